Source: an optimization exercise on an open RTL-to-GDS flow (aim: small area, a short achievable clock period and few clock cycles per item). Production flows keep margins and buffers that such runs may drop.
Only simulation tests tie the RTL to the original design; equivalence was not proved.
The runs stand in the order in which they began. Some may have run side by side, so a run need not build on the results above it, and the first need not be the original design.
Not every run is shown, and edits may drop behaviour that the tests do not exercise.
No activity file was given, so power comes from the tool's default toggle rates.

File: design/flow/design.v
package sudoku_grid_pkg;
    typedef logic [4-1:0] digit_t;
    typedef logic [7-1:0] cell_idx_t;
    typedef logic [9*4-1:0] house_t;
    typedef logic [81-1:0] fixed_map_t;
endpackage
package sudoku_ctrl_pkg;
    typedef enum logic [1:0] {
        IDLE,
        LOAD,
        SOLVE,
        WRITE_OUT
    } solver_state_t;
    typedef logic [7-1:0] mem_addr_t;
    typedef logic [8-1:0] mem_word_t;
endpackage
module grid_store (
    input  logic       clk,
    input  logic       rst,
    input  sudoku_grid_pkg::cell_idx_t  cursor_i,
    input  logic       load_en_i,
    input  sudoku_grid_pkg::digit_t     load_digit_i,
    input  logic       load_fixed_i,
    input  logic       solve_wr_i,
    input  sudoku_grid_pkg::digit_t     solve_digit_i,
    output sudoku_grid_pkg::digit_t     cur_digit_o,
    output logic       cur_fixed_o,
    output sudoku_grid_pkg::fixed_map_t fixed_map_o,
    output sudoku_grid_pkg::house_t     row_o,
    output sudoku_grid_pkg::house_t     col_o,
    output sudoku_grid_pkg::house_t     blk_o
);
    logic [4-1:0] cells [81];
    sudoku_grid_pkg::fixed_map_t fixed_q;
    sudoku_grid_pkg::cell_idx_t  cell_sel;
    logic [3:0] row_sel;
    logic [3:0] col_sel;
    logic [3:0] blk_sel;
    logic [9*9*4-1:0] row_bus;
    logic [9*9*4-1:0] col_bus;
    logic [9*9*4-1:0] blk_bus;
    assign cell_sel = (cursor_i < 7'(81)) ? cursor_i : '0;
    assign row_sel = 4'(cell_sel / 9);
    assign col_sel = 4'(cell_sel % 9);
    assign blk_sel = 4'((row_sel / 3) * 3 + col_sel / 3);
    always_ff @(posedge clk) begin
        for (int i = 0; i < 81; i++) begin
            if (cell_sel == sudoku_grid_pkg::cell_idx_t'(i)) begin
                if (load_en_i) begin
                    cells[i] <= load_digit_i;
                end else if (solve_wr_i) begin
                    cells[i] <= solve_digit_i;
                end
            end
        end
    end
    always_ff @(posedge clk or posedge rst) begin
        if (rst) begin
            fixed_q <= '0;
        end else if (load_en_i) begin
            fixed_q[cell_sel] <= load_fixed_i;
        end
    end
    for (genvar r = 0; r < 9; r++) begin : g_row
        for (genvar c = 0; c < 9; c++) begin : g_col
            assign row_bus[(r * 9 + c) * 4 +: 4] = cells[r * 9 + c];
            assign col_bus[(c * 9 + r) * 4 +: 4] = cells[r * 9 + c];
            assign blk_bus[(((r / 3) * 3 + c / 3) * 9 +
                            (r % 3) * 3 + c % 3) * 4
                           +: 4] =
                cells[r * 9 + c];
        end
    end
    assign row_o = row_bus[row_sel * (9 * 4) +: (9 * 4)];
    assign col_o = col_bus[col_sel * (9 * 4) +: (9 * 4)];
    assign blk_o = blk_bus[blk_sel * (9 * 4) +: (9 * 4)];
    assign cur_digit_o = cells[cell_sel];
    assign cur_fixed_o = fixed_q[cell_sel];
    assign fixed_map_o = fixed_q;
endmodule
module candidate_picker (
    input  sudoku_grid_pkg::digit_t cur_digit_i,
    input  sudoku_grid_pkg::house_t row_i,
    input  sudoku_grid_pkg::house_t col_i,
    input  sudoku_grid_pkg::house_t blk_i,
    output sudoku_grid_pkg::digit_t cand_digit_o,
    output logic   backtrack_o
);
    logic [9:1] used_mask;
    logic [9:1] above_mask;
    logic [9:1] avail_mask;
    always_comb begin
        used_mask = '0;
        for (int d = 1; d <= 9; d++) begin
            for (int i = 0; i < 9; i++) begin
                if (row_i[i * 4 +: 4] == sudoku_grid_pkg::digit_t'(d) || col_i[i * 4 +: 4] == sudoku_grid_pkg::digit_t'(d) ||
                    blk_i[i * 4 +: 4] == sudoku_grid_pkg::digit_t'(d)) begin
                    used_mask[d] = 1'b1;
                end
            end
        end
    end
    always_comb begin
        for (int d = 1; d <= 9; d++) begin
            above_mask[d] = (sudoku_grid_pkg::digit_t'(d) > cur_digit_i);
        end
    end
    assign avail_mask = ~used_mask & above_mask;
    always_comb begin
        cand_digit_o = '0;
        for (int d = 9; d >= 1; d--) begin
            if (avail_mask[d]) begin
                cand_digit_o = sudoku_grid_pkg::digit_t'(d);
            end
        end
    end
    assign backtrack_o = ~|avail_mask;
endmodule
module cell_cursor (
    input  sudoku_grid_pkg::fixed_map_t fixed_map_i,
    input  sudoku_grid_pkg::cell_idx_t  cursor_i,
    output sudoku_grid_pkg::cell_idx_t  next_idx_o,
    output sudoku_grid_pkg::cell_idx_t  prev_idx_o
);
    always_comb begin
        next_idx_o = sudoku_grid_pkg::cell_idx_t'(81);
        for (int i = 81 - 1; i >= 0; i--) begin
            if (sudoku_grid_pkg::cell_idx_t'(i) > cursor_i && !fixed_map_i[i]) begin
                next_idx_o = sudoku_grid_pkg::cell_idx_t'(i);
            end
        end
    end
    always_comb begin
        prev_idx_o = '0;
        for (int i = 0; i < 81; i++) begin
            if (sudoku_grid_pkg::cell_idx_t'(i) < cursor_i && !fixed_map_i[i]) begin
                prev_idx_o = sudoku_grid_pkg::cell_idx_t'(i);
            end
        end
    end
endmodule
module solver_fsm (
    input  logic      clk,
    input  logic      rst,
    input  sudoku_ctrl_pkg::mem_word_t rom_data_i,
    input  logic      cur_fixed_i,
    input  sudoku_grid_pkg::digit_t    cand_digit_i,
    input  logic      backtrack_i,
    input  sudoku_grid_pkg::cell_idx_t next_idx_i,
    input  sudoku_grid_pkg::cell_idx_t prev_idx_i,
    output sudoku_grid_pkg::cell_idx_t cursor_o,
    output logic      load_en_o,
    output sudoku_grid_pkg::digit_t    load_digit_o,
    output logic      load_fixed_o,
    output logic      solve_wr_o,
    output sudoku_grid_pkg::digit_t    solve_digit_o,
    output logic      rom_rd_o,
    output logic      ram_ce_o,
    output logic      ram_we_n_o,
    output logic      done_o
);
    localparam sudoku_grid_pkg::cell_idx_t last_idx = sudoku_grid_pkg::cell_idx_t'(81 - 1);
    localparam sudoku_grid_pkg::cell_idx_t end_idx  = sudoku_grid_pkg::cell_idx_t'(81);
    sudoku_ctrl_pkg::solver_state_t state_q;
    sudoku_grid_pkg::cell_idx_t     cursor_q;
    logic          in_grid;
    assign in_grid = (cursor_q != end_idx);
    always_ff @(posedge clk or posedge rst) begin
        if (rst) begin
            state_q  <= sudoku_ctrl_pkg::IDLE;
            cursor_q <= '0;
        end else begin
            case (state_q)
                sudoku_ctrl_pkg::IDLE: begin
                    state_q  <= sudoku_ctrl_pkg::LOAD;
                    cursor_q <= '0;
                end
                sudoku_ctrl_pkg::LOAD: begin
                    if (cursor_q == last_idx) begin
                        state_q  <= sudoku_ctrl_pkg::SOLVE;
                        cursor_q <= '0;
                    end else begin
                        cursor_q <= cursor_q + 1'b1;
                    end
                end
                sudoku_ctrl_pkg::SOLVE: begin
                    if (!in_grid) begin
                        state_q  <= sudoku_ctrl_pkg::WRITE_OUT;
                        cursor_q <= '0;
                    end else if (!cur_fixed_i && backtrack_i) begin
                        cursor_q <= prev_idx_i;
                    end else begin
                        cursor_q <= next_idx_i;
                    end
                end
                sudoku_ctrl_pkg::WRITE_OUT: begin
                    if (in_grid) begin
                        cursor_q <= cursor_q + 1'b1;
                    end
                end
                default: begin
                    state_q <= sudoku_ctrl_pkg::IDLE;
                end
            endcase
        end
    end
    assign cursor_o     = cursor_q;
    assign load_en_o    = (state_q == sudoku_ctrl_pkg::LOAD);
    assign load_digit_o = rom_data_i[4-1:0];
    assign load_fixed_o = |rom_data_i;
    assign solve_wr_o    = (state_q == sudoku_ctrl_pkg::SOLVE) && in_grid && !cur_fixed_i;
    assign solve_digit_o = backtrack_i ? '0 : cand_digit_i;
    assign rom_rd_o   = (state_q == sudoku_ctrl_pkg::LOAD);
    assign ram_ce_o   = (state_q == sudoku_ctrl_pkg::WRITE_OUT) && in_grid;
    assign ram_we_n_o = !ram_ce_o;
    assign done_o     = (state_q == sudoku_ctrl_pkg::WRITE_OUT) && !in_grid;
endmodule
module sudoku_top (
    input  logic      clk,
    input  logic      rst,
    output logic      rom_rd_o,
    output sudoku_ctrl_pkg::mem_addr_t rom_addr_o,
    input  sudoku_ctrl_pkg::mem_word_t rom_data_i,
    output logic      ram_ce_o,
    output logic      ram_we_n_o,
    output sudoku_ctrl_pkg::mem_addr_t ram_addr_o,
    output sudoku_ctrl_pkg::mem_word_t ram_data_o,
    output logic      done_o
);
    sudoku_grid_pkg::cell_idx_t  cursor;
    logic       load_en;
    sudoku_grid_pkg::digit_t     load_digit;
    logic       load_fixed;
    logic       solve_wr;
    sudoku_grid_pkg::digit_t     solve_digit;
    sudoku_grid_pkg::digit_t     cur_digit;
    logic       cur_fixed;
    sudoku_grid_pkg::fixed_map_t fixed_map;
    sudoku_grid_pkg::house_t     row;
    sudoku_grid_pkg::house_t     col;
    sudoku_grid_pkg::house_t     blk;
    sudoku_grid_pkg::digit_t     cand_digit;
    logic       backtrack;
    sudoku_grid_pkg::cell_idx_t  next_idx;
    sudoku_grid_pkg::cell_idx_t  prev_idx;
    solver_fsm solver_fsm_inst (
        .clk           (clk),
        .rst           (rst),
        .rom_data_i    (rom_data_i),
        .cur_fixed_i   (cur_fixed),
        .cand_digit_i  (cand_digit),
        .backtrack_i   (backtrack),
        .next_idx_i    (next_idx),
        .prev_idx_i    (prev_idx),
        .cursor_o      (cursor),
        .load_en_o     (load_en),
        .load_digit_o  (load_digit),
        .load_fixed_o  (load_fixed),
        .solve_wr_o    (solve_wr),
        .solve_digit_o (solve_digit),
        .rom_rd_o      (rom_rd_o),
        .ram_ce_o      (ram_ce_o),
        .ram_we_n_o    (ram_we_n_o),
        .done_o        (done_o)
    );
    grid_store grid_store_inst (
        .clk           (clk),
        .rst           (rst),
        .cursor_i      (cursor),
        .load_en_i     (load_en),
        .load_digit_i  (load_digit),
        .load_fixed_i  (load_fixed),
        .solve_wr_i    (solve_wr),
        .solve_digit_i (solve_digit),
        .cur_digit_o   (cur_digit),
        .cur_fixed_o   (cur_fixed),
        .fixed_map_o   (fixed_map),
        .row_o         (row),
        .col_o         (col),
        .blk_o         (blk)
    );
    candidate_picker candidate_picker_inst (
        .cur_digit_i  (cur_digit),
        .row_i        (row),
        .col_i        (col),
        .blk_i        (blk),
        .cand_digit_o (cand_digit),
        .backtrack_o  (backtrack)
    );
    cell_cursor cell_cursor_inst (
        .fixed_map_i (fixed_map),
        .cursor_i    (cursor),
        .next_idx_o  (next_idx),
        .prev_idx_o  (prev_idx)
    );
    assign rom_addr_o = cursor;
    assign ram_addr_o = cursor;
    assign ram_data_o = {{(8 - 4){1'b0}}, cur_digit};
endmodule
File: design/flow/run.sh
#!/bin/bash
# synth_recipe.tcl (not shown) runs the flow's synth.tcl, then flattens the netlist and writes it again
# the make line also repeats each setting of config.mk as NAME=value (left out here)
make -C /OpenROAD-flow-scripts/flow DESIGN_CONFIG=/design/flow/config.mk WORK_HOME=/design/flow/orfs CLKGATE_MAP_FILE= SYNTH_SCRIPT=/design/flow/synth_recipe.tcl finish
File: design/flow/config.mk
export PLATFORM = sky130hd
export DESIGN_NAME = sudoku_top
export DESIGN_NICKNAME = sudoku_top
export VERILOG_FILES = /design/flow/design.v
export SDC_FILE = /design/flow/constraint.sdc
export NUM_CORES = 4
export LEC_CHECK = 0
export CAP_MARGIN = 20
export CORE_MARGIN = 2
export CORE_UTILIZATION = 30
export SETUP_SLACK_MARGIN = 0.3
export SLEW_MARGIN = 20
File: design/flow/constraint.sdc
create_clock -name core_clock -period 12.5 [get_ports {clk}]
set_input_delay 2.5000 -clock core_clock [delete_from_list [all_inputs] [get_ports {clk}]]
set_output_delay 2.5000 -clock core_clock [all_outputs]
set_load 0.01 [all_outputs]
==> metrics.md, run 1 <==
| Metric | Value |
|---|---|
| Post-DP HPWL | 242100 um |
| Final hold viol count | 0 |
| Largest net degree at the start of global routing | between 80 and 90 |
| H-tree depth | 2 |
| Cell Area, Synth | between 30000 and 40000 sq um |
| Drt initial violations | approximately 9000 |
| Initial Utilization | between 30 and 40% |
| Core ar. | 124000 sq um |
| Final setup fails | 0 |
| CP Capture Type | flip-flop |
| Hold_buf cts | 0 |
| CP bufs+invs | 10 |
| Worst skew pair latency | ~0.63 ns |
| Synth Area per Inst | ~8.6 sq um |
| Slowest stage delay, CP | 0.72 ns |
| Port buffer count | 31 |
| Min-delay src | grid_store_inst.fixed_q[73] |
| Synth Instances | 4345 |
| Met2 Use GR | ~67% |
| Nets@finish | approximately 4400 |
| Placed cells | around 5900 |
| Row Count | 129 |
| Synth top cells by count | 495 x nand2_1, 391 x nor2_1, 330 x o21ai_0, 324 x edfxtp_1, 265 x a21oi_1 |
| Total Routing Usage GR | around half |
| Clock buffer depth | 3 |
| Status | finished clean |
| Worst Setup SP | solver_fsm_inst.cursor_q[5] |
| Final Critical Period | 11.97 ns |
| CTS tree | built |
| CTS Buf Count | 42 |
| EDFF count, synth | ~320 |
| Chip height | ~360 um |
| Post-DP Area | slightly above 40000 sq um |
| Crit path max fanout | 81 |
| Share of cells above drive strength 1 | between 15 and 20% |
| Least-Margin Pin Slew | around 1.3 ns |
| Required @ worst endpoint | roughly 13 ns |
| Vias in the first global route | between 40000 and 50000 |
| Via count | ~46000 |
| Routed len/inst | 53.39 um |
| Max Slew Vio Count | 0 |
| Area leader, netlist | edfxtp_1 |
| Pre-Repair DR Iteration Count | 10 |
| Grt ovf | 0 |
| Max-Cap Viols | 0 |
| Share of flip-flops with an asynchronous set or reset | 21.74% |
| Yosys cell types | between 100 and 150 |
| Worst EP arrival | between 10 and 15 ns |
| CTS Sinks | about 410 |
| Global-route wire length before repair | about 420000 um |
| HP Class | flip-flop to flip-flop |
| Setup Skew | between 0.03 and 0.04 ns |
| CTS root buf | clkbuf_16 |
| Busiest grt layer | met2 |
| Residual DRC | 0 |
| Cell area after layout | around 43000 sq um |
| I/O pins | 36 |
| Vias per cell | 7.646 |
| Synth area leaders | edfxtp_1 26%, mux4_2 7.0%, dfrtp_1 6.0%, nand2_1 4.9%, o21ai_0 4.4% |
| CP top delay family | simple AND/OR/NAND/NOR gates |
| Synth warn | 5 |
| Achievable Freq | 83.56 MHz |
| Tcrit/Tclk final | a little over nine tenths |
| Max_slew headroom | around a tenth |
| Final ANT Viol Nets | 0 |
| Post-Layout Cell Count | 6075 |
| P&R area growth vs syn | 13.79% |
| Startpoint types | flip-flop |
| Die ar. | ~130000 sq um |
| Fill cells | 12820 |
| Post-Route WL | approximately 320000 um |
| WHS | between 0.5 and 0.6 ns |
| Final setup TNS | 0 ns |
| DIE WIDTH | between 300 and 400 um |
| Yosys top cell area share | about 26% |
| CTS clk-pin slew, worst paths | 0.06 ns |
| Yosys reg bits | just over 400 |
| Worst R2R Start | solver_fsm_inst.cursor_q[5] |
| Met3 usage | between 20% and 30% |
| Most numerous cell in the Yosys netlist | nand2_1 |
| Most common flop cell mapped by yosys | edfxtp_1 |
| RSZ-0062 raised after global routing | false |
| CP max-delay cell | fa_2 |
| Met1 Use GR | a little under three fifths |
| Placer congestion estimate | ~1.2 |
| Antenna violations before repair | between 70 and 80 |
| Register area share after synthesis | 31.92% |
| CP Class | flip-flop to flip-flop |
==> kinds of logic after synthesis <==
group | Yosys count | synth area share, %
multiplexers | 316 | 12.56
other | 1 | 0.009990
AO/OA/AOI/OAI | 1440 | 26.25
XOR/XNOR | 19 | 0.4834
adder cells (fa/ha/maj) | 35 | 1.207
AND/OR/NAND/NOR | 1701 | 22.46
buffers and inverters | 419 | 5.117
flip-flops | 414 | 31.92
==> layer usage <==
layer	vias to the layer above	share of wire, %
li1	17080	-
met3	1441	15
met2	4799	39
met1	23100	35
met5	-	0.10
met4	28	10
==> final cells by class <==
class / instances / area, sq um / share of cell area (%)
Antenna cell: 70 / 175.2 / 0.4101
Clock inverter: 27 / 270.3 / 0.6327
Clock buffer: 49 / 1109 / 2.595
Tap cell: 1637 / 2048 / 4.795
Multi-Input combinational cell: 3517 / 24280 / 56.85
Timing Repair Buffer: 290 / 2559 / 5.990
Inverter: 71 / 275.3 / 0.6444
Sequential cell: 414 / 11990 / 28.08
==> registers in the layout, indices dropped and copies added (netlist names) <==
signal	flops
grid_store_inst.cells	324
solver_fsm_inst.state_q	2
grid_store_inst.fixed_q	81
solver_fsm_inst.cursor_q	7
==> metrics by stage <==
stage	util [%]	setup slack, ns
floorplan	-	0.2456
CTS	33.93	0.3987
global route	34.35	0.2717
global placement	32.80	0.3379
detailed placement	32.81	0.1731
finish	34.46	0.5329
==> what timing repair did <==
item / in CTS / in global routing
setup endpoints to repair: 81 / 331
endpoints found under the hold margin: 0 / 0
setup buffers: 0 / 23
gates resized for setup: 1 / 27
pin swaps: 0 / 7
gates cloned: 0 / 3
==> path summary, 6_finish.rpt <==
path                                                      to  slack (ns)  cells past startpoint
worst min-delay path             grid_store_inst.fixed_q[73]        0.57                      2
worst max-delay path            grid_store_inst.cells[77][2]        0.53                     48
max in group asynchronous        grid_store_inst.fixed_q[40]        9.00                      3
worst min register to register   grid_store_inst.fixed_q[73]        0.57                      2
worst max register to register  grid_store_inst.cells[77][2]        0.53                     48
min in group asynchronous        grid_store_inst.fixed_q[66]        2.24                      2
==> worst reg2reg max path: cells and delay by family, from the launching register on <==
| family | cells | cell delay, ns |
|---|---|---|
| muxes | 2 | 0.63 |
| adders and majority gates | 7 | 2.14 |
| AOI/OAI and AO/OA | 14 | 3.20 |
| and+or+nand+nor | 15 | 3.65 |
| DFF | 1 | 0.36 |
| buffers and inverters | 10 | 1.53 |
==> placed cells by master (no fill, tap or decap), drive strengths merged, types with 18 or more instances in the layout <==
| cell | instances |
|---|---|
| nand2 | 496 |
| nor2 | 398 |
| o21ai | 346 |
| edfxtp | 324 |
| a21oi | 270 |
| buf | 258 |
| nand3 | 204 |
| a22oi | 132 |
| mux2i | 131 |
| mux4 | 116 |
| nor3 | 108 |
| dfrtp | 90 |
| a31oi | 80 |
| inv | 71 |
| diode | 70 |
| mux2 | 69 |
| nand4 | 67 |
| nor2b | 64 |
| a211oi | 62 |
| nand2b | 61 |
| o22ai | 55 |
| and3 | 50 |
| clkbuf | 50 |
| a32oi | 45 |
| and2 | 45 |
| nor4 | 45 |
| o211ai | 43 |
| a221oi | 43 |
| a21o | 33 |
| clkdlybuf4s50 | 31 |
| o31ai | 29 |
| ha | 29 |
| a222oi | 27 |
| or3 | 25 |
| a2111oi | 24 |
| nor3b | 23 |
| nand4b | 21 |
| clkinv | 21 |
| or2 | 20 |
| a311oi | 18 |
Testbench counts, summed over its fixed seeds: cycles 1,036,496, puzzles 128.
Power of run 1 is not shown: the default activity estimate is doubtful for this run.
==> run 2: changes to the inputs <==
==> design/flow/design.v (replaced) <==
package sudoku_grid_pkg;
    typedef logic [4-1:0] digit_t;
    typedef logic [7-1:0] cell_idx_t;
    typedef logic [9*4-1:0] house_t;
    typedef logic [81-1:0] fixed_map_t;
endpackage
package sudoku_ctrl_pkg;
    typedef enum logic [1:0] {
        IDLE,
        LOAD,
        SOLVE,
        WRITE_OUT
    } solver_state_t;
    typedef logic [7-1:0] mem_addr_t;
    typedef logic [8-1:0] mem_word_t;
endpackage
module sudoku_top (
    input  logic       clk,
    input  logic       rst,
    output logic       rom_rd_o,
    output logic [6:0] rom_addr_o,
    input  logic [7:0] rom_data_i,
    output logic       ram_ce_o,
    output logic       ram_we_n_o,
    output logic [6:0] ram_addr_o,
    output logic [7:0] ram_data_o,
    output logic       done_o
);
    localparam int N  = 81;
    localparam int SD = 64;    
    function automatic integer cr(input integer i);
        cr = i / 9;
    endfunction
    function automatic integer cc(input integer i);
        cc = i % 9;
    endfunction
    function automatic integer cb(input integer i);
        cb = (i / 27) * 3 + (i % 9) / 3;
    endfunction
    function automatic integer hcell(input integer h, input integer p);
        if (h < 9)       hcell = h * 9 + p;
        else if (h < 18) hcell = p * 9 + (h - 9);
        else             hcell = ((h - 18) / 3) * 27 + ((h - 18) % 3) * 3 + (p / 3) * 9 + (p % 3);
    endfunction
    logic          load_q, solve_q, done_q;
    logic [6:0]    cnt_q;
    logic [8:0]    lrow_q, lcol_q;           
    logic [80:0]   rm_q, cm_q, bm_q;         
    logic [80:0]   filled_q;
    logic [SD*7-1:0] stkc_q;
    logic [SD*4-1:0] stkd_q;
    logic [5:0]    tp_q;                     
    logic          bt_q;                     
    logic          wr_q;
    logic [6:0]    wa_q;
    logic [3:0]    wd_q;
    logic [N*9-1:0] cand;
    logic [N-1:0]   empty, dead_cell;
    logic [27*9-1:0] uniq;
    logic [26:0]    dead_house;
    logic [N-1:0]   single;
    logic [N*9-1:0] eff;
    always_comb begin
        for (int i = 0; i < N; i++) begin
            empty[i] = ~filled_q[i];
            cand[i*9 +: 9] = ~(rm_q[cr(i)*9 +: 9] | cm_q[cc(i)*9 +: 9] | bm_q[cb(i)*9 +: 9])
                             & {9{empty[i]}};
            dead_cell[i] = empty[i] & ~|cand[i*9 +: 9];
        end
    end
    always_comb begin
        for (int h = 0; h < 27; h++) begin
            logic [8:0] hm;
            logic [8:0] dh;
            hm = (h < 9) ? rm_q[h*9 +: 9] : (h < 18) ? cm_q[(h-9)*9 +: 9] : bm_q[(h-18)*9 +: 9];
            for (int d = 0; d < 9; d++) begin
                logic [8:0] b;
                logic [2:0] any3, two3;
                logic none, atleast2;
                for (int p = 0; p < 9; p++) b[p] = cand[hcell(h, p)*9 + d];
                for (int g = 0; g < 3; g++) begin
                    any3[g] = b[3*g] | b[3*g+1] | b[3*g+2];
                    two3[g] = (b[3*g] & b[3*g+1]) | (b[3*g] & b[3*g+2]) | (b[3*g+1] & b[3*g+2]);
                end
                none     = ~|any3;
                atleast2 = |two3 | (any3[0] & any3[1]) | (any3[0] & any3[2]) | (any3[1] & any3[2]);
                uniq[h*9 + d] = ~none & ~atleast2;
                dh[d] = none & ~hm[d];
            end
            dead_house[h] = |dh;
        end
    end
    always_comb begin
        for (int i = 0; i < N; i++) begin
            logic [8:0] c, hs;
            logic [2:0] any3, two3;
            logic one;
            c  = cand[i*9 +: 9];
            hs = c & (uniq[cr(i)*9 +: 9] | uniq[(9+cc(i))*9 +: 9] | uniq[(18+cb(i))*9 +: 9]);
            for (int g = 0; g < 3; g++) begin
                any3[g] = c[3*g] | c[3*g+1] | c[3*g+2];
                two3[g] = (c[3*g] & c[3*g+1]) | (c[3*g] & c[3*g+2]) | (c[3*g+1] & c[3*g+2]);
            end
            one = |any3 & ~(|two3 | (any3[0] & any3[1]) | (any3[0] & any3[2]) | (any3[1] & any3[2]));
            single[i] = |hs | one;
            eff[i*9 +: 9] = |hs ? hs : c;
        end
    end
    logic          any_single, all_filled, dead;
    logic [N-1:0]  pick, first;
    logic [8:0]    row_any, row_before;
    logic [8:0]    sel_eff, dig_oh;
    logic [3:0]    dig;
    logic [6:0]    sel_idx;
    logic [8:0]    sel_row, sel_col, sel_box;
    assign any_single = |single;
    assign all_filled = &filled_q;
    assign dead       = |dead_cell | |dead_house;
    assign pick       = any_single ? single : empty;
    always_comb begin
        for (int r = 0; r < 9; r++) row_any[r] = |pick[r*9 +: 9];
        row_before[0] = 1'b0;
        for (int r = 1; r < 9; r++) row_before[r] = row_before[r-1] | row_any[r-1];
        for (int r = 0; r < 9; r++) begin
            logic seen;
            seen = row_before[r];
            for (int c = 0; c < 9; c++) begin
                first[r*9+c] = pick[r*9+c] & ~seen;
                seen = seen | pick[r*9+c];
            end
        end
    end
    always_comb begin
        sel_eff = '0;
        sel_idx = '0;
        sel_row = '0;
        sel_col = '0;
        sel_box = '0;
        for (int i = 0; i < N; i++) begin
            sel_eff = sel_eff | (eff[i*9 +: 9] & {9{first[i]}});
            sel_idx = sel_idx | (7'(i) & {7{first[i]}});
            sel_row[cr(i)] = sel_row[cr(i)] | first[i];
            sel_col[cc(i)] = sel_col[cc(i)] | first[i];
            sel_box[cb(i)] = sel_box[cb(i)] | first[i];
        end
        dig_oh = sel_eff & ~(sel_eff - 9'd1);
        dig = '0;
        for (int d = 0; d < 9; d++) dig = dig | (4'(d + 1) & {4{dig_oh[d]}});
    end
    logic [6:0]   tcell;
    logic [3:0]   tdig;
    logic [N-1:0] tdec;
    logic [8:0]   t_row, t_col, t_box;
    logic [8:0]   t_used, t_avail, t_new_oh, t_old_oh;
    logic [3:0]   t_new;
    logic         retry;
    assign tcell = stkc_q[tp_q*7 +: 7];
    assign tdig  = stkd_q[tp_q*4 +: 4];
    always_comb begin
        t_row = '0;
        t_col = '0;
        t_box = '0;
        for (int i = 0; i < N; i++) begin
            tdec[i] = (tcell == 7'(i));
            t_row[cr(i)] = t_row[cr(i)] | tdec[i];
            t_col[cc(i)] = t_col[cc(i)] | tdec[i];
            t_box[cb(i)] = t_box[cb(i)] | tdec[i];
        end
        t_used = '0;
        for (int k = 0; k < 9; k++) begin
            t_used = t_used | (rm_q[k*9 +: 9] & {9{t_row[k]}}) | (cm_q[k*9 +: 9] & {9{t_col[k]}})
                            | (bm_q[k*9 +: 9] & {9{t_box[k]}});
        end
        for (int d = 0; d < 9; d++) begin
            t_avail[d]  = ~t_used[d] & (4'(d + 1) > tdig);
            t_old_oh[d] = (tdig == 4'(d + 1));
        end
        t_new_oh = t_avail & ~(t_avail - 9'd1);
        t_new = '0;
        for (int d = 0; d < 9; d++) t_new = t_new | (4'(d + 1) & {4{t_new_oh[d]}});
        retry = |t_avail;
    end
    logic [3:0] rom_dig;
    logic [8:0] rom_oh;
    logic [8:0] lbox;
    assign rom_dig = rom_data_i[3:0];
    always_comb begin
        for (int d = 0; d < 9; d++) rom_oh[d] = (rom_dig == 4'(d + 1));
        for (int b = 0; b < 9; b++)
            lbox[b] = (lrow_q[(b/3)*3] | lrow_q[(b/3)*3+1] | lrow_q[(b/3)*3+2])
                    & (lcol_q[(b%3)*3] | lcol_q[(b%3)*3+1] | lcol_q[(b%3)*3+2]);
    end
    logic       do_place, do_bt, solving;
    logic [8:0] u_row, u_col, u_box, u_clr, u_set;
    assign solving  = solve_q & ~all_filled;
    assign do_place = solving & ~dead & ~bt_q;
    assign do_bt    = solving & (dead | bt_q);
    always_comb begin
        if (load_q) begin
            u_row = lrow_q;
            u_col = lcol_q;
            u_box = lbox;
            u_clr = '0;
            u_set = rom_oh;
        end else if (do_place) begin
            u_row = sel_row;
            u_col = sel_col;
            u_box = sel_box;
            u_clr = '0;
            u_set = dig_oh;
        end else if (do_bt) begin
            u_row = t_row;
            u_col = t_col;
            u_box = t_box;
            u_clr = t_old_oh;
            u_set = t_new_oh;
        end else begin
            u_row = '0;
            u_col = '0;
            u_box = '0;
            u_clr = '0;
            u_set = '0;
        end
    end
    always_ff @(posedge clk or posedge rst) begin
        if (rst) begin
            rm_q <= '0;
            cm_q <= '0;
            bm_q <= '0;
        end else begin
            for (int k = 0; k < 9; k++) begin
                if (u_row[k]) rm_q[k*9 +: 9] <= (rm_q[k*9 +: 9] & ~u_clr) | u_set;
                if (u_col[k]) cm_q[k*9 +: 9] <= (cm_q[k*9 +: 9] & ~u_clr) | u_set;
                if (u_box[k]) bm_q[k*9 +: 9] <= (bm_q[k*9 +: 9] & ~u_clr) | u_set;
            end
        end
    end
    logic [5:0] tp_inc;
    assign tp_inc = tp_q + 6'd1;
    always_ff @(posedge clk) begin
        if (load_q) begin
            filled_q <= {|rom_dig, filled_q[80:1]};
        end else if (do_place) begin
            filled_q <= filled_q | first;
        end else if (do_bt && !retry) begin
            filled_q <= filled_q & ~tdec;
        end
    end
    always_ff @(posedge clk) begin
        for (int s = 0; s < SD; s++) begin
            if (do_place && tp_inc == 6'(s)) begin
                stkc_q[s*7 +: 7] <= sel_idx;
                stkd_q[s*4 +: 4] <= dig;
            end else if (do_bt && retry && tp_q == 6'(s)) begin
                stkd_q[s*4 +: 4] <= t_new;
            end
        end
    end
    always_ff @(posedge clk or posedge rst) begin
        if (rst) begin
            load_q  <= 1'b1;
            solve_q <= 1'b0;
            done_q  <= 1'b0;
            cnt_q   <= '0;
            lrow_q  <= 9'd1;
            lcol_q  <= 9'd1;
            tp_q    <= '1;
            bt_q    <= 1'b0;
            wr_q    <= 1'b0;
            wa_q    <= '0;
            wd_q    <= '0;
        end else if (load_q) begin
            cnt_q  <= cnt_q + 7'd1;
            lcol_q <= {lcol_q[7:0], lcol_q[8]};
            if (lcol_q[8]) lrow_q <= {lrow_q[7:0], lrow_q[8]};
            wr_q <= 1'b1;
            wa_q <= cnt_q;
            wd_q <= rom_dig;
            if (cnt_q == 7'd80) begin
                load_q  <= 1'b0;
                solve_q <= 1'b1;
            end
        end else if (solve_q) begin
            if (all_filled) begin
                solve_q <= 1'b0;
                done_q  <= 1'b1;
                wr_q    <= 1'b0;
            end else if (do_place) begin
                tp_q <= tp_inc;
                wr_q <= 1'b1;
                wa_q <= sel_idx;
                wd_q <= dig;
            end else if (retry) begin
                bt_q <= 1'b0;
                wr_q <= 1'b1;
                wa_q <= tcell;
                wd_q <= t_new;
            end else begin
                tp_q <= tp_q - 6'd1;
                bt_q <= 1'b1;
                wr_q <= 1'b0;
            end
        end
    end
    assign rom_rd_o   = load_q & ~rst;
    assign rom_addr_o = cnt_q;
    assign ram_ce_o   = wr_q;
    assign ram_we_n_o = ~wr_q;
    assign ram_addr_o = wa_q;
    assign ram_data_o = {4'b0000, wd_q};
    assign done_o     = done_q;
endmodule
==> run 2 against run 1 <==
The run now fails in global routing (5_1_grt). Synthesized cell count increased to 3.6 times the previous value. Area after synthesis increased to 3.2 times the previous value.
==> metrics.md, run 2 <==
| Metric | Value |
|---|---|
| Status | did not finish |
| Largest net degree at the start of global routing | approximately 160 |
| Global-route wire length before repair | 2594000 um |
| Vias in the first global route | 219100 |
| Hold_buf cts | 0 |
| Area leader, netlist | edfxtp_1 |
| Chip height | between 600 and 700 um |
| Post-DP HPWL | roughly 1400000 um |
| Synth warn | 1 |
| Row Count | about 230 |
| Synth area leaders | edfxtp_1 20%, dfrtp_1 5.9%, nor2_1 5.4%, a21oi_1 5.1%, o21ai_0 4.6% |
| Yosys top cell area share | about a fifth |
| Most numerous cell in the Yosys netlist | nor2_1 |
| CTS Sinks | ~1100 |
| Most common flop cell mapped by yosys | edfxtp_1 |
| I/O pins | 36 |
| Register area share after synthesis | between 20% and 30% |
| Initial Utilization | approximately 30% |
| Share of flip-flops with an asynchronous set or reset | 26.98% |
| H-tree depth | 3 |
| Clock buffer depth | 3 |
| Total Routing Usage GR | 92.95% |
| Post-DP Area | around 160000 sq um |
| CTS root buf | clkbuf_16 |
| Synth Instances | 15850 |
| Tool Error | [ERROR GRT-0116] Global routing finished with congestion. Check the congestion regions in the DRC Viewer. |
| Cell Area, Synth | roughly 120000 sq um |
| Yosys reg bits | ~1100 |
| Synth Area per Inst | between 7 and 8 sq um |
| Setup repair bufs after CTS | 0 |
| CTS Buf Count | 103 |
| Grt ovf | ~12000 |
| Synth top cells by count | 1718 x nor2_1, 1353 x nand2_1, 1226 x a21oi_1, 1109 x o21ai_0, 1018 x clkbuf_1 |
| DIE WIDTH | around 640 um |
| Yosys cell types | 121 |
| Placer congestion estimate | approximately 1.6 |
| Exit stage | global routing (5_1_grt) |
| EDFF count, synth | 785 |
| Port buffer count | 27 |
[run 2: cell count changes after synthesis, sizes merged, moves of 482 or more]
cell | previous run | this run
a21oi | 270 | 1228
nor4 | 45 | 935
clkbuf | 203 | 1018
o21ai | 346 | 1224
nand2 | 496 | 1354
nand3 | 204 | 686
nor2 | 398 | 1719
nor3 | 108 | 630
[run 2: stage by stage]
step,worst slack (ns),instances
4_1_cts,0.3568,23470
2_1_floorplan,2.009,15860
3_3_place_gp,-0.7018,23260
3_5_place_dp,0.3694,23270
[run 2: cells by family after synthesis]
family                     share of synthesized area, %
muxes                                             6.180
xor gates and xnor gates                          1.801
AOI/OAI and AO/OA                                 30.18
adders and majority gates                        0.9038
buffers and inverters                             5.719
and+or+nand+nor                                   29.43
other                                          0.003135
DFF                                               25.79
[run 2: repair_timing]
item,CTS
pin swaps,0
setup endpoints to repair,10
resized for setup,1
[run 2: how the worst min path moves through the flow]
stage / startpoint / endpoint
3_5_place_dp: done_q / done_q
3_3_place_gp: done_q / done_q
4_1_cts: done_q / done_q
2_1_floorplan: bt_q / bt_q
[run 2: layer usage]
metal | track usage [%] | GRT overflow
met1 | 92.79 | 926
met4 | 88.05 | 2836
met3 | 86.18 | 814
met5 | 72.10 | 90
met2 | 102.7 | 6861
[run 2: power groups by stage]
stage,clock (mW),combinational [mW],sequential [mW]
4_1_cts,3.45,0.0297,3.79
3_3_place_gp,0,0.0294,3.86
2_1_floorplan,0,0.0160,3.86
3_5_place_dp,0,0.0295,3.86
Testbench counts for the RTL of run 2, summed over its fixed seeds: cycles 17,719, puzzles 128.
==> run 3: changes to the inputs <==
==> design/flow/design.v (replaced) <==
package sudoku_grid_pkg;
    typedef logic [4-1:0] digit_t;
    typedef logic [7-1:0] cell_idx_t;
    typedef logic [9*4-1:0] house_t;
    typedef logic [81-1:0] fixed_map_t;
endpackage
package sudoku_ctrl_pkg;
    typedef enum logic [1:0] {
        IDLE,
        LOAD,
        SOLVE,
        WRITE_OUT
    } solver_state_t;
    typedef logic [7-1:0] mem_addr_t;
    typedef logic [8-1:0] mem_word_t;
endpackage
module sudoku_top (
    input  logic       clk,
    input  logic       rst,
    output logic       rom_rd_o,
    output logic [6:0] rom_addr_o,
    input  logic [7:0] rom_data_i,
    output logic       ram_ce_o,
    output logic       ram_we_n_o,
    output logic [6:0] ram_addr_o,
    output logic [7:0] ram_data_o,
    output logic       done_o
);
    localparam int N  = 81;
    localparam int SD = 64;    
    function automatic integer cr(input integer i);
        cr = i / 9;
    endfunction
    function automatic integer cc(input integer i);
        cc = i % 9;
    endfunction
    function automatic integer cb(input integer i);
        cb = (i / 27) * 3 + (i % 9) / 3;
    endfunction
    logic          start_q, load_q, solve_q, done_q;
    logic [1:0]    ph_q;                     
    logic [6:0]    cnt_q;
    logic [8:0]    lrow_q, lcol_q;           
    logic [80:0]   rm_q, cm_q, bm_q;         
    logic [80:0]   filled_q;
    logic [SD*11-1:0] stk_q;                 
    logic          bt_q;                     
    logic          pend_q;                   
    logic [10:0]   pend_ent_q;
    logic          wr_q;
    logic [6:0]    wa_q;
    logic [3:0]    wd_q;
    logic [N-1:0]  q_single_q;               
    logic [80:0]   q_buq_q;                  
    logic          q_dead_q;
    logic [6:0]    p_idx_q, p2_idx_q;        
    logic [8:0]    p_row_q, p_col_q, p_box_q;
    logic [8:0]    p2_row_q, p2_col_q, p2_box_q;
    logic          p_ok2_q;                  
    logic [N*9-1:0] cand;
    logic [N-1:0]   empty, dead_cell, one;
    always_comb begin
        for (int i = 0; i < N; i++) begin
            logic [8:0] c;
            logic [2:0] a3, t3;
            empty[i] = ~filled_q[i];
            c = ~(rm_q[cr(i)*9 +: 9] | cm_q[cc(i)*9 +: 9] | bm_q[cb(i)*9 +: 9]) & {9{empty[i]}};
            cand[i*9 +: 9] = c;
            for (int g = 0; g < 3; g++) begin
                a3[g] = c[3*g] | c[3*g+1] | c[3*g+2];
                t3[g] = (c[3*g] & c[3*g+1]) | (c[3*g] & c[3*g+2]) | (c[3*g+1] & c[3*g+2]);
            end
            dead_cell[i] = empty[i] & ~|a3;
            one[i] = |a3 & ~(|t3 | (a3[0] & a3[1]) | (a3[0] & a3[2]) | (a3[1] & a3[2]));
        end
    end
    logic [27*9-1:0] rt_any, rt_two;    
    always_comb begin
        for (int r = 0; r < 9; r++) begin
            for (int s = 0; s < 3; s++) begin
                for (int d = 0; d < 9; d++) begin
                    logic x0, x1, x2;
                    x0 = cand[(r*9+3*s)*9 + d];
                    x1 = cand[(r*9+3*s+1)*9 + d];
                    x2 = cand[(r*9+3*s+2)*9 + d];
                    rt_any[(r*3+s)*9+d] = x0 | x1 | x2;
                    rt_two[(r*3+s)*9+d] = (x0 & x1) | (x0 & x2) | (x1 & x2);
                end
            end
        end
    end
    logic [80:0] r_none, b_none, b_two;    
    always_comb begin
        for (int k = 0; k < 9; k++) begin
            for (int d = 0; d < 9; d++) begin
                logic a0, a1, a2, t0, t1, t2;
                r_none[k*9+d] = ~(rt_any[(k*3+0)*9+d] | rt_any[(k*3+1)*9+d] | rt_any[(k*3+2)*9+d]);
                a0 = rt_any[(((k/3)*3+0)*3 + k%3)*9+d];
                a1 = rt_any[(((k/3)*3+1)*3 + k%3)*9+d];
                a2 = rt_any[(((k/3)*3+2)*3 + k%3)*9+d];
                t0 = rt_two[(((k/3)*3+0)*3 + k%3)*9+d];
                t1 = rt_two[(((k/3)*3+1)*3 + k%3)*9+d];
                t2 = rt_two[(((k/3)*3+2)*3 + k%3)*9+d];
                b_none[k*9+d] = ~(a0 | a1 | a2);
                b_two[k*9+d]  = t0 | t1 | t2 | (a0 & a1) | (a0 & a2) | (a1 & a2);
            end
        end
    end
    logic dead;
    assign dead = |dead_cell | |(r_none & ~rm_q) | |(b_none & ~bm_q);
    logic [80:0]  b_uq;
    logic [N-1:0] single;
    assign b_uq = ~b_two;
    always_comb begin
        for (int i = 0; i < N; i++) begin
            single[i] = one[i] | |(cand[i*9 +: 9] & b_uq[cb(i)*9 +: 9]);
        end
    end
    always_ff @(posedge clk) begin
        q_single_q <= single;
        q_buq_q    <= b_uq;
        q_dead_q   <= dead;
    end
    function automatic logic [33:0] lowest_cell(input logic [N-1:0] v);
        logic [8:0] rany, rseen, row, col, box;
        logic [6:0] idx;
        logic [N-1:0] f;
        for (int r = 0; r < 9; r++) rany[r] = |v[r*9 +: 9];
        rseen[0] = 1'b0;
        for (int r = 1; r < 9; r++) rseen[r] = rseen[r-1] | rany[r-1];
        for (int r = 0; r < 9; r++) begin
            logic seen;
            seen = rseen[r];
            for (int c = 0; c < 9; c++) begin
                f[r*9+c] = v[r*9+c] & ~seen;
                seen = seen | v[r*9+c];
            end
        end
        idx = '0;
        row = '0;
        col = '0;
        box = '0;
        for (int i = 0; i < N; i++) begin
            idx = idx | (7'(i) & {7{f[i]}});
            row[cr(i)] = row[cr(i)] | f[i];
            col[cc(i)] = col[cc(i)] | f[i];
            box[cb(i)] = box[cb(i)] | f[i];
        end
        lowest_cell = {idx, row, col, box};
    endfunction
    function automatic logic [33:0] highest_cell(input logic [N-1:0] v);
        logic [8:0] rany, rseen, row, col, box;
        logic [6:0] idx;
        logic [N-1:0] f;
        for (int r = 0; r < 9; r++) rany[r] = |v[r*9 +: 9];
        rseen[8] = 1'b0;
        for (int r = 7; r >= 0; r--) rseen[r] = rseen[r+1] | rany[r+1];
        for (int r = 0; r < 9; r++) begin
            logic seen;
            seen = rseen[r];
            for (int c = 8; c >= 0; c--) begin
                f[r*9+c] = v[r*9+c] & ~seen;
                seen = seen | v[r*9+c];
            end
        end
        idx = '0;
        row = '0;
        col = '0;
        box = '0;
        for (int i = 0; i < N; i++) begin
            idx = idx | (7'(i) & {7{f[i]}});
            row[cr(i)] = row[cr(i)] | f[i];
            col[cc(i)] = col[cc(i)] | f[i];
            box[cb(i)] = box[cb(i)] | f[i];
        end
        highest_cell = {idx, row, col, box};
    endfunction
    logic        any_single, all_filled;
    logic [33:0] fs, fe, ls, f1;
    assign all_filled = &filled_q;
    logic        ok2;
    assign any_single = |q_single_q;
    assign fs = lowest_cell(q_single_q);     
    assign fe = lowest_cell(empty);          
    assign ls = highest_cell(q_single_q);    
    assign f1 = any_single ? fs : fe;
    assign ok2 = any_single & ~(|(fs[26:18] & ls[26:18]) | |(fs[17:9] & ls[17:9]) | |(fs[8:0] & ls[8:0]));
    always_ff @(posedge clk) begin
        {p_idx_q, p_row_q, p_col_q, p_box_q}     <= f1;
        {p2_idx_q, p2_row_q, p2_col_q, p2_box_q} <= ls;
        p_ok2_q <= ok2;
    end
    logic [6:0]   tcell;
    logic [3:0]   tdig;
    logic [N-1:0] tdec;
    logic [8:0]   t_row, t_col, t_box, t_old_oh, t_above;
    assign tcell = stk_q[10:4];
    assign tdig  = stk_q[3:0];
    always_comb begin
        t_row = '0;
        t_col = '0;
        t_box = '0;
        for (int i = 0; i < N; i++) begin
            tdec[i] = (tcell == 7'(i));
            t_row[cr(i)] = t_row[cr(i)] | tdec[i];
            t_col[cc(i)] = t_col[cc(i)] | tdec[i];
            t_box[cb(i)] = t_box[cb(i)] | tdec[i];
        end
        for (int d = 0; d < 9; d++) begin
            t_above[d]  = (4'(d + 1) > tdig);
            t_old_oh[d] = (tdig == 4'(d + 1));
        end
    end
    logic       upd, do_place, do_place2, do_bt;
    assign upd       = solve_q & (ph_q == 2'd2);
    assign do_bt     = upd & (q_dead_q | bt_q);
    assign do_place  = upd & ~do_bt;
    assign do_place2 = do_place & p_ok2_q;
    logic [8:0]   h_row, h_col, h_box;
    logic [8:0]   h_used, h_uq, h_cand, h_hs, h_vec, h_oh;
    logic [3:0]   h_dig;
    logic [N-1:0] p_first;
    assign h_row = do_bt ? t_row : p_row_q;
    assign h_col = do_bt ? t_col : p_col_q;
    assign h_box = do_bt ? t_box : p_box_q;
    always_comb begin
        h_used = '0;
        h_uq   = '0;
        for (int k = 0; k < 9; k++) begin
            h_used = h_used | (rm_q[k*9 +: 9] & {9{h_row[k]}}) | (cm_q[k*9 +: 9] & {9{h_col[k]}})
                            | (bm_q[k*9 +: 9] & {9{h_box[k]}});
            h_uq   = h_uq | (q_buq_q[k*9 +: 9] & {9{p_box_q[k]}});
        end
        h_cand = ~h_used;
        h_hs   = h_cand & h_uq;
        h_vec  = do_bt ? (h_cand & t_above) : (|h_hs ? h_hs : h_cand);
        h_oh   = h_vec & ~(h_vec - 9'd1);
        h_dig  = '0;
        for (int d = 0; d < 9; d++) h_dig = h_dig | (4'(d + 1) & {4{h_oh[d]}});
        for (int i = 0; i < N; i++) p_first[i] = p_row_q[cr(i)] & p_col_q[cc(i)];
    end
    logic retry;
    assign retry = |h_vec;
    logic [8:0]   h2_used, h2_uq, h2_cand, h2_hs, h2_vec, h2_oh;
    logic [3:0]   h2_dig;
    logic [N-1:0] p2_first;
    always_comb begin
        h2_used = '0;
        h2_uq   = '0;
        for (int k = 0; k < 9; k++) begin
            h2_used = h2_used | (rm_q[k*9 +: 9] & {9{p2_row_q[k]}}) | (cm_q[k*9 +: 9] & {9{p2_col_q[k]}})
                              | (bm_q[k*9 +: 9] & {9{p2_box_q[k]}});
            h2_uq   = h2_uq | (q_buq_q[k*9 +: 9] & {9{p2_box_q[k]}});
        end
        h2_cand = ~h2_used;
        h2_hs   = h2_cand & h2_uq;
        h2_vec  = |h2_hs ? h2_hs : h2_cand;
        h2_oh   = h2_vec & ~(h2_vec - 9'd1);
        h2_dig  = '0;
        for (int d = 0; d < 9; d++) h2_dig = h2_dig | (4'(d + 1) & {4{h2_oh[d]}});
        for (int i = 0; i < N; i++) p2_first[i] = p2_row_q[cr(i)] & p2_col_q[cc(i)];
    end
    logic [3:0] rom_dig;
    logic [8:0] rom_oh;
    logic [8:0] lbox;
    assign rom_dig = rom_data_i[3:0];
    always_comb begin
        for (int d = 0; d < 9; d++) rom_oh[d] = (rom_dig == 4'(d + 1));
        for (int b = 0; b < 9; b++)
            lbox[b] = (lrow_q[(b/3)*3] | lrow_q[(b/3)*3+1] | lrow_q[(b/3)*3+2])
                    & (lcol_q[(b%3)*3] | lcol_q[(b%3)*3+1] | lcol_q[(b%3)*3+2]);
    end
    logic [8:0] u_row, u_col, u_box, u_clr, u_set;
    logic [8:0] v_row, v_col, v_box;          
    assign v_row = do_place2 ? p2_row_q : 9'd0;
    assign v_col = do_place2 ? p2_col_q : 9'd0;
    assign v_box = do_place2 ? p2_box_q : 9'd0;
    always_comb begin
        if (load_q) begin
            u_row = lrow_q;
            u_col = lcol_q;
            u_box = lbox;
            u_clr = '0;
            u_set = rom_oh;
        end else if (upd) begin
            u_row = h_row;
            u_col = h_col;
            u_box = h_box;
            u_clr = do_bt ? t_old_oh : 9'd0;
            u_set = h_oh;
        end else begin
            u_row = '0;
            u_col = '0;
            u_box = '0;
            u_clr = '0;
            u_set = '0;
        end
    end
    always_ff @(posedge clk or posedge rst) begin
        if (rst) begin
            rm_q <= '0;
            cm_q <= '0;
            bm_q <= '0;
        end else begin
            for (int k = 0; k < 9; k++) begin
                if (u_row[k])      rm_q[k*9 +: 9] <= (rm_q[k*9 +: 9] & ~u_clr) | u_set;
                else if (v_row[k]) rm_q[k*9 +: 9] <= rm_q[k*9 +: 9] | h2_oh;
                if (u_col[k])      cm_q[k*9 +: 9] <= (cm_q[k*9 +: 9] & ~u_clr) | u_set;
                else if (v_col[k]) cm_q[k*9 +: 9] <= cm_q[k*9 +: 9] | h2_oh;
                if (u_box[k])      bm_q[k*9 +: 9] <= (bm_q[k*9 +: 9] & ~u_clr) | u_set;
                else if (v_box[k]) bm_q[k*9 +: 9] <= bm_q[k*9 +: 9] | h2_oh;
            end
        end
    end
    always_ff @(posedge clk) begin
        if (load_q) begin
            filled_q <= {|rom_dig, filled_q[80:1]};
        end else if (do_place) begin
            filled_q <= filled_q | p_first | (p2_first & {N{p_ok2_q}});
        end else if (do_bt && !retry) begin
            filled_q <= filled_q & ~tdec;
        end
    end
    always_ff @(posedge clk) begin
        if (do_place) begin
            stk_q <= {stk_q[(SD-1)*11-1:0], p_idx_q, h_dig};
        end else if (pend_q) begin
            stk_q <= {stk_q[(SD-1)*11-1:0], pend_ent_q};
        end else if (do_bt) begin
            if (retry) stk_q[3:0] <= h_dig;
            else       stk_q <= {11'd0, stk_q[SD*11-1:11]};
        end
    end
    always_ff @(posedge clk or posedge rst) begin
        if (rst) begin
            start_q    <= 1'b1;
            load_q     <= 1'b0;
            solve_q    <= 1'b0;
            done_q     <= 1'b0;
            ph_q       <= 2'd0;
            cnt_q      <= '0;
            lrow_q     <= 9'd1;
            lcol_q     <= 9'd1;
            bt_q       <= 1'b0;
            pend_q     <= 1'b0;
            pend_ent_q <= '0;
            wr_q       <= 1'b0;
            wa_q       <= '0;
            wd_q       <= '0;
        end else if (start_q) begin
            start_q <= 1'b0;
            load_q  <= 1'b1;
        end else if (load_q) begin
            cnt_q  <= cnt_q + 7'd1;
            lcol_q <= {lcol_q[7:0], lcol_q[8]};
            if (lcol_q[8]) lrow_q <= {lrow_q[7:0], lrow_q[8]};
            wr_q <= 1'b1;
            wa_q <= cnt_q;
            wd_q <= rom_dig;
            if (cnt_q == 7'd80) begin
                load_q  <= 1'b0;
                solve_q <= 1'b1;
            end
        end else if (solve_q) begin
            case (ph_q)
                2'd0: begin
                    if (pend_q) begin
                        pend_q <= 1'b0;
                        wr_q   <= 1'b1;
                        wa_q   <= pend_ent_q[10:4];
                        wd_q   <= pend_ent_q[3:0];
                    end else if (all_filled) begin
                        solve_q <= 1'b0;
                        done_q  <= 1'b1;
                        wr_q    <= 1'b0;
                    end
                    if (!all_filled) ph_q <= 2'd1;
                end
                2'd1: begin
                    ph_q <= 2'd2;
                end
                default: begin
                    if (do_place) begin
                        ph_q       <= 2'd0;
                        pend_q     <= p_ok2_q;
                        pend_ent_q <= {p2_idx_q, h2_dig};
                        wr_q       <= 1'b1;
                        wa_q       <= p_idx_q;
                        wd_q       <= h_dig;
                    end else if (retry) begin
                        ph_q <= 2'd0;
                        bt_q <= 1'b0;
                        wr_q <= 1'b1;
                        wa_q <= tcell;
                        wd_q <= h_dig;
                    end else begin
                        bt_q <= 1'b1;
                        wr_q <= 1'b0;
                    end
                end
            endcase
        end
    end
    assign rom_rd_o   = load_q;
    assign rom_addr_o = cnt_q;
    assign ram_ce_o   = wr_q;
    assign ram_we_n_o = ~wr_q;
    assign ram_addr_o = wa_q;
    assign ram_data_o = {4'b0000, wd_q};
    assign done_o     = done_q;
endmodule
--- a/design/flow/config.mk
+++ b/design/flow/config.mk
@@ -6,7 +6,10 @@
 export NUM_CORES = 4
 export LEC_CHECK = 0
 export CAP_MARGIN = 20
+export CELL_PAD_IN_SITES_DETAIL_PLACEMENT = 1
+export CELL_PAD_IN_SITES_GLOBAL_PLACEMENT = 2
 export CORE_MARGIN = 2
-export CORE_UTILIZATION = 30
+export CORE_UTILIZATION = 18
+export PLACE_DENSITY = 0.3
 export SETUP_SLACK_MARGIN = 0.3
 export SLEW_MARGIN = 20
==> run 3 against run 2 <==
Now clean on timing, DRC and antenna. Synthesized cell count shrank 35%. Area after synthesis down 24%.
==> metrics.md, run 3 <==
| Metric | Value |
|---|---|
| Status | finished clean |
| RSZ-0062 raised after global routing | false |
| Required @ worst endpoint | approximately 13 ns |
| DIE WIDTH | 716.7 um |
| Residual DRC | 0 |
| Main combinational cell family by area after synthesis | simple AND/OR/NAND/NOR gates |
| P&R area growth vs syn | 22.73% |
| Synth top cells by count | 846 x nand2_1, 810 x clkbuf_1, 798 x nor2_1, 785 x edfxtp_1, 715 x nor4_1 |
| Final hold viol count | 0 |
| Via count | approximately 110k |
| CP Capture Type | flip-flop |
| Vias per cell | a little under 6 |
| Final ANT Viol Nets | 0 |
| Worst skew pair latency | roughly 0.95 ns |
| Routed len/inst | around 50 um |
| Share of cells above drive strength 1 | between 20% and 30% |
| Switching power | approximately 4.2 mW |
| Initial Utilization | between 15 and 20% |
| I/O pins | 36 |
| Die ar. | about 510000 sq um |
| H-tree depth | 4 |
| Least-Margin Pin Slew | around 1.4 ns |
| Post-DP HPWL | slightly below 700000 um |
| Startpoint types | flip-flop |
| Busiest grt layer | met2 |
| Cell Int Power | 8.313 mW |
| Post-synthesis xor/xnor area fraction | 0.7760% |
| Met2 Use GR | 47.98% |
| Core Util, Final | between 20% and 30% |
| Synth Area per Inst | between 8 and 9 sq um |
| Sequential share of power | 38.8% |
| Max_slew headroom | under 10% |
| Global-route wire length before repair | ~1100000 um |
| Post-Layout Cell Count | 17830 |
| Nets@finish | around 11000 |
| Final setup fails | 0 |
| Final setup TNS | 0 ns |
| Cell Area, Synth | 91420 sq um |
| Hold_buf cts | 0 |
| Antenna violations before repair | between 200 and 250 |
| Leak | between 30 and 40 nW |
| Clk pwr share | around 44% |
| Met3 usage | under 10% |
| Register area share after synthesis | between 30 and 40% |
| Setup Skew | about 0.076 ns |
| EDFF count, synth | around 790 |
| Placed cells | 17150 |
| Most numerous cell in the Yosys netlist | nand2_1 |
| Row Count | about 260 |
| Total Routing Usage GR | 33.40% |
| Met1 Use GR | ~44% |
| Comb pwr share | 17.2% |
| Most frequent cells in the layout | 978 x buf_4, 845 x nand2_1, 785 x edfxtp_1, 780 x nor2_1, 700 x mux2_2 |
| Compound-Gate Fraction of Synth Area | approximately 22% |
| Grt ovf | 0 |
| Final Critical Period | 8.321 ns |
| Area leader, netlist | edfxtp_1 |
| Yosys reg bits | ~1300 |
| Synth area leaders | edfxtp_1 26%, mux2_2 8.6%, dfrtp_1 8.1%, dfxtp_1 5.1%, nor4_1 4.9% |
| Worst EP arrival | around 9 ns |
| Achievable Freq | roughly 120 MHz |
| Most common cell after layout, fill and taps aside | buf_4 |
| Yosys cell types | 119 |
| Max-Cap Viols | 0 |
| CTS Buf Count | around 190 |
| Fraction of synthesized area in multiplexers | 8.906% |
| Setup repair bufs after CTS | 0 |
| Share of flip-flops with an asynchronous set or reset | 22.72% |
| Top reg by flops | stk_q |
| Synth warn | 1 |
| Most common flop cell mapped by yosys | edfxtp_1 |
| Vias in the first global route | roughly 100k |
| CTS Sinks | around 1300 |
| Post-Route WL | between 800000 and 900000 um |
| Post-synthesis simple-gate area fraction | roughly a quarter |
| Placer congestion estimate | around 0.98 |
| Drt initial violations | between 10000 and 15000 |
| Crit path max fanout | 133 |
| Chip height | roughly 700 um |
| Synth Instances | about 10000 |
| Pre-Repair DR Iteration Count | 8 |
| Adder-cell share of the synthesized area | 1.243% |
| Switching part of the total | 33.76% |
| Clock buffer depth | 4 |
| CP Class | flip-flop to flip-flop |
| CTS root buf | clkbuf_16 |
| HP Class | flip-flop to flip-flop |
| CTS resizes | 0 |
| CTS clk-pin slew, worst paths | approximately 0.060 ns |
| Maximum VDD drop | ~0.11 mV |
| Port buffer count | 27 |
| Max Slew Vio Count | 0 |
| Ratio of total power to cell area | ~110 nW/um^2 |
| Largest net degree at the start of global routing | approximately 190 |
| Max reg flops | 704 |
| Yosys top cell area share | about a quarter |
| Core ar. | ~510000 sq um |
| CTS tree | built |
| Tcrit/Tclk final | between 60 and 70% |
## run 3: path summary, 6_finish.rpt
path | from | to | slack (ns) | depth (start not counted)
min | p2_idx_q[1] | pend_ent_q[5] | 0.41 | 2
max | ph_q[1] | stk_q[149] | 4.18 | 15
max in group asynchronous | rst | bm_q[22] | 8.00 | 4
min reg2reg | p2_idx_q[1] | pend_ent_q[5] | 0.41 | 2
min in group asynchronous | rst | cnt_q[2] | 2.07 | 2
max reg2reg | ph_q[1] | stk_q[149] | 4.18 | 15
## run 3: cells by family (layout without fill, tap and decap cells)
kind of cell             count (synthesis)  count (layout)
other                                    1             345
AO/OA/AOI/OAI                         2943            2943
adder cells (fa/ha/maj)                113             113
AND/OR/NAND/NOR                       4057            4057
buffers and inverters                 1108            1539
flip-flops                            1316            1316
multiplexers                           725             725
XOR/XNOR                                81              81
## run 3: stage by stage
step / setup WS [ns] / total power, mW / instance area (sq um) / hold slack (ns)
5_1_grt: 3.968 / 12.87 / 112000 / 0.3923
6_report: 4.179 / 12.55 / 112200 / 0.4114
2_1_floorplan: -3.228 / 5.611 / 91500 / 0.3981
3_5_place_dp: 4.335 / 7.027 / 105100 / 0.4224
3_3_place_gp: 4.434 / 7.039 / 105000 / 0.4343
4_1_cts: 4.332 / 12.65 / 111200 / 0.3906
## run 3: worst max-delay path, stage by stage, from the launching register on
cell and delay, ns:
dfrtp_1 0.54, nand3b_4 0.45, nor2_4 0.22, buf_4 0.60, a41oi_2 0.73, a22o_1 0.51, a2111oi_0 0.57, nand4_1 0.51
nor2_1 0.28, a21o_1 0.26, o31a_1 0.37, o21ai_2 0.29, or3_4 0.46, a21boi_4 0.65, buf_12 0.46, buf_4 0.55
## run 3: cell type report
cell class	instances	area (sq um)
multi-input cells	7924	52590
inverters	182	690.7
repair buffers	1022	7848
diodes	340	850.8
clock inverters	75	918.4
fillers	58390	393300
clock buffers	260	5174
flip-flops and latches	1316	35730
well taps	6706	8391
## run 3: layer usage
metal,wire [um],up-vias
li1,-,41920
met2,364900,6183
met3,76420,1536
met5,636,-
met4,63440,56
met1,385900,56280
## run 3: power groups by stage
| stage | clock (mW) | combinational [mW] | sequential (mW) |
|---|---|---|---|
| finish | 5.52 | 2.16 | 4.87 |
| global route | 5.84 | 2.16 | 4.87 |
| CTS | 5.70 | 2.09 | 4.86 |
| detailed placement | 0 | 2.08 | 4.95 |
| global placement | 0 | 2.09 | 4.95 |
| floorplan | 0 | 0.796 | 4.81 |
Testbench counts for the RTL of run 3, summed over its fixed seeds: cycles 24,035, puzzles 128.
==> run 4: changes to the inputs <==
--- a/design/flow/design.v
+++ b/design/flow/design.v
@@ -192,8 +192,8 @@
     end
     logic [6:0]   tcell;
     logic [3:0]   tdig;
-    logic [N-1:0] tdec;
-    logic [8:0]   t_row, t_col, t_box, t_old_oh, t_above;
+    logic [8:0]   t_row, t_col, t_box, t_old_oh, t_above, t_used, t_vec, t_new_oh;
+    logic [3:0]   t_new;
     assign tcell = stk_q[10:4];
     assign tdig  = stk_q[3:0];
     always_comb begin
@@ -201,46 +201,64 @@
         t_col = '0;
         t_box = '0;
         for (int i = 0; i < N; i++) begin
-            tdec[i] = (tcell == 7'(i));
-            t_row[cr(i)] = t_row[cr(i)] | tdec[i];
-            t_col[cc(i)] = t_col[cc(i)] | tdec[i];
-            t_box[cb(i)] = t_box[cb(i)] | tdec[i];
+            t_row[cr(i)] = t_row[cr(i)] | (tcell == 7'(i));
+            t_col[cc(i)] = t_col[cc(i)] | (tcell == 7'(i));
+            t_box[cb(i)] = t_box[cb(i)] | (tcell == 7'(i));
+        end
+        t_used = '0;
+        for (int k = 0; k < 9; k++) begin
+            t_used = t_used | (rm_q[k*9 +: 9] & {9{t_row[k]}}) | (cm_q[k*9 +: 9] & {9{t_col[k]}})
+                            | (bm_q[k*9 +: 9] & {9{t_box[k]}});
         end
         for (int d = 0; d < 9; d++) begin
             t_above[d]  = (4'(d + 1) > tdig);
             t_old_oh[d] = (tdig == 4'(d + 1));
         end
+        t_vec    = ~t_used & t_above;
+        t_new_oh = t_vec & ~(t_vec - 9'd1);
+        t_new    = '0;
+        for (int d = 0; d < 9; d++) t_new = t_new | (4'(d + 1) & {4{t_new_oh[d]}});
+    end
+    logic [8:0] t_row_q, t_col_q, t_box_q, t_old_oh_q, t_new_oh_q;
+    logic [3:0] t_new_q;
+    logic       t_retry_q;
+    always_ff @(posedge clk) begin
+        t_row_q    <= t_row;
+        t_col_q    <= t_col;
+        t_box_q    <= t_box;
+        t_old_oh_q <= t_old_oh;
+        t_new_oh_q <= t_new_oh;
+        t_new_q    <= t_new;
+        t_retry_q  <= |t_vec;
     end
-    logic       upd, do_place, do_place2, do_bt;
+    logic       upd, do_place, do_place2, do_bt, retry;
     assign upd       = solve_q & (ph_q == 2'd2);
     assign do_bt     = upd & (q_dead_q | bt_q);
     assign do_place  = upd & ~do_bt;
     assign do_place2 = do_place & p_ok2_q;
-    logic [8:0]   h_row, h_col, h_box;
+    assign retry     = t_retry_q;
     logic [8:0]   h_used, h_uq, h_cand, h_hs, h_vec, h_oh;
     logic [3:0]   h_dig;
-    logic [N-1:0] p_first;
-    assign h_row = do_bt ? t_row : p_row_q;
-    assign h_col = do_bt ? t_col : p_col_q;
-    assign h_box = do_bt ? t_box : p_box_q;
+    logic [N-1:0] p_first, t_first;
     always_comb begin
         h_used = '0;
         h_uq   = '0;
         for (int k = 0; k < 9; k++) begin
-            h_used = h_used | (rm_q[k*9 +: 9] & {9{h_row[k]}}) | (cm_q[k*9 +: 9] & {9{h_col[k]}})
-                            | (bm_q[k*9 +: 9] & {9{h_box[k]}});
+            h_used = h_used | (rm_q[k*9 +: 9] & {9{p_row_q[k]}}) | (cm_q[k*9 +: 9] & {9{p_col_q[k]}})
+                            | (bm_q[k*9 +: 9] & {9{p_box_q[k]}});
             h_uq   = h_uq | (q_buq_q[k*9 +: 9] & {9{p_box_q[k]}});
         end
         h_cand = ~h_used;
         h_hs   = h_cand & h_uq;
-        h_vec  = do_bt ? (h_cand & t_above) : (|h_hs ? h_hs : h_cand);
+        h_vec  = |h_hs ? h_hs : h_cand;
         h_oh   = h_vec & ~(h_vec - 9'd1);
         h_dig  = '0;
         for (int d = 0; d < 9; d++) h_dig = h_dig | (4'(d + 1) & {4{h_oh[d]}});
-        for (int i = 0; i < N; i++) p_first[i] = p_row_q[cr(i)] & p_col_q[cc(i)];
+        for (int i = 0; i < N; i++) begin
+            p_first[i] = p_row_q[cr(i)] & p_col_q[cc(i)];
+            t_first[i] = t_row_q[cr(i)] & t_col_q[cc(i)];
+        end
     end
-    logic retry;
-    assign retry = |h_vec;
     logic [8:0]   h2_used, h2_uq, h2_cand, h2_hs, h2_vec, h2_oh;
     logic [3:0]   h2_dig;
     logic [N-1:0] p2_first;
@@ -282,12 +300,18 @@
             u_box = lbox;
             u_clr = '0;
             u_set = rom_oh;
-        end else if (upd) begin
-            u_row = h_row;
-            u_col = h_col;
-            u_box = h_box;
-            u_clr = do_bt ? t_old_oh : 9'd0;
+        end else if (do_place) begin
+            u_row = p_row_q;
+            u_col = p_col_q;
+            u_box = p_box_q;
+            u_clr = '0;
             u_set = h_oh;
+        end else if (do_bt) begin
+            u_row = t_row_q;
+            u_col = t_col_q;
+            u_box = t_box_q;
+            u_clr = t_old_oh_q;
+            u_set = t_new_oh_q;
         end else begin
             u_row = '0;
             u_col = '0;
@@ -296,8 +320,8 @@
             u_set = '0;
         end
     end
-    always_ff @(posedge clk or posedge rst) begin
-        if (rst) begin
+    always_ff @(posedge clk) begin
+        if (start_q) begin
             rm_q <= '0;
             cm_q <= '0;
             bm_q <= '0;
@@ -318,7 +342,7 @@
         end else if (do_place) begin
             filled_q <= filled_q | p_first | (p2_first & {N{p_ok2_q}});
         end else if (do_bt && !retry) begin
-            filled_q <= filled_q & ~tdec;
+            filled_q <= filled_q & ~t_first;
         end
     end
     always_ff @(posedge clk) begin
@@ -327,7 +351,7 @@
         end else if (pend_q) begin
             stk_q <= {stk_q[(SD-1)*11-1:0], pend_ent_q};
         end else if (do_bt) begin
-            if (retry) stk_q[3:0] <= h_dig;
+            if (retry) stk_q[3:0] <= t_new_q;
             else       stk_q <= {11'd0, stk_q[SD*11-1:11]};
         end
     end
@@ -392,8 +416,9 @@
                         bt_q <= 1'b0;
                         wr_q <= 1'b1;
                         wa_q <= tcell;
-                        wd_q <= h_dig;
+                        wd_q <= t_new_q;
                     end else begin
+                        ph_q <= 2'd1;
                         bt_q <= 1'b1;
                         wr_q <= 1'b0;
                     end
--- a/design/flow/config.mk
+++ b/design/flow/config.mk
@@ -9,7 +9,7 @@
 export CELL_PAD_IN_SITES_DETAIL_PLACEMENT = 1
 export CELL_PAD_IN_SITES_GLOBAL_PLACEMENT = 2
 export CORE_MARGIN = 2
-export CORE_UTILIZATION = 18
+export CORE_UTILIZATION = 20
 export PLACE_DENSITY = 0.3
 export SETUP_SLACK_MARGIN = 0.3
 export SLEW_MARGIN = 20
==> run 4 against run 3 <==
Die area down 7.0%. Sequential share of layout area down 0.66 points. Global-route usage up 2.4 points. Wire length up 0.40%. Register-to-register slack better by 1.6 ns. Setup slack better by 1.6 ns. Critical endpoint is now q_dead_q. Highest routed layer unchanged.
==> metrics.md, run 4 <==
| Metric | Value |
|---|---|
| Status | finished clean |
| Met2 Use GR | roughly 49% |
| CP Class | flip-flop to flip-flop |
| CP Capture Type | flip-flop |
| HP Class | flip-flop to flip-flop |
| Yosys reg bits | around 1400 |
| Initial Utilization | between 20% and 30% |
| Final hold viol count | 0 |
| Register area share after synthesis | a little under two fifths |
| Max_slew headroom | 2.849% |
| Setup repair bufs after CTS | 0 |
| Grt ovf | 0 |
| Worst skew pair latency | 0.99 ns |
| Yosys top cell area share | between 20% and 30% |
| EDFF count, synth | about 790 |
| Share of cells above drive strength 1 | a little over a fifth |
| Most numerous cell in the Yosys netlist | nand2_1 |
| Top reg by flops | stk_q |
| Antenna violations before repair | about 200 |
| Total Routing Usage GR | 35.81% |
| Nets@finish | between 10000 and 15000 |
| Ratio of total power to cell area | 132.1 nW/um^2 |
| Most common flop cell mapped by yosys | edfxtp_1 |
| Clock buffer depth | 4 |
| CTS Buf Count | ~190 |
| Tcrit/Tclk final | a little over half |
| H-tree depth | 4 |
| Most frequent cells in the layout | 1011 x buf_4, 972 x nand2_1, 785 x edfxtp_1, 697 x mux2_2, 667 x nor4_1 |
| CTS clk-pin slew, worst paths | roughly 0.06 ns |
| Synth warn | 1 |
| Leak | roughly 36 nW |
| I/O pins | 36 |
| Share of flip-flops with an asynchronous set or reset | between 4 and 5% |
| Chip height | between 600 and 700 um |
| Max reg flops | ~700 |
| Final Critical Period | between 6 and 7 ns |
| Vias per cell | ~6.3 |
| Worst EP arrival | about 7.2 ns |
| Hold_buf cts | 0 |
| Final setup TNS | 0 ns |
| Post-DP HPWL | a little under 700000 um |
| Via count | about 110k |
| Core ar. | ~470000 sq um |
| CTS resizes | 0 |
| Max-Cap Viols | 0 |
| Busiest grt layer | met2 |
| Achievable Freq | approximately 150 MHz |
| P&R area growth vs syn | 20.67% |
| Synth area leaders | edfxtp_1 25%, dfxtp_1 11%, mux2_2 8.3%, nor4_1 4.8%, nand2_1 3.9% |
| Final setup fails | 0 |
| Setup Skew | 0.1124 ns |
| Startpoint types | flip-flop |
| Synth Instances | roughly 11000 |
| CTS tree | built |
| Yosys cell types | roughly 110 |
| Max Slew Vio Count | 0 |
| Pre-Repair DR Iteration Count | 8 |
| Met3 usage | 11.01% |
| Least-Margin Pin Slew | roughly 1.5 ns |
| Crit path max fanout | 12 |
| Maximum VDD drop | roughly 0.12 mV |
| Synth Area per Inst | between 8 and 9 sq um |
| Post-Route WL | 894900 um |
| CTS root buf | clkbuf_16 |
| Synth top cells by count | 972 x nand2_1, 912 x clkbuf_1, 785 x edfxtp_1, 731 x nor4_1, 697 x mux2_2 |
| Required @ worst endpoint | 13.06 ns |
| Core Util, Final | between 20% and 30% |
| Final ANT Viol Nets | 0 |
| Drt initial violations | 17380 |
| CTS Sinks | roughly 1400 |
| Global-route wire length before repair | 1137000 um |
| Met1 Use GR | roughly 48% |
| RSZ-0062 raised after global routing | false |
| Routed len/inst | 50.79 um |
| Residual DRC | 0 |
| Placer congestion estimate | 1.047 |
| Cell Area, Synth | approximately 94000 sq um |
| Area leader, netlist | edfxtp_1 |
| Port buffer count | 27 |
| Largest net degree at the start of global routing | roughly 150 |
| Die ar. | between 400000 and 500000 sq um |
| DIE WIDTH | ~690 um |
| Most common cell after layout, fill and taps aside | buf_4 |
| Vias in the first global route | around 100k |
| Row Count | 252 |
run 4: cell types whose count changed after synthesis, sizes merged, moves of 42 or more:
cell	before	now
buf	116	158
nand2	846	972
o41ai	7	78
o21ai	559	427
a221oi	285	334
a21oi	627	541
clkbuf	810	912
dfrtp	296	53
a211o	15	64
nor2	800	679
dfxtp	232	525
run 4: area by class of cell:
type	instances	area (sq um)
multi-input cells	8194	55090
repair buffers	1056	8016
clock inverters	97	942.2
inverters	194	728.2
flip-flops and latches	1366	35550
well taps	6223	7786
diodes	234	585.6
clock buffers	254	5310
fillers	54190	356700
run 4: power by group:
| group | internal, mW | leakage [nW] | switching [mW] |
|---|---|---|---|
| registers | 4.89 | 9.93 | 0.387 |
| clock network | 3.19 | 3.09 | 2.48 |
| logic | 1.01 | 22.5 | 3.11 |
run 4: cell families (layout without fill, tap and decap cells):
family | Yosys count | in the layout | share of synthesized area [%]
AOI/OAI and AO/OA | 3081 | 3081 | 23.31
xor gates and xnor gates | 89 | 89 | 0.8251
adders and majority gates | 124 | 124 | 1.319
buffers and inverters | 1264 | 1601 | 5.223
DFF | 1366 | 1366 | 37.56
muxes | 721 | 721 | 8.562
other | 1 | 239 | 0.003969
and+or+nand+nor | 4174 | 4174 | 23.19
run 4: critical path: stages (launching register included):
cell	delay, ns
dfxtp_1	0.63
buf_4	0.41
or4_1	0.65
nor2b_1	0.19
nand2_1	0.32
nor4_2	0.09
buf_4	0.24
or4_1	0.82
nor4_1	0.77
nand4_1	0.19
nor4_1	0.92
nand4_1	0.89
run 4: metal layers:
metal | share of wire, % | routed length [um]
met2 | 40 | 353600
met4 | 7.5 | 67010
met5 | 0.048 | 430
met3 | 9.9 | 88140
met1 | 43 | 385600
run 4: stage by stage:
step	std cells	hold WS (ns)	setup slack (ns)	power [mW]	instance area (sq um)
2_1_floorplan	10820	0.3981	-0.002370	6.869	94500
3_3_place_gp	17020	0.4510	6.108	9.265	106800
3_5_place_dp	17020	0.4763	6.440	9.258	107000
4_1_cts	17370	0.4899	6.336	15.04	113300
5_1_grt	17500	0.5228	6.172	15.40	113700
6_report	17620	0.4848	5.826	15.06	114000
run 4: final timing paths:
kind | startpoint | to | slack, ns | cells after the start
setup / recovery | bm_q[10] | q_dead_q | 5.83 | 11
hold / removal | rm_q[53] | rm_q[53] | 0.48 | 2
setup reg to reg | bm_q[10] | q_dead_q | 5.83 | 11
hold reg to reg | rm_q[53] | rm_q[53] | 0.48 | 2
max in group asynchronous | rst | load_q | 9.73 | 3
min in group asynchronous | rst | pend_ent_q[4] | 2.11 | 3
Testbench counts for the RTL of run 4, summed over its fixed seeds: cycles 24,549, puzzles 128.
==> run 5: changes to the inputs <==
--- a/design/flow/design.v
+++ b/design/flow/design.v
@@ -43,7 +43,10 @@
     logic [8:0]    lrow_q, lcol_q;           
     logic [80:0]   rm_q, cm_q, bm_q;         
     logic [80:0]   filled_q;
-    logic [SD*11-1:0] stk_q;                 
+    logic [10:0]   top_q;                    
+    logic [(SD-1)*11-1:0] stk_q;             
+    logic [5:0]    sp_q;                     
+    logic [5:0]    rp_q;                     
     logic          bt_q;                     
     logic          pend_q;                   
     logic [10:0]   pend_ent_q;
@@ -52,11 +55,12 @@
     logic [3:0]    wd_q;
     logic [N-1:0]  q_single_q;               
     logic [80:0]   q_buq_q;                  
-    logic          q_dead_q;
+    logic [8:0]    q_dead_q;                 
     logic [6:0]    p_idx_q, p2_idx_q;        
     logic [8:0]    p_row_q, p_col_q, p_box_q;
     logic [8:0]    p2_row_q, p2_col_q, p2_box_q;
     logic          p_ok2_q;                  
+    logic          p_dead_q;
     logic [N*9-1:0] cand;
     logic [N-1:0]   empty, dead_cell, one;
     always_comb begin
@@ -106,8 +110,12 @@
             end
         end
     end
-    logic dead;
-    assign dead = |dead_cell | |(r_none & ~rm_q) | |(b_none & ~bm_q);
+    logic [8:0] dead_part;
+    always_comb begin
+        for (int k = 0; k < 9; k++)
+            dead_part[k] = |dead_cell[k*9 +: 9] | |(r_none[k*9 +: 9] & ~rm_q[k*9 +: 9])
+                         | |(b_none[k*9 +: 9] & ~bm_q[k*9 +: 9]);
+    end
     logic [80:0]  b_uq;
     logic [N-1:0] single;
     assign b_uq = ~b_two;
@@ -119,7 +127,7 @@
     always_ff @(posedge clk) begin
         q_single_q <= single;
         q_buq_q    <= b_uq;
-        q_dead_q   <= dead;
+        q_dead_q   <= dead_part;
     end
     function automatic logic [33:0] lowest_cell(input logic [N-1:0] v);
         logic [8:0] rany, rseen, row, col, box;
@@ -189,13 +197,14 @@
         {p_idx_q, p_row_q, p_col_q, p_box_q}     <= f1;
         {p2_idx_q, p2_row_q, p2_col_q, p2_box_q} <= ls;
         p_ok2_q <= ok2;
+        p_dead_q <= |q_dead_q;
     end
     logic [6:0]   tcell;
     logic [3:0]   tdig;
     logic [8:0]   t_row, t_col, t_box, t_old_oh, t_above, t_used, t_vec, t_new_oh;
     logic [3:0]   t_new;
-    assign tcell = stk_q[10:4];
-    assign tdig  = stk_q[3:0];
+    assign tcell = top_q[10:4];
+    assign tdig  = top_q[3:0];
     always_comb begin
         t_row = '0;
         t_col = '0;
@@ -233,7 +242,7 @@
     end
     logic       upd, do_place, do_place2, do_bt, retry;
     assign upd       = solve_q & (ph_q == 2'd2);
-    assign do_bt     = upd & (q_dead_q | bt_q);
+    assign do_bt     = upd & (p_dead_q | bt_q);
     assign do_place  = upd & ~do_bt;
     assign do_place2 = do_place & p_ok2_q;
     assign retry     = t_retry_q;
@@ -346,13 +355,28 @@
         end
     end
     always_ff @(posedge clk) begin
+        for (int e = 0; e < SD - 1; e++) begin
+            if ((do_place || pend_q) && sp_q == 6'(e)) stk_q[e*11 +: 11] <= top_q;
+        end
         if (do_place) begin
-            stk_q <= {stk_q[(SD-1)*11-1:0], p_idx_q, h_dig};
+            top_q <= {p_idx_q, h_dig};
         end else if (pend_q) begin
-            stk_q <= {stk_q[(SD-1)*11-1:0], pend_ent_q};
+            top_q <= pend_ent_q;
         end else if (do_bt) begin
-            if (retry) stk_q[3:0] <= t_new_q;
-            else       stk_q <= {11'd0, stk_q[SD*11-1:11]};
+            if (retry) top_q[3:0] <= t_new_q;
+            else       top_q <= stk_q[rp_q*11 +: 11];
+        end
+    end
+    always_ff @(posedge clk or posedge rst) begin
+        if (rst) begin
+            sp_q <= '0;
+            rp_q <= '1;
+        end else if (do_place || pend_q) begin
+            sp_q <= sp_q + 6'd1;
+            rp_q <= sp_q;
+        end else if (do_bt && !retry) begin
+            sp_q <= rp_q;
+            rp_q <= rp_q - 6'd1;
         end
     end
     always_ff @(posedge clk or posedge rst) begin
==> run 5 against run 4 <==
Now fails the layout checks on antenna violations. Fmax increased by 7.0%. Count of clock-buffer cells in the layout decreased by 2. Core utilization decreased by 0.23 points. Sequential cell count increased by 21. Total power increased by 0.81%. Sequential share of layout area increased by 1.2 points. Critical endpoint is now rm_q[27]. Largest power group unchanged. Highest routed layer unchanged.
==> metrics.md, run 5 <==
| Metric | Value |
|---|---|
| CTS tree | built |
| Max_slew headroom | between 7 and 8% |
| RSZ-0062 raised after global routing | false |
| Chip height | just under 700 um |
| CTS resizes | 0 |
| Largest net degree at the start of global routing | between 80 and 90 |
| Min-delay src | p2_idx_q[2] |
| Synth top cells by count | 1020 x nor2_1, 909 x nand2_1, 886 x clkbuf_1, 785 x edfxtp_1, 672 x nor4_1 |
| Multi-input logic area | around 53000 sq um |
| Leak | roughly 34 nW |
| CTS clk-pin slew, worst paths | roughly 0.06 ns |
| Register area share after synthesis | slightly below 40% |
| Port buffer count | 27 |
| Max reg flops | ~690 |
| Post-Layout Cell Count | ~17000 |
| I/O pins | 36 |
| Core Util, Final | a little under a quarter |
| P&R area growth vs syn | 19.40% |
| Ratio of total power to cell area | 136.4 nW/um^2 |
| Row Count | 250 |
| Fill cells | approximately 53000 |
| Setup repair bufs after CTS | 0 |
| Antenna violations before repair | 208 |
| Final setup TNS | 0 ns |
| Final Critical Period | 6.238 ns |
| Most common flop cell mapped by yosys | edfxtp_1 |
| Hold path depth | 2 |
| Most numerous cell in the Yosys netlist | nor2_1 |
| Tcrit/Tclk final | ~50% |
| Global-route wire length before repair | 1127000 um |
| Slowest stage delay, CP | around 0.67 ns |
| Pre-Repair DR Iteration Count | 14 |
| Share of cells above drive strength 1 | 15.74% |
| Setup Skew | approximately 0.11 ns |
| Worst Setup SP | p_row_q[7] |
| Drt initial violations | around 16000 |
| Final setup fails | 0 |
| Final ANT Viol Nets | 1 |
| Crit. path cell count | 13 |
| Area leader, netlist | edfxtp_1 |
| DIE WIDTH | between 600 and 700 um |
| Hold_buf cts | 0 |
| Routed len/inst | approximately 52 um |
| Yosys reg bits | between 1000 and 1500 |
| Placed cells | ~17000 |
| Clock buffer depth | 4 |
| Crit path max fanout | 20 |
| Maximum VDD drop | 0.1050 mV |
| Most frequent CP cell | buf_4 |
| Vias per cell | between 6 and 7 |
| Post-Route WL | ~890000 um |
| Post-DP HPWL | between 600000 and 700000 um |
| Final hold viol count | 0 |
| Most common cell after layout, fill and taps aside | nor2_1 |
| Synth area leaders | edfxtp_1 25%, dfxtp_1 11%, mux4_2 5.1%, nor4_1 4.5%, nor2_1 4.1% |
| Cell Area, Synth | approximately 93000 sq um |
| Total power | 15.18 mW |
| Die ar. | between 400000 and 500000 sq um |
| Worst R2R Start | p_row_q[7] |
| Nets@finish | about 11000 |
| CTS Sinks | around 1400 |
| Required @ worst endpoint | between 10 and 15 ns |
| Max-Cap Viols | 0 |
| HP Class | flip-flop to flip-flop |
| Vias in the first global route | around 100k |
| EDFF count, synth | 785 |
| Via count | about 110k |
| Worst skew pair latency | 0.99 ns |
| Most frequent cells in the layout | 987 x nor2_1, 909 x nand2_1, 888 x buf_4, 785 x edfxtp_1, 634 x nor4_1 |
| H-tree depth | 4 |
| Total Routing Usage GR | 36.28% |
| Register Area | 36060 sq um |
| Worst EP arrival | between 6 and 7 ns |
| Synth Instances | around 11000 |
| CP top delay family | compound AO/OA/AOI/OAI gates |
| CTS root buf | clkbuf_16 |
| Status | finished with violations |
| Share of flip-flops with an asynchronous set or reset | under 10% |
| Least-Margin Pin Slew | 1.392 ns |
| Synth Area per Inst | around 9 sq um |
| CP Class | flip-flop to flip-flop |
| Startpoint types | flip-flop |
| Synth warn | 1 |
| CP bufs+invs | 3 |
| Yosys top cell area share | approximately 25% |
| CTS Buf Count | 188 |
| Reg2reg path depth | 13 |
| CP max-delay cell | a221oi_1 |
| Layout Check Fails | antenna violations |
| Yosys cell types | around 110 |
| Residual DRC | 0 |
| Initial Utilization | about a fifth |
| CP Capture Type | flip-flop |
| Max Slew Vio Count | 0 |
| Sequence of cells on the critical path | buf_4, a22o_1, a221oi_1, nand4_1, nor4_1, a221o_1, o31ai_1, and2_1, a221o_2, buf_4, nor2_4, buf_4, a211oi_1 |
| WHS | about 0.45 ns |
| Placer congestion estimate | 0.9954 |
| Grt ovf | 0 |
| Top reg by flops | stk_q |
| Core ar. | approximately 460000 sq um |
| Achievable Freq | 160.3 MHz |
==> run 5: logic make-up after synthesis <==
group,count (synthesis),share of synthesized area (%)
and+or+nand+nor,4491,24.78
AOI/OAI and AO/OA,2974,22.94
DFF,1387,38.61
buffers and inverters,1276,5.311
muxes,275,5.782
adders and majority gates,157,1.705
xor gates and xnor gates,92,0.8647
other,1,0.004024
==> run 5: power by group <==
part	internal, mW	leakage, nW	switching, mW	total (mW)
combinational	1.02	21.0	3.07	4.09
clock	3.27	3.04	2.42	5.69
sequential	4.96	9.94	0.439	5.40
==> run 5: area by class of cell <==
class | instances | share of cell area, %
multi-input cells | 7994 | 47.61
flip-flops and latches | 1387 | 32.41
well taps | 6174 | 6.943
repair buffers | 920 | 6.298
clock buffers | 252 | 4.674
clock inverters | 90 | 0.9593
inverters | 199 | 0.6736
diodes | 192 | 0.4318
==> run 5: worst paths after layout <==
check | end | slack [ns]
max in group asynchronous | load_q | 9.37
min | pend_ent_q[6] | 0.45
min in group asynchronous | lcol_q[8] | 1.87
max reg2reg | rm_q[27] | 6.26
max | rm_q[27] | 6.26
min reg2reg | pend_ent_q[6] | 0.45
==> run 5: layer usage <==
metal | wire (um) | track usage (%) | vias to the layer above
met4 | 47960 | 17.89 | 58
met3 | 86690 | 11.18 | 1675
li1 | - | - | 42680
met1 | 400500 | 50.64 | 59160
met5 | 791 | 0.5918 | -
met2 | 354100 | 49.88 | 7178
==> run 5: worst register-to-register path: stages (launching register included) <==
cell      delay [ns]
dfxtp_1         0.48
buf_4           0.37
a22o_1          0.31
a221oi_1        0.67
nand4_1         0.26
nor4_1          0.55
a221o_1         0.49
o31ai_1         0.25
and2_1          0.30
a221o_2         0.58
buf_4           0.38
nor2_4          0.64
buf_4           0.56
a211oi_1        0.16
==> run 5: through the flow <==
stage	area, sq um	worst slack (ns)
2_1_floorplan	93200	8.098
3_3_place_gp	104300	6.643
3_5_place_dp	104400	6.623
4_1_cts	110700	6.587
5_1_grt	110900	6.315
6_report	111300	6.262
Testbench counts for the RTL of run 5, summed over its fixed seeds: cycles 24,549, puzzles 128.

## separate check: timing with driven ports
The results above use ideal ports. As a check the final layouts listed here were re-extracted and re-timed, cells and wires unchanged. Step 1 (the two cells are an assumption about what drives the block):
set clk [get_ports {clk}]
set_driving_cell -lib_cell sky130_fd_sc_hd__clkbuf_16 $clk
set_driving_cell -lib_cell sky130_fd_sc_hd__buf_2 [delete_from_list [all_inputs] $clk]
Step 2 adds t to the input delays and takes it off the output delays; t is the mean of the earliest and latest rising clock arrival at the registers after step 1. Input paths then give back, and output paths get back, about the clock's delay inside the block. a / b / c = ideal ports / drivers / drivers and shift; a / b = the first two.
run	t (ns)	slack for setup (ns)	worst register clock-pin slew, ns
run 1	0.684	0.533 / 0.533 / 0.533	0.08 / 0.08
run 3	1.035	4.179 / 4.179 / 4.179	0.07 / 0.07
run 4	1.071	5.826 / 5.826 / 5.826	0.07 / 0.07
run 5	1.040	6.262 / 6.262 / 6.262	0.10 / 0.10
